Context: an optimization exercise on an open-source flow, tuned for small area, a short achievable clock period and few clock cycles per item. The choices shown serve that exercise and are no tape-out recipe. Function was checked by simulation only, so behaviour that the tests miss may differ from the original. Order is by start time. A run may have started before the one above it ended, and the first run may already hold edits. Not every run is shown, and edits may drop behaviour that the tests do not exercise. Power and IR drop assume default switching activity.

**flow/run.sh**
```bash
#!/bin/bash
# synth_recipe.tcl (not shown) runs the flow's synth.tcl, then flattens the netlist and writes it again
# the make line also repeats each setting of config.mk as NAME=value (left out here)
make -C /OpenROAD-flow-scripts/flow DESIGN_CONFIG=/design/flow/config.mk WORK_HOME=/design/flow/orfs CLKGATE_MAP_FILE= SYNTH_SCRIPT=/design/flow/synth_recipe.tcl finish
```
**flow/config.mk**
```make
export PLATFORM = sky130hd
export DESIGN_NAME = fpmul_wb
export DESIGN_NICKNAME = fpmul_wb
export VERILOG_FILES = /design/flow/design.v
export SDC_FILE = /design/flow/constraint.sdc
export NUM_CORES = 4
export LEC_CHECK = 0
export CAP_MARGIN = 20
export CELL_PAD_IN_SITES_DETAIL_PLACEMENT = 1
export CELL_PAD_IN_SITES_GLOBAL_PLACEMENT = 2
export CORE_MARGIN = 2
export CORE_UTILIZATION = 35
export PLACE_DENSITY = 0.5
export SLEW_MARGIN = 20
```
**flow/constraint.sdc**
```tcl
create_clock -name core_clock -period 13.0 [get_ports {clk}]
set_input_delay 2.6000 -clock core_clock [delete_from_list [all_inputs] [get_ports {clk}]]
set_output_delay 2.6000 -clock core_clock [all_outputs]
set_load 0.01 [all_outputs]
```
**flow/design.v**
```verilog
`default_nettype none
package fpmul_pkg;
  typedef union packed {
    logic [32-1:0] raw;
    struct packed {
      logic              sign;
      logic [8-1:0] exp;
      logic [23-1:0] frc;
    } f;
  } fp32_u;
  typedef struct packed {
    logic              cyc;
    logic              stb;
    logic              we;
    logic [3-1:0] adr;
    logic [32-1:0]  dat;
  } wb_req_s;
  typedef struct packed {
    logic             ack;
    logic [32-1:0] dat;
  } wb_rsp_s;
  typedef struct packed {
    logic nan;
    logic inf;
    logic zer;
    logic ovrf;
    logic udrf;
  } fp_flags_s;
  typedef logic [2:0] round_mode_t;
  typedef logic [(9+1)*48-1:0] pp_array_t;
endpackage
`default_nettype wire
`timescale 1ns/100ps
`default_nettype none
import fpmul_pkg::*;
module fpmul_wb_ctrl
(
  input  logic        clk,
  input  logic        rst_n,
  input  fpmul_pkg::wb_req_s     wb_req,
  output fpmul_pkg::wb_rsp_s     wb_rsp,
  output fpmul_pkg::fp32_u       op_x,
  output fpmul_pkg::fp32_u       op_y,
  output fpmul_pkg::round_mode_t mode,
  input  fpmul_pkg::fp32_u       fp_z,
  input  fpmul_pkg::fp_flags_s   flags
);
  logic             acc;
  logic             ack_q;
  logic [32-1:0] rdat_d;
  logic [32-1:0] rdat_q;
  fpmul_pkg::fp32_u            x_q;
  fpmul_pkg::fp32_u            y_q;
  fpmul_pkg::fp32_u            result_q;
  fpmul_pkg::round_mode_t      mode_q;
  fpmul_pkg::fp_flags_s        status_q;
  assign acc = wb_req.cyc & wb_req.stb & ~ack_q;  
  always_comb begin
    case (wb_req.adr)
      3'd0:      rdat_d = x_q.raw;
      3'd1:      rdat_d = y_q.raw;
      3'd2:   rdat_d = {{(32-3){1'b0}}, mode_q};
      3'd3: rdat_d = result_q.raw;
      3'd4: rdat_d = {{(32-5){1'b0}}, status_q};
      default:     rdat_d = '0;
    endcase
  end
  always_ff @(posedge clk) begin
    if (!rst_n) begin
      ack_q  <= 1'b0;
      rdat_q <= '0;
      x_q    <= '0;
      y_q    <= '0;
      mode_q <= 3'd0;
    end else begin
      ack_q <= acc;
      if (acc) begin
        rdat_q <= rdat_d;
      end
      if (acc && wb_req.we) begin
        case (wb_req.adr)
          3'd0:    x_q.raw <= wb_req.dat;
          3'd1:    y_q.raw <= wb_req.dat;
          3'd2: mode_q  <= wb_req.dat[3-1:0];
          default: ;  
        endcase
      end
    end
  end
  always_ff @(posedge clk) begin
    result_q <= fp_z;
    status_q <= flags;
  end
  assign wb_rsp.ack = ack_q;
  assign wb_rsp.dat = rdat_q;
  assign op_x       = x_q;
  assign op_y       = y_q;
  assign mode       = mode_q;
endmodule
`default_nettype wire
`timescale 1ns/100ps
`default_nettype none
import fpmul_pkg::*;
module booth_pp_gen
(
  input  logic [23-1:0] frc_x,
  input  logic [23-1:0] frc_y,
  output fpmul_pkg::pp_array_t         pp
);
  localparam int MAG_W = 23 + 4;  
  logic [23:0]     sig_y;
  logic [23+2:0]   y3;
  logic [3*9:0]  xe;  
  logic [9-1:0]  neg_row;
  logic [48-1:0]    corr;
  assign sig_y = {1'b1, frc_y};
  assign xe    = {3'b000, 1'b1, frc_x, 1'b0};
  assign y3    = {1'b0, sig_y, 1'b0} + {2'b00, sig_y};  
  for (genvar i = 0; i < 9; i++) begin : g_row
    logic [3:0]         grp;
    logic [MAG_W-1:0]   mag;
    logic [48-1:0]   ext;
    assign grp = xe[3*i+3 -: 4];
    always_comb begin
      case (grp)
        4'b0001, 4'b0010, 4'b1101, 4'b1110: mag = {3'b000, sig_y};
        4'b0011, 4'b0100, 4'b1011, 4'b1100: mag = {2'b00, sig_y, 1'b0};
        4'b0101, 4'b0110, 4'b1001, 4'b1010: mag = {1'b0, y3};
        4'b0111, 4'b1000:                   mag = {1'b0, sig_y, 2'b00};
        default:                            mag = '0;
      endcase
    end
    assign neg_row[i] = grp[3] & ~(&grp);
    assign ext = {{(48-MAG_W){neg_row[i]}}, mag ^ {MAG_W{neg_row[i]}}};
    assign pp[i*48 +: 48] = ext << (3 * i);
  end
  always_comb begin
    corr = '0;
    for (int k = 0; k < 9; k++) begin
      corr[3*k] = neg_row[k];
    end
  end
  assign pp[9*48 +: 48] = corr;
endmodule
`default_nettype wire
`timescale 1ns/100ps
`default_nettype none
import fpmul_pkg::*;
module pp_sum_tree
(
  input  fpmul_pkg::pp_array_t          pp,
  output logic [48-1:0] prod
);
  localparam int ROWS = 9 + 1;
  function automatic integer next_rows(input integer n);
    next_rows = 2 * (n / 3) + n % 3;
  endfunction
  function automatic integer rows_at(input integer lev);
    integer n;
    integer k;
    n = ROWS;
    for (k = 0; k < lev; k = k + 1) begin
      n = next_rows(n);
    end
    rows_at = n;
  endfunction
  function automatic integer count_levels(input integer dummy);
    integer lev;
    integer n;
    lev = 0;
    n   = ROWS;
    for (integer k = 0; k < 16; k = k + 1) begin
      if (n > 2) begin
        n   = next_rows(n);
        lev = lev + 1;
      end
    end
    count_levels = lev;
  endfunction
  localparam int LEVELS = count_levels(0);  
  logic [(LEVELS+1)*ROWS*48-1:0] lvl;
  assign lvl[0 +: ROWS*48] = pp;
  for (genvar l = 0; l < LEVELS; l++) begin : g_lvl
    localparam int N = rows_at(l);
    localparam int G = N / 3;
    for (genvar g = 0; g < G; g++) begin : g_csa
      logic [48-1:0] a, b, c, maj;
      assign a   = lvl[(l*ROWS+3*g)*48 +: 48];
      assign b   = lvl[(l*ROWS+3*g+1)*48 +: 48];
      assign c   = lvl[(l*ROWS+3*g+2)*48 +: 48];
      assign maj = (a & b) | (a & c) | (b & c);
      assign lvl[((l+1)*ROWS+2*g)*48 +: 48]   = a ^ b ^ c;
      assign lvl[((l+1)*ROWS+2*g+1)*48 +: 48] = {maj[48-2:0], 1'b0};
    end
    for (genvar r = 3 * G; r < N; r++) begin : g_pass
      assign lvl[((l+1)*ROWS+r-G)*48 +: 48] = lvl[(l*ROWS+r)*48 +: 48];  
    end
    for (genvar r = N - G; r < ROWS; r++) begin : g_zero
      assign lvl[((l+1)*ROWS+r)*48 +: 48] = '0;
    end
  end
  assign prod = lvl[LEVELS*ROWS*48 +: 48] + lvl[(LEVELS*ROWS+1)*48 +: 48];  
endmodule
`default_nettype wire
`timescale 1ns/100ps
`default_nettype none
import fpmul_pkg::*;
module fp_norm_round
(
  input  logic               sign,
  input  fpmul_pkg::round_mode_t        mode,
  input  logic [48-1:0] prod,
  output logic [23-1:0]  frc_z,
  output logic               norm
);
  logic [48-1:0] prod_sh;
  logic [27-1:0] nrm;
  logic [23:0]    sig;
  logic               grd;
  logic               rnd;
  logic               stk;
  logic               inc;
  logic [23+1:0]  sum;
  assign prod_sh = prod[48-1] ? prod : prod << 1;
  assign nrm = {prod_sh[48-1 -: 27-1], |prod_sh[48-27:0]};
  assign sig = nrm[27-1:3];
  assign grd = nrm[2];
  assign rnd = nrm[1];
  assign stk = nrm[0];  
  always_comb begin
    case (mode)
      3'd0: inc = grd & (rnd | stk | sig[0]);
      3'd1: inc = 1'b0;
      3'd2: inc = sign & (grd | rnd | stk);  
      3'd3: inc = ~sign & (grd | rnd | stk);
      default: inc = grd;  
    endcase
  end
  assign sum = {1'b0, sig} + {{(23+1){1'b0}}, inc};
  assign frc_z = sum[23+1] ? sum[23:1] : sum[23-1:0];
  assign norm  = prod[48-1] | sum[23+1];
endmodule
`default_nettype wire
`timescale 1ns/100ps
`default_nettype none
import fpmul_pkg::*;
module fp_exp_except
(
  input  fpmul_pkg::fp32_u             op_x,
  input  fpmul_pkg::fp32_u             op_y,
  input  logic              norm,
  input  logic [23-1:0] frc_z,
  output fpmul_pkg::fp32_u             fp_z,
  output fpmul_pkg::fp_flags_s         flags
);
  logic [8:0]   exp_sum;
  logic [8:0]   bias;
  logic [8-1:0] exp_z;
  logic              ovrf, udrf;
  logic              max_x, max_y;
  logic              zero_x, zero_y;
  logic              is_nan, is_inf, is_zer;
  assign exp_sum = {1'b0, op_x.f.exp} + {1'b0, op_y.f.exp};
  assign bias    = {1'b0, 8'd127} - {{8{1'b0}}, norm};  
  assign ovrf  = {1'b0, exp_sum} >= ({2'b00, {8{1'b1}}} + {1'b0, bias});
  assign udrf  = exp_sum <= bias;
  assign exp_z = exp_sum[8-1:0] - bias[8-1:0];
  assign max_x  = &op_x.f.exp;
  assign max_y  = &op_y.f.exp;
  assign zero_x = ~|op_x.f.exp;  
  assign zero_y = ~|op_y.f.exp;
  assign is_inf = (max_x & ~|op_x.f.frc) | (max_y & ~|op_y.f.frc) | ovrf;
  assign is_zer = zero_x | zero_y | udrf;
  assign is_nan = (max_x & |op_x.f.frc) | (max_y & |op_y.f.frc)
                | (max_x & zero_y) | (max_y & zero_x);
  always_comb begin
    fp_z.f.sign = op_x.f.sign ^ op_y.f.sign;
    case ({is_nan, is_inf, is_zer})
      3'b000: begin
        fp_z.f.exp = exp_z;
        fp_z.f.frc = frc_z;
      end
      3'b010: begin
        fp_z.f.exp = '1;
        fp_z.f.frc = '0;
      end
      3'b001: begin
        fp_z.f.exp = '0;
        fp_z.f.frc = '0;
      end
      default: begin  
        fp_z.f.exp = '1;
        fp_z.f.frc = 23'h40_0000;
      end
    endcase
  end
  assign flags = {is_nan, is_inf, is_zer, ovrf, udrf};  
endmodule
`default_nettype wire
`timescale 1ns/100ps
`default_nettype none
import fpmul_pkg::*;
module fpmul_top
(
  input  logic    clk,
  input  logic    rst_n,
  input  fpmul_pkg::wb_req_s wb_req,
  output fpmul_pkg::wb_rsp_s wb_rsp
);
  fpmul_pkg::fp32_u              op_x;
  fpmul_pkg::fp32_u              op_y;
  fpmul_pkg::round_mode_t        mode;
  fpmul_pkg::pp_array_t          pp;
  logic [48-1:0] prod;
  logic [23-1:0]  frc_z;
  logic               norm;
  fpmul_pkg::fp32_u              fp_z;
  fpmul_pkg::fp_flags_s          flags;
  fpmul_wb_ctrl i_fpmul_wb_ctrl (
    .clk    (clk),
    .rst_n  (rst_n),
    .wb_req (wb_req),
    .wb_rsp (wb_rsp),
    .op_x   (op_x),
    .op_y   (op_y),
    .mode   (mode),
    .fp_z   (fp_z),
    .flags  (flags)
  );
  booth_pp_gen i_booth_pp_gen (
    .frc_x (op_x.f.frc),
    .frc_y (op_y.f.frc),
    .pp    (pp)
  );
  pp_sum_tree i_pp_sum_tree (
    .pp   (pp),
    .prod (prod)
  );
  fp_norm_round i_fp_norm_round (
    .sign  (op_x.f.sign ^ op_y.f.sign),
    .mode  (mode),
    .prod  (prod),
    .frc_z (frc_z),
    .norm  (norm)
  );
  fp_exp_except i_fp_exp_except (
    .op_x  (op_x),
    .op_y  (op_y),
    .norm  (norm),
    .frc_z (frc_z),
    .fp_z  (fp_z),
    .flags (flags)
  );
endmodule
`default_nettype wire
`timescale 1ns/100ps
`default_nettype none
import fpmul_pkg::*;
module fpmul_wb
(
  input  logic              clk,
  input  logic              rst_n,
  input  logic              wb_cyc_i,
  input  logic              wb_stb_i,
  input  logic              wb_we_i,
  input  logic [3-1:0] wb_adr_i,
  input  logic [32-1:0]  wb_dat_i,
  output logic              wb_ack_o,
  output logic [32-1:0]  wb_dat_o
);
  fpmul_pkg::wb_req_s wb_req;
  fpmul_pkg::wb_rsp_s wb_rsp;
  assign wb_req.cyc = wb_cyc_i;
  assign wb_req.stb = wb_stb_i;
  assign wb_req.we  = wb_we_i;
  assign wb_req.adr = wb_adr_i;
  assign wb_req.dat = wb_dat_i;
  fpmul_top i_fpmul_top (
    .clk    (clk),
    .rst_n  (rst_n),
    .wb_req (wb_req),
    .wb_rsp (wb_rsp)
  );
  assign wb_ack_o = wb_rsp.ack;
  assign wb_dat_o = wb_rsp.dat;
endmodule
`default_nettype wire
```
==> results.json, run 1 <==
{
  "setup_viol_count_final": 0,
  "slew_violations": 0,
  "cts.sinks": 137,
  "h-tree-depth": 4,
  "holdWs_ns": 0.493,
  "clk_latency_ns": 0.46,
  "nNetsFinal": 3570,
  "final.period_utilization": 0.967,
  "synth_edf_count": 0,
  "area_growth_pct": 13.3,
  "period_needed_ns": 12.57,
  "die_h_um": 268,
  "cts_hold_buf": 0,
  "comb_power_share": 0.522,
  "dpl.hpwl_mm": 93.3,
  "drc": 0,
  "start_kind": "flip-flop",
  "p_sw_frac": 0.456,
  "max-vdd-ir-drop_mv": 0.116,
  "grt_pass1_vias": 25500,
  "postSynthCellCount": 3141,
  "antenna_found_initial": 5,
  "clock_path_buffers": 2,
  "cap_violations": 0,
  "cts_root_buffer": "clkbuf_16",
  "die_width_um": 268,
  "yosys_warnings": 4,
  "port_buffers": 72,
  "power_leakage_nw": 11.4,
  "firstDrtPassIters": 13,
  "clkTransAtPathRegs_ns": 0.07,
  "slowest_stage": "a221oi_1",
  "end_kind": "flip-flop",
  "maxSlewHeadroom": 0.159,
  "synth_area_sq_um": 24400,
  "async_flop_share": 0,
  "p_sw_w": 0.000889,
  "r2r-start": "i_fpmul_top.i_fpmul_wb_ctrl.y_q[1]",
  "p_seq_frac": 0.219,
  "rows": 96,
  "critical_path_buf_inv_count": 6,
  "crit_required_ns": 13.38,
  "synth_seq_cells": 137,
  "layout_common_cells": "nand2_1, inv_1, xnor2_1, fa_1, o21ai_0",
  "dieArea_sq_um": 71700,
  "hold_viol": 0,
  "vias": 25100,
  "synth_fp_nets": 3554,
  "synth.avg_cell_area_sq_um": 7.75,
  "final_common_cell": "nand2_1",
  "synth.distinct_cells": 100,
  "multi_input_area_sq_um": 19800,
  "drt.antenna.violating_nets": 0,
  "initial_core_util": 0.354,
  "power_frac_clock": 0.259,
  "routed_wl_mm": 121,
  "max_stage_delay_ns": 0.78,
  "grt_pass1_wl_mm": 176,
  "overflow": 0,
  "hold_class": "reg -> reg",
  "hold_end": "i_fpmul_top.i_fpmul_wb_ctrl.y_q[20]",
  "regArea_sq_um": 2750,
  "worst-slew-pin-transition_ns": 1.25,
  "numCtsBuffers": 17,
  "worstHoldPathCells": 2,
  "layout-drive-gt1-share": 0.109,
  "routedWlPerCell_um": 29.4,
  "r2r_end": "i_fpmul_top.i_fpmul_wb_ctrl.result_q[22]",
  "cp_common_cell": "a21oi_1",
  "regToRegSetupSlack_ns": 0.43,
  "fmax_mhz": 79.6,
  "fillers": 8213,
  "path_class": "reg -> reg",
  "hp-start": "i_fpmul_top.i_fpmul_wb_ctrl.y_q[20]",
  "status": "complete, no violations",
  "drtIter0Drc": 2725,
  "grt_start_max_net_pins": 101,
  "worstPathArrival_ns": 12.95,
  "cts_tree": "built",
  "r2r_cells": 51,
  "via_per_inst": 6.10,
  "core_sq_um": 68700,
  "crit_family": "compound AO/OA/AOI/OAI gates",
  "ys.flop_type": "dfxtp_1",
  "io_pins": 73,
  "fin_skew_ns": 0.00963,
  "critPathMaxFanout": 7,
  "grtUsageTotal": 0.335,
  "gp_routability_congestion": 0.975,
  "yosysSeqAreaShare": 0.113,
  "p_int_w": 0.00106,
  "power-per-cell-area_nw_per_um2": 70.6,
  "total_power_w": 0.00195
}
## power groups by stage
stage | logic [W] | registers [W] | clock network, W
2_1_floorplan | 0.000623 | 0.000434 | 0
3_3_place_gp | 0.000957 | 0.000436 | 0
3_5_place_dp | 0.000966 | 0.000436 | 0
4_1_cts | 0.000991 | 0.000427 | 0.000517
5_1_grt | 0.00109 | 0.000427 | 0.000535
6_report | 0.00102 | 0.000427 | 0.000505
## cell usage after synthesis, types with 12 or more instances
| library cell | instances | area share |
|---|---|---|
| a211oi_1 | 31 | 0.0096 |
| a21boi_0 | 77 | 0.024 |
| a21o_1 | 34 | 0.010 |
| a21oi_1 | 140 | 0.029 |
| a221oi_1 | 23 | 0.0083 |
| a222oi_1 | 124 | 0.051 |
| a22o_1 | 42 | 0.015 |
| a22oi_1 | 33 | 0.010 |
| a31oi_1 | 13 | 0.0033 |
| and2_1 | 18 | 0.0046 |
| and3_1 | 16 | 0.0041 |
| buf_1 | 24 | 0.0037 |
| clkbuf_1 | 237 | 0.037 |
| dfxtp_1 | 137 | 0.11 |
| fa_1 | 204 | 0.17 |
| ha_1 | 169 | 0.087 |
| inv_1 | 274 | 0.042 |
| mux2_2 | 12 | 0.0055 |
| mux2i_1 | 41 | 0.017 |
| nand2_1 | 433 | 0.067 |
| nand3_1 | 53 | 0.011 |
| nand4_1 | 26 | 0.0067 |
| nor2_1 | 132 | 0.020 |
| nor2b_1 | 45 | 0.012 |
| nor3_1 | 26 | 0.0053 |
| nor4_1 | 14 | 0.0036 |
| o211ai_1 | 26 | 0.0080 |
| o21a_1 | 19 | 0.0059 |
| o21ai_0 | 210 | 0.043 |
| o21ai_1 | 12 | 0.0025 |
| o21bai_1 | 18 | 0.0055 |
| o22ai_1 | 19 | 0.0049 |
| xnor2_1 | 223 | 0.080 |
| xor2_1 | 67 | 0.024 |
## cells by family after synthesis
family          after synthesis  synth area share
compound gates              904             0.264
simple gates                826             0.154
buf+inv                     556            0.0865
fa+ha+maj                   374             0.255
xor+xnor                    291             0.105
flops                       137             0.113
mux                          53            0.0224
## worst min-delay path, cell delays in order (launching register included)
cell	delay (ns)
dfxtp_1	0.32
nand2_1	0.05
a21boi_0	0.07
## what timing repair did
item | in CTS | in global routing
setup buffers | 5 | 15
pin swaps | 7 | 18
resized for setup | 25 | 35
gates cloned | 0 | 0
endpoints found under the setup margin | 32 | 34
## state kept, by name, indices dropped and copies added (netlist names)
signal and flops:
i_fpmul_top.i_fpmul_wb_ctrl.ack_q 1, i_fpmul_top.i_fpmul_wb_ctrl.mode_q 3, i_fpmul_top.i_fpmul_wb_ctrl.result_q 32, i_fpmul_top.i_fpmul_wb_ctrl.y_q 32, i_fpmul_top.i_fpmul_wb_ctrl.x_q 32, i_fpmul_top.i_fpmul_wb_ctrl.rdat_q 32
i_fpmul_top.i_fpmul_wb_ctrl.status_q 5
## metal layers
metal / wire length, um / GRT usage / share of wire
met5: 47 / 0 / 0.00039
met4: 7210 / 0.174 / 0.060
met3: 8170 / 0.0516 / 0.068
met2: 55100 / 0.535 / 0.46
met1: 50200 / 0.437 / 0.42
## cell type report
class                           instances  area share
Multi-Input combinational cell       2448       0.718
Sequential cell                       137      0.0997
Timing Repair Buffer                  270      0.0796
Tap cell                              931      0.0422
Inverter                              283      0.0385
Clock buffer                           17      0.0154
Clock inverter                         15     0.00653
Antenna cell                            3    0.000272
## per-stage QoR
stage | std cells | setup slack, ns | TNS, ns | utilization | instance area, sq um
3_5_place_dp | 4049 | -0.512 | -10.66 | 0.387 | 26600
6_report | 4104 | 0.431 | 0 | 0.401 | 27600
2_1_floorplan | 3141 | 0.106 | 0 | - | 24400
4_1_cts | 4086 | 0.000391 | 0 | 0.398 | 27300
3_3_place_gp | 4049 | -0.0790 | -0.473 | 0.387 | 26600
5_1_grt | 4101 | -0.110 | -0.717 | 0.401 | 27600
## worst max-delay path by stage
stage / startpoint / to / slack [ns] / depth (start not counted)
2_1_floorplan: i_fpmul_top.i_fpmul_wb_ctrl.y_q[2] / i_fpmul_top.i_fpmul_wb_ctrl.result_q[22] / 0.11 / 60
3_3_place_gp: i_fpmul_top.i_fpmul_wb_ctrl.y_q[2] / i_fpmul_top.i_fpmul_wb_ctrl.result_q[22] / -0.08 / 56
3_5_place_dp: i_fpmul_top.i_fpmul_wb_ctrl.y_q[2] / i_fpmul_top.i_fpmul_wb_ctrl.result_q[22] / -0.51 / 56
4_1_cts: i_fpmul_top.i_fpmul_wb_ctrl.y_q[2] / i_fpmul_top.i_fpmul_wb_ctrl.result_q[22] / 0.0004 / 56
5_1_grt: i_fpmul_top.i_fpmul_wb_ctrl.y_q[2] / i_fpmul_top.i_fpmul_wb_ctrl.result_q[22] / -0.11 / 56
6_report: i_fpmul_top.i_fpmul_wb_ctrl.y_q[1] / i_fpmul_top.i_fpmul_wb_ctrl.result_q[22] / 0.43 / 51
Testbench counts, summed over its fixed seeds: cycles 94,540, items 12,000.
==> run 2: changes to the inputs <==
==> flow/design.v (replaced) <==
`timescale 1ns/100ps
`default_nettype none
module fpmul_wb
(
  input  wire        clk,
  input  wire        rst_n,
  input  wire        wb_cyc_i,
  input  wire        wb_stb_i,
  input  wire        wb_we_i,
  input  wire [2:0]  wb_adr_i,
  input  wire [31:0] wb_dat_i,
  output wire        wb_ack_o,
  output wire [31:0] wb_dat_o
);
  reg  [31:0] x_q, y_q;
  reg  [2:0]  mode_q;
  reg         ack_q;
  reg  [2:0]  adr_q;   
  reg         wr_q;    
  reg  [5:0]  neg, one, two;  
  reg  [23:0] l_q;     
  reg         lstk_q;  
  reg  [24:0] s_q;     
  reg         u0_q, u1_q;  
  wire acc = wb_cyc_i & wb_stb_i & ~ack_q;
  wire hi  = ~wr_q;
  wire        wr   = acc & wb_we_i;
  wire [31:0] y_n  = (wr & (wb_adr_i == 3'd1)) ? wb_dat_i : y_q;
  wire [12:0] blo  = {y_n[11:0], 1'b0};
  wire [12:0] bhi  = {1'b1, y_q[22:11]};
  wire [12:0] bsel = wr ? blo : bhi;
  wire [5:0]  neg_d, one_d, two_d;
  genvar gk;
  generate
    for (gk = 0; gk < 6; gk = gk + 1) begin : g_enc
      wire b2 = bsel[2*gk+2];
      wire b1 = bsel[2*gk+1];
      wire b0 = bsel[2*gk];
      assign neg_d[gk] = b2 & ~(b1 & b0);
      assign one_d[gk] = b1 ^ b0;
      assign two_d[gk] = (b2 & ~b1 & ~b0) | (~b2 & b1 & b0);
    end
  endgenerate
  wire [23:0] a = {1'b1, x_q[22:0]};
  wire [24:0] pp0, pp1, pp2, pp3, pp4, pp5;
  wire [25:0] a0 = {1'b0, a, 1'b0};
  function automatic [24:0] brow(input [25:0] ae, input o, input t, input n);
    integer i;
    begin
      for (i = 0; i < 25; i = i + 1)
        brow[i] = ((o & ae[i+1]) | (t & ae[i])) ^ n;
    end
  endfunction
  assign pp0 = brow(a0, one[0], two[0], neg[0]);
  assign pp1 = brow(a0, one[1], two[1], neg[1]);
  assign pp2 = brow(a0, one[2], two[2], neg[2]);
  assign pp3 = brow(a0, one[3], two[3], neg[3]);
  assign pp4 = brow(a0, one[4], two[4], neg[4]);
  assign pp5 = brow(a0, one[5], two[5], neg[5]);
  wire [23:0] arow = a & {24{hi}};
  wire [23:0] lrow = {~l_q[23], l_q[22:0]} & {24{hi}};
  wire [35:0] sr0, sr1;
  wire hs0, hc0;
  assign hs0 = lrow[8] ^ neg[4];
  assign hc0 = lrow[8] & neg[4];
  wire hs1, hc1;
  assign hs1 = lrow[9] ^ pp0[9];
  assign hc1 = lrow[9] & pp0[9];
  wire fs2, fc2;
  assign {fc2, fs2} = {1'b0, lrow[10]} + {1'b0, neg[5]} + {1'b0, pp0[10]};
  wire hs3, hc3;
  assign hs3 = pp1[8] ^ pp2[6];
  assign hc3 = pp1[8] & pp2[6];
  wire fs4, fc4;
  assign {fc4, fs4} = {1'b0, lrow[11]} + {1'b0, pp0[11]} + {1'b0, pp1[9]};
  wire hs5, hc5;
  assign hs5 = pp2[7] ^ pp3[5];
  assign hc5 = pp2[7] & pp3[5];
  wire fs6, fc6;
  assign {fc6, fs6} = {1'b0, arow[0]} + {1'b0, lrow[12]} + {1'b0, pp0[12]};
  wire fs7, fc7;
  assign {fc7, fs7} = {1'b0, pp1[10]} + {1'b0, pp2[8]} + {1'b0, pp3[6]};
  wire fs8, fc8;
  assign {fc8, fs8} = {1'b0, arow[1]} + {1'b0, lrow[13]} + {1'b0, pp0[13]};
  wire fs9, fc9;
  assign {fc9, fs9} = {1'b0, pp1[11]} + {1'b0, pp2[9]} + {1'b0, pp3[7]};
  wire fs10, fc10;
  assign {fc10, fs10} = {1'b0, arow[2]} + {1'b0, lrow[14]} + {1'b0, pp0[14]};
  wire fs11, fc11;
  assign {fc11, fs11} = {1'b0, pp1[12]} + {1'b0, pp2[10]} + {1'b0, pp3[8]};
  wire fs12, fc12;
  assign {fc12, fs12} = {1'b0, arow[3]} + {1'b0, lrow[15]} + {1'b0, pp0[15]};
  wire fs13, fc13;
  assign {fc13, fs13} = {1'b0, pp1[13]} + {1'b0, pp2[11]} + {1'b0, pp3[9]};
  wire fs14, fc14;
  assign {fc14, fs14} = {1'b0, arow[4]} + {1'b0, lrow[16]} + {1'b0, pp0[16]};
  wire fs15, fc15;
  assign {fc15, fs15} = {1'b0, pp1[14]} + {1'b0, pp2[12]} + {1'b0, pp3[10]};
  wire fs16, fc16;
  assign {fc16, fs16} = {1'b0, arow[5]} + {1'b0, lrow[17]} + {1'b0, pp0[17]};
  wire fs17, fc17;
  assign {fc17, fs17} = {1'b0, pp1[15]} + {1'b0, pp2[13]} + {1'b0, pp3[11]};
  wire fs18, fc18;
  assign {fc18, fs18} = {1'b0, arow[6]} + {1'b0, lrow[18]} + {1'b0, pp0[18]};
  wire fs19, fc19;
  assign {fc19, fs19} = {1'b0, pp1[16]} + {1'b0, pp2[14]} + {1'b0, pp3[12]};
  wire fs20, fc20;
  assign {fc20, fs20} = {1'b0, arow[7]} + {1'b0, lrow[19]} + {1'b0, pp0[19]};
  wire fs21, fc21;
  assign {fc21, fs21} = {1'b0, pp1[17]} + {1'b0, pp2[15]} + {1'b0, pp3[13]};
  wire fs22, fc22;
  assign {fc22, fs22} = {1'b0, arow[8]} + {1'b0, lrow[20]} + {1'b0, pp0[20]};
  wire fs23, fc23;
  assign {fc23, fs23} = {1'b0, pp1[18]} + {1'b0, pp2[16]} + {1'b0, pp3[14]};
  wire fs24, fc24;
  assign {fc24, fs24} = {1'b0, arow[9]} + {1'b0, lrow[21]} + {1'b0, pp0[21]};
  wire fs25, fc25;
  assign {fc25, fs25} = {1'b0, pp1[19]} + {1'b0, pp2[17]} + {1'b0, pp3[15]};
  wire fs26, fc26;
  assign {fc26, fs26} = {1'b0, arow[10]} + {1'b0, lrow[22]} + {1'b0, pp0[22]};
  wire fs27, fc27;
  assign {fc27, fs27} = {1'b0, pp1[20]} + {1'b0, pp2[18]} + {1'b0, pp3[16]};
  wire fs28, fc28;
  assign {fc28, fs28} = {1'b0, hi} + {1'b0, arow[11]} + {1'b0, lrow[23]};
  wire fs29, fc29;
  assign {fc29, fs29} = {1'b0, pp0[23]} + {1'b0, pp1[21]} + {1'b0, pp2[19]};
  wire hs30, hc30;
  assign hs30 = pp3[17] ^ pp4[15];
  assign hc30 = pp3[17] & pp4[15];
  wire fs31, fc31;
  assign {fc31, fs31} = {1'b0, hi} + {1'b0, arow[12]} + {1'b0, pp0[24]};
  wire fs32, fc32;
  assign {fc32, fs32} = {1'b0, pp1[22]} + {1'b0, pp2[20]} + {1'b0, pp3[18]};
  wire hs33, hc33;
  assign hs33 = pp4[16] ^ pp5[14];
  assign hc33 = pp4[16] & pp5[14];
  wire fs34, fc34;
  assign {fc34, fs34} = {1'b0, wr_q} + {1'b0, arow[13]} + {1'b0, ~neg[0]};
  wire fs35, fc35;
  assign {fc35, fs35} = {1'b0, pp1[23]} + {1'b0, pp2[21]} + {1'b0, pp3[19]};
  wire hs36, hc36;
  assign hs36 = pp4[17] ^ pp5[15];
  assign hc36 = pp4[17] & pp5[15];
  wire fs37, fc37;
  assign {fc37, fs37} = {1'b0, 1'b1} + {1'b0, arow[14]} + {1'b0, pp1[24]};
  wire fs38, fc38;
  assign {fc38, fs38} = {1'b0, pp2[22]} + {1'b0, pp3[20]} + {1'b0, pp4[18]};
  wire fs39, fc39;
  assign {fc39, fs39} = {1'b0, arow[15]} + {1'b0, ~neg[1]} + {1'b0, pp2[23]};
  wire hs40, hc40;
  assign hs40 = 1'b1 ^ arow[16];
  assign hc40 = 1'b1 & arow[16];
  wire hs41, hc41;
  assign hs41 = lrow[4] ^ neg[2];
  assign hc41 = lrow[4] & neg[2];
  wire hs42, hc42;
  assign hs42 = lrow[5] ^ pp0[5];
  assign hc42 = lrow[5] & pp0[5];
  wire fs43, fc43;
  assign {fc43, fs43} = {1'b0, lrow[6]} + {1'b0, neg[3]} + {1'b0, pp0[6]};
  wire hs44, hc44;
  assign hs44 = pp1[4] ^ pp2[2];
  assign hc44 = pp1[4] & pp2[2];
  wire fs45, fc45;
  assign {fc45, fs45} = {1'b0, lrow[7]} + {1'b0, pp0[7]} + {1'b0, pp1[5]};
  wire hs46, hc46;
  assign hs46 = pp2[3] ^ pp3[1];
  assign hc46 = pp2[3] & pp3[1];
  wire fs47, fc47;
  assign {fc47, fs47} = {1'b0, hs0} + {1'b0, pp0[8]} + {1'b0, pp1[6]};
  wire fs48, fc48;
  assign {fc48, fs48} = {1'b0, pp2[4]} + {1'b0, pp3[2]} + {1'b0, pp4[0]};
  wire fs49, fc49;
  assign {fc49, fs49} = {1'b0, hc0} + {1'b0, pp1[7]} + {1'b0, pp2[5]};
  wire fs50, fc50;
  assign {fc50, fs50} = {1'b0, pp3[3]} + {1'b0, pp4[1]} + {1'b0, hs1};
  wire fs51, fc51;
  assign {fc51, fs51} = {1'b0, pp3[4]} + {1'b0, pp4[2]} + {1'b0, pp5[0]};
  wire fs52, fc52;
  assign {fc52, fs52} = {1'b0, hc1} + {1'b0, hs3} + {1'b0, fs2};
  wire fs53, fc53;
  assign {fc53, fs53} = {1'b0, pp4[3]} + {1'b0, pp5[1]} + {1'b0, hc3};
  wire fs54, fc54;
  assign {fc54, fs54} = {1'b0, hs5} + {1'b0, fc2} + {1'b0, fs4};
  wire fs55, fc55;
  assign {fc55, fs55} = {1'b0, pp4[4]} + {1'b0, pp5[2]} + {1'b0, hc5};
  wire fs56, fc56;
  assign {fc56, fs56} = {1'b0, fc4} + {1'b0, fs6} + {1'b0, fs7};
  wire fs57, fc57;
  assign {fc57, fs57} = {1'b0, pp4[5]} + {1'b0, pp5[3]} + {1'b0, fc6};
  wire fs58, fc58;
  assign {fc58, fs58} = {1'b0, fc7} + {1'b0, fs8} + {1'b0, fs9};
  wire fs59, fc59;
  assign {fc59, fs59} = {1'b0, pp4[6]} + {1'b0, pp5[4]} + {1'b0, fc8};
  wire fs60, fc60;
  assign {fc60, fs60} = {1'b0, fc9} + {1'b0, fs10} + {1'b0, fs11};
  wire fs61, fc61;
  assign {fc61, fs61} = {1'b0, pp4[7]} + {1'b0, pp5[5]} + {1'b0, fc10};
  wire fs62, fc62;
  assign {fc62, fs62} = {1'b0, fc11} + {1'b0, fs12} + {1'b0, fs13};
  wire fs63, fc63;
  assign {fc63, fs63} = {1'b0, pp4[8]} + {1'b0, pp5[6]} + {1'b0, fc12};
  wire fs64, fc64;
  assign {fc64, fs64} = {1'b0, fc13} + {1'b0, fs14} + {1'b0, fs15};
  wire fs65, fc65;
  assign {fc65, fs65} = {1'b0, pp4[9]} + {1'b0, pp5[7]} + {1'b0, fc14};
  wire fs66, fc66;
  assign {fc66, fs66} = {1'b0, fc15} + {1'b0, fs16} + {1'b0, fs17};
  wire fs67, fc67;
  assign {fc67, fs67} = {1'b0, pp4[10]} + {1'b0, pp5[8]} + {1'b0, fc16};
  wire fs68, fc68;
  assign {fc68, fs68} = {1'b0, fc17} + {1'b0, fs18} + {1'b0, fs19};
  wire fs69, fc69;
  assign {fc69, fs69} = {1'b0, pp4[11]} + {1'b0, pp5[9]} + {1'b0, fc18};
  wire fs70, fc70;
  assign {fc70, fs70} = {1'b0, fc19} + {1'b0, fs20} + {1'b0, fs21};
  wire fs71, fc71;
  assign {fc71, fs71} = {1'b0, pp4[12]} + {1'b0, pp5[10]} + {1'b0, fc20};
  wire fs72, fc72;
  assign {fc72, fs72} = {1'b0, fc21} + {1'b0, fs22} + {1'b0, fs23};
  wire fs73, fc73;
  assign {fc73, fs73} = {1'b0, pp4[13]} + {1'b0, pp5[11]} + {1'b0, fc22};
  wire fs74, fc74;
  assign {fc74, fs74} = {1'b0, fc23} + {1'b0, fs24} + {1'b0, fs25};
  wire fs75, fc75;
  assign {fc75, fs75} = {1'b0, pp4[14]} + {1'b0, pp5[12]} + {1'b0, fc24};
  wire fs76, fc76;
  assign {fc76, fs76} = {1'b0, fc25} + {1'b0, fs26} + {1'b0, fs27};
  wire fs77, fc77;
  assign {fc77, fs77} = {1'b0, fs28} + {1'b0, pp5[13]} + {1'b0, hs30};
  wire fs78, fc78;
  assign {fc78, fs78} = {1'b0, fc26} + {1'b0, fc27} + {1'b0, fs29};
  wire fs79, fc79;
  assign {fc79, fs79} = {1'b0, fc28} + {1'b0, hc30} + {1'b0, hs33};
  wire fs80, fc80;
  assign {fc80, fs80} = {1'b0, fc29} + {1'b0, fs31} + {1'b0, fs32};
  wire fs81, fc81;
  assign {fc81, fs81} = {1'b0, fs34} + {1'b0, hc33} + {1'b0, hs36};
  wire fs82, fc82;
  assign {fc82, fs82} = {1'b0, fc31} + {1'b0, fc32} + {1'b0, fs35};
  wire fs83, fc83;
  assign {fc83, fs83} = {1'b0, fc34} + {1'b0, pp5[16]} + {1'b0, hc36};
  wire fs84, fc84;
  assign {fc84, fs84} = {1'b0, fc35} + {1'b0, fs37} + {1'b0, fs38};
  wire fs85, fc85;
  assign {fc85, fs85} = {1'b0, pp3[21]} + {1'b0, pp4[19]} + {1'b0, pp5[17]};
  wire fs86, fc86;
  assign {fc86, fs86} = {1'b0, fc37} + {1'b0, fc38} + {1'b0, fs39};
  wire fs87, fc87;
  assign {fc87, fs87} = {1'b0, hs40} + {1'b0, pp2[24]} + {1'b0, pp3[22]};
  wire fs88, fc88;
  assign {fc88, fs88} = {1'b0, pp4[20]} + {1'b0, pp5[18]} + {1'b0, fc39};
  wire fs89, fc89;
  assign {fc89, fs89} = {1'b0, arow[17]} + {1'b0, hc40} + {1'b0, ~neg[2]};
  wire fs90, fc90;
  assign {fc90, fs90} = {1'b0, pp3[23]} + {1'b0, pp4[21]} + {1'b0, pp5[19]};
  wire fs91, fc91;
  assign {fc91, fs91} = {1'b0, 1'b1} + {1'b0, arow[18]} + {1'b0, pp3[24]};
  wire hs92, hc92;
  assign hs92 = pp4[22] ^ pp5[20];
  assign hc92 = pp4[22] & pp5[20];
  wire fs93, fc93;
  assign {fc93, fs93} = {1'b0, arow[19]} + {1'b0, ~neg[3]} + {1'b0, pp4[23]};
  wire hs94, hc94;
  assign hs94 = 1'b1 ^ arow[20];
  assign hc94 = 1'b1 & arow[20];
  wire hs95, hc95;
  assign hs95 = lrow[2] ^ neg[1];
  assign hc95 = lrow[2] & neg[1];
  wire hs96, hc96;
  assign hs96 = lrow[3] ^ pp0[3];
  assign hc96 = lrow[3] & pp0[3];
  wire fs97, fc97;
  assign {fc97, fs97} = {1'b0, hs41} + {1'b0, pp0[4]} + {1'b0, pp1[2]};
  wire fs98, fc98;
  assign {fc98, fs98} = {1'b0, hc41} + {1'b0, pp1[3]} + {1'b0, pp2[1]};
  wire fs99, fc99;
  assign {fc99, fs99} = {1'b0, pp3[0]} + {1'b0, hc42} + {1'b0, hs44};
  wire fs100, fc100;
  assign {fc100, fs100} = {1'b0, hc44} + {1'b0, hs46} + {1'b0, fc43};
  wire fs101, fc101;
  assign {fc101, fs101} = {1'b0, hc46} + {1'b0, fc45} + {1'b0, fs47};
  wire fs102, fc102;
  assign {fc102, fs102} = {1'b0, fc47} + {1'b0, fc48} + {1'b0, fs49};
  wire fs103, fc103;
  assign {fc103, fs103} = {1'b0, fc49} + {1'b0, fs51} + {1'b0, fc50};
  wire fs104, fc104;
  assign {fc104, fs104} = {1'b0, fc51} + {1'b0, fs53} + {1'b0, fc52};
  wire fs105, fc105;
  assign {fc105, fs105} = {1'b0, fc53} + {1'b0, fs55} + {1'b0, fc54};
  wire fs106, fc106;
  assign {fc106, fs106} = {1'b0, fc55} + {1'b0, fc56} + {1'b0, fs57};
  wire fs107, fc107;
  assign {fc107, fs107} = {1'b0, fc57} + {1'b0, fc58} + {1'b0, fs59};
  wire fs108, fc108;
  assign {fc108, fs108} = {1'b0, fc59} + {1'b0, fc60} + {1'b0, fs61};
  wire fs109, fc109;
  assign {fc109, fs109} = {1'b0, fc61} + {1'b0, fc62} + {1'b0, fs63};
  wire fs110, fc110;
  assign {fc110, fs110} = {1'b0, fc63} + {1'b0, fc64} + {1'b0, fs65};
  wire fs111, fc111;
  assign {fc111, fs111} = {1'b0, fc65} + {1'b0, fc66} + {1'b0, fs67};
  wire fs112, fc112;
  assign {fc112, fs112} = {1'b0, fc67} + {1'b0, fc68} + {1'b0, fs69};
  wire fs113, fc113;
  assign {fc113, fs113} = {1'b0, fc69} + {1'b0, fc70} + {1'b0, fs71};
  wire fs114, fc114;
  assign {fc114, fs114} = {1'b0, fc71} + {1'b0, fc72} + {1'b0, fs73};
  wire fs115, fc115;
  assign {fc115, fs115} = {1'b0, fc73} + {1'b0, fc74} + {1'b0, fs75};
  wire fs116, fc116;
  assign {fc116, fs116} = {1'b0, fs77} + {1'b0, fc75} + {1'b0, fc76};
  wire fs117, fc117;
  assign {fc117, fs117} = {1'b0, fc77} + {1'b0, fs79} + {1'b0, fc78};
  wire fs118, fc118;
  assign {fc118, fs118} = {1'b0, fc79} + {1'b0, fs81} + {1'b0, fc80};
  wire fs119, fc119;
  assign {fc119, fs119} = {1'b0, fc81} + {1'b0, fs83} + {1'b0, fc82};
  wire fs120, fc120;
  assign {fc120, fs120} = {1'b0, fs85} + {1'b0, fc83} + {1'b0, fc84};
  wire fs121, fc121;
  assign {fc121, fs121} = {1'b0, fc85} + {1'b0, fs87} + {1'b0, fc86};
  wire fs122, fc122;
  assign {fc122, fs122} = {1'b0, fs89} + {1'b0, fc87} + {1'b0, fs90};
  wire fs123, fc123;
  assign {fc123, fs123} = {1'b0, fc89} + {1'b0, hs92} + {1'b0, fc90};
  wire fs124, fc124;
  assign {fc124, fs124} = {1'b0, pp5[21]} + {1'b0, hc92} + {1'b0, fc91};
  wire fs125, fc125;
  assign {fc125, fs125} = {1'b0, hs94} + {1'b0, pp4[24]} + {1'b0, pp5[22]};
  wire fs126, fc126;
  assign {fc126, fs126} = {1'b0, arow[21]} + {1'b0, hc94} + {1'b0, ~neg[4]};
  wire hs127, hc127;
  assign hs127 = 1'b1 ^ arow[22];
  assign hc127 = 1'b1 & arow[22];
  wire hs128, hc128;
  assign hs128 = lrow[0] ^ neg[0];
  assign hc128 = lrow[0] & neg[0];
  wire hs129, hc129;
  assign hs129 = lrow[1] ^ pp0[1];
  assign hc129 = lrow[1] & pp0[1];
  wire fs130, fc130;
  assign {fc130, fs130} = {1'b0, hs95} + {1'b0, pp0[2]} + {1'b0, pp1[0]};
  wire fs131, fc131;
  assign {fc131, fs131} = {1'b0, hc95} + {1'b0, pp1[1]} + {1'b0, hs96};
  wire fs132, fc132;
  assign {fc132, fs132} = {1'b0, pp2[0]} + {1'b0, hc96} + {1'b0, fs97};
  wire fs133, fc133;
  assign {fc133, fs133} = {1'b0, hs42} + {1'b0, fc97} + {1'b0, fs98};
  wire fs134, fc134;
  assign {fc134, fs134} = {1'b0, fc98} + {1'b0, fs43} + {1'b0, fs99};
  wire fs135, fc135;
  assign {fc135, fs135} = {1'b0, fs45} + {1'b0, fc99} + {1'b0, fs100};
  wire fs136, fc136;
  assign {fc136, fs136} = {1'b0, fs48} + {1'b0, fc100} + {1'b0, fs101};
  wire fs137, fc137;
  assign {fc137, fs137} = {1'b0, fs50} + {1'b0, fc101} + {1'b0, fs102};
  wire fs138, fc138;
  assign {fc138, fs138} = {1'b0, fc102} + {1'b0, fs52} + {1'b0, fs103};
  wire fs139, fc139;
  assign {fc139, fs139} = {1'b0, fs54} + {1'b0, fc103} + {1'b0, fs104};
  wire fs140, fc140;
  assign {fc140, fs140} = {1'b0, fs56} + {1'b0, fc104} + {1'b0, fs105};
  wire fs141, fc141;
  assign {fc141, fs141} = {1'b0, fs58} + {1'b0, fc105} + {1'b0, fs106};
  wire fs142, fc142;
  assign {fc142, fs142} = {1'b0, fs60} + {1'b0, fc106} + {1'b0, fs107};
  wire fs143, fc143;
  assign {fc143, fs143} = {1'b0, fs62} + {1'b0, fc107} + {1'b0, fs108};
  wire fs144, fc144;
  assign {fc144, fs144} = {1'b0, fs64} + {1'b0, fc108} + {1'b0, fs109};
  wire fs145, fc145;
  assign {fc145, fs145} = {1'b0, fs66} + {1'b0, fc109} + {1'b0, fs110};
  wire fs146, fc146;
  assign {fc146, fs146} = {1'b0, fs68} + {1'b0, fc110} + {1'b0, fs111};
  wire fs147, fc147;
  assign {fc147, fs147} = {1'b0, fs70} + {1'b0, fc111} + {1'b0, fs112};
  wire fs148, fc148;
  assign {fc148, fs148} = {1'b0, fs72} + {1'b0, fc112} + {1'b0, fs113};
  wire fs149, fc149;
  assign {fc149, fs149} = {1'b0, fs74} + {1'b0, fc113} + {1'b0, fs114};
  wire fs150, fc150;
  assign {fc150, fs150} = {1'b0, fs76} + {1'b0, fc114} + {1'b0, fs115};
  wire fs151, fc151;
  assign {fc151, fs151} = {1'b0, fs78} + {1'b0, fc115} + {1'b0, fs116};
  wire fs152, fc152;
  assign {fc152, fs152} = {1'b0, fs80} + {1'b0, fc116} + {1'b0, fs117};
  wire fs153, fc153;
  assign {fc153, fs153} = {1'b0, fs82} + {1'b0, fc117} + {1'b0, fs118};
  wire fs154, fc154;
  assign {fc154, fs154} = {1'b0, fs84} + {1'b0, fc118} + {1'b0, fs119};
  wire fs155, fc155;
  assign {fc155, fs155} = {1'b0, fs86} + {1'b0, fc119} + {1'b0, fs120};
  wire fs156, fc156;
  assign {fc156, fs156} = {1'b0, fs88} + {1'b0, fc120} + {1'b0, fs121};
  wire fs157, fc157;
  assign {fc157, fs157} = {1'b0, fc88} + {1'b0, fs122} + {1'b0, fc121};
  wire fs158, fc158;
  assign {fc158, fs158} = {1'b0, fs91} + {1'b0, fc122} + {1'b0, fs123};
  wire fs159, fc159;
  assign {fc159, fs159} = {1'b0, fs93} + {1'b0, fc123} + {1'b0, fs124};
  wire fs160, fc160;
  assign {fc160, fs160} = {1'b0, fc93} + {1'b0, fs125} + {1'b0, fc124};
  wire fs161, fc161;
  assign {fc161, fs161} = {1'b0, fs126} + {1'b0, pp5[23]} + {1'b0, fc125};
  wire fs162, fc162;
  assign {fc162, fs162} = {1'b0, hs127} + {1'b0, fc126} + {1'b0, pp5[24]};
  wire fs163, fc163;
  assign {fc163, fs163} = {1'b0, arow[23]} + {1'b0, hc127} + {1'b0, ~neg[5]};
  assign sr0 = {fc162, fc161, fc160, fc159, fc158, fc157, fc156, fc155, fc154, fc153, fc152, fc151, fc150, fc149, fc148, fc147, fc146, fc145, fc144, fc143, fc142, fc141, fc140, fc139, fc138, fc137, fc136, fc135, fc134, fc133, fc132, fc131, fc130, hc129, hc128, hs128};
  assign sr1 = {fs163, fs162, fs161, fs160, fs159, fs158, fs157, fs156, fs155, fs154, fs153, fs152, fs151, fs150, fs149, fs148, fs147, fs146, fs145, fs144, fs143, fs142, fs141, fs140, fs139, fs138, fs137, fs136, fs135, fs134, fs133, fs132, fs131, fs130, hs129, pp0[0]};
  wire [35:0] sum = sr0 + sr1;  
  wire        sgn  = x_q[31] ^ y_q[31];
  wire        stk0 = (|sum[8:0]) | lstk_q;   
  wire        stk1 = stk0 | sum[9];          
  function automatic rinc(input [2:0] m, input s, input l, input g, input r, input t);
    begin
      case (m)
        3'd0:    rinc = g & (r | t | l);
        3'd1:    rinc = 1'b0;
        3'd2:    rinc = s & (g | r | t);
        3'd3:    rinc = ~s & (g | r | t);
        default: rinc = g;
      endcase
    end
  endfunction
  wire inc0 = rinc(mode_q, sgn, sum[11], sum[10], sum[9],  stk0);
  wire inc1 = rinc(mode_q, sgn, sum[12], sum[11], sum[10], stk1);
  wire [24:0] q   = s_q;
  wire        p47 = q[24];
  wire        c1  = u1_q | (u0_q & q[0]);  
  wire [24:0] cy;                          
  assign cy[0] = u0_q;
  genvar gi;
  generate
    for (gi = 1; gi < 25; gi = gi + 1) begin : g_cy
      if (gi == 1) begin : g1
        assign cy[gi] = c1;
      end else begin : gn
        assign cy[gi] = c1 & (&q[gi-1:1]);
      end
    end
  endgenerate
  wire [24:0] qr  = q ^ cy;
  wire [22:0] fz  = p47 ? qr[23:1] : qr[22:0];
  wire        nrm = p47 | cy[24];
  wire [7:0] ex = x_q[30:23];
  wire [7:0] ey = y_q[30:23];
  wire [8:0] esum = {1'b0, ex} + {1'b0, ey};
  wire       mx = &ex;
  wire       my = &ey;
  wire       zx = ~|ex;
  wire       zy = ~|ey;
  wire       fxz = ~|x_q[22:0];
  wire       fyz = ~|y_q[22:0];
  wire       infx = (mx & fxz) | (my & fyz);
  wire       zerx = zx | zy;
  wire       nan  = (mx & ~fxz) | (my & ~fyz) | (mx & zy) | (my & zx);
  wire       ovrf0 = esum >= 9'd382;
  wire       ovrf1 = esum >= 9'd381;
  wire       udrf0 = esum <= 9'd127;
  wire       udrf1 = esum <= 9'd126;
  wire       inf0 = infx | ovrf0;
  wire       inf1 = infx | ovrf1;
  wire       zer0 = zerx | udrf0;
  wire       zer1 = zerx | udrf1;
  wire       qn0  = nan | (inf0 & zer0);
  wire       qn1  = nan | (inf1 & zer1);
  wire [7:0] ez0  = (qn0 | inf0) ? 8'hff : zer0 ? 8'h00 : esum[7:0] - 8'd127;
  wire [7:0] ez1  = (qn1 | inf1) ? 8'hff : zer1 ? 8'h00 : esum[7:0] - 8'd126;
  wire       fm0  = ~(qn0 | inf0 | zer0);
  wire       fm1  = ~(qn1 | inf1 | zer1);
  wire       ovrf = nrm ? ovrf1 : ovrf0;
  wire       udrf = nrm ? udrf1 : udrf0;
  wire       inf  = nrm ? inf1 : inf0;
  wire       zer  = nrm ? zer1 : zer0;
  wire       qn   = nrm ? qn1 : qn0;
  wire [7:0] ez   = nrm ? ez1 : ez0;
  wire       fm   = nrm ? fm1 : fm0;
  wire [31:0] res = {sgn, ez, (fz & {23{fm}}) | {qn, 22'b0}};
  reg [31:0] rdat;
  always @* begin
    case (adr_q)
      3'd0:    rdat = x_q;
      3'd1:    rdat = y_q;
      3'd2:    rdat = {29'b0, mode_q};
      3'd3:    rdat = res;
      3'd4:    rdat = {27'b0, nan, inf, zer, ovrf, udrf};
      default: rdat = 32'b0;
    endcase
  end
  always @(posedge clk) begin
    if (!rst_n) begin
      ack_q  <= 1'b0;
      wr_q   <= 1'b0;
      x_q    <= 32'b0;
      y_q    <= 32'b0;
      mode_q <= 3'b0;
      l_q    <= 24'b0;
      lstk_q <= 1'b0;
      neg    <= 6'b100000;  
      one    <= 6'b000000;
      two    <= 6'b100000;
    end else begin
      ack_q <= acc;
      wr_q  <= wr;
      neg   <= neg_d;
      one   <= one_d;
      two   <= two_d;
      if (wr & (wb_adr_i == 3'd0)) x_q <= wb_dat_i;
      if (wr & (wb_adr_i == 3'd1)) y_q <= wb_dat_i;
      if (wr & (wb_adr_i == 3'd2)) mode_q <= wb_dat_i[2:0];
      if (wr_q) begin
        l_q    <= sum[35:12];
        lstk_q <= |sum[11:0];
      end
    end
  end
  always @(posedge clk) begin
    adr_q  <= wb_adr_i;
    s_q    <= sum[35:11];
    u0_q   <= ~sum[35] & inc0;
    u1_q   <= sum[35] & inc1;
  end
  assign wb_ack_o = ack_q;
  assign wb_dat_o = rdat;
endmodule
`default_nettype wire
==> flow/flow/run.sh (new file) <==
#!/bin/bash
# The standard ORFS layout (standard.sh, standard synthesis) with two changes:
# setup repair aims for SETUP_SLACK_MARGIN ns of slack at the design's clock period, so
# the resizer sizes and buffers the critical paths, and the port buffers are buf_2 cells.
set -uo pipefail
export SETUP_SLACK_MARGIN=6.5
export BUFFER_PORTS_ARGS="-buffer_cell sky130_fd_sc_hd__buf_2"
bash standard.sh synth > synth.log 2>&1 || { tail -20 synth.log; exit 1; }
bash standard.sh finish > layout.log 2>&1 || { tail -20 layout.log; exit 1; }
==> flow/standard.sh (new file) <==
#!/bin/bash
# synth_recipe.tcl (not shown) runs the flow's synth.tcl, then flattens the netlist and writes it again
# the make line also repeats each setting of config.mk as NAME=value (left out here)
make -C /OpenROAD-flow-scripts/flow DESIGN_CONFIG=/design/flow/config.mk WORK_HOME=/design/flow/orfs CLKGATE_MAP_FILE= SYNTH_SCRIPT=/design/flow/synth_recipe.tcl "${@:-finish}"
==> flow/config.mk (replaced) <==
export PLATFORM = sky130hd
export DESIGN_NAME = fpmul_wb
export DESIGN_NICKNAME = fpmul_wb
export VERILOG_FILES = /design/flow/design.v
export SDC_FILE = /design/flow/constraint.sdc
export NUM_CORES = 4
export LEC_CHECK = 0
export CAP_MARGIN = 20
export CELL_PAD_IN_SITES_DETAIL_PLACEMENT = 0
export CELL_PAD_IN_SITES_GLOBAL_PLACEMENT = 0
export CORE_MARGIN = 2
export CORE_UTILIZATION = 45
export PLACE_DENSITY = 0.65
export SLEW_MARGIN = 20
removed: flow/run.sh
==> results.json, run 2 <==
{
  "power-per-cell-area_nw_per_um2": 94.8,
  "cts.sinks": 142,
  "comb_power_share": 0.344,
  "grt_start_max_net_pins": 84,
  "async_flop_share": 0,
  "layout_common_cells": "nand2_1, a22oi_1, fa_1, dfxtp_1, a21oi_1",
  "cts_tree": "built",
  "vias": 14200,
  "synth_fp_nets": 2103,
  "area_growth_pct": 10.7,
  "status": "complete, no violations",
  "drt.antenna.violating_nets": 0,
  "max_stage_delay_ns": 0.45,
  "dpl.hpwl_mm": 38.7,
  "crit_path_cell_trace": "ha_4 > fa_2 > a21o_1 > a21oi_4 > o211ai_1 > xnor2_2 > nor3_4 > a2111o_1 > o21ai_4 > nand3_4 > a211oi_2 > a221o_1 > buf_2",
  "fin_skew_ns": 0.0173,
  "worstPathArrival_ns": 3.80,
  "die_h_um": 189,
  "worst-slew-pin-transition_ns": 1.02,
  "nNetsFinal": 2101,
  "numCtsBuffers": 17,
  "synth.distinct_cells": 69,
  "routed_wl_mm": 53.9,
  "maxSlewHeadroom": 0.312,
  "end_kind": "output pin",
  "clk_latency_ns": 0.44,
  "p_sw_w": 0.000642,
  "slowest_stage": "a2111o_1",
  "final.setup.tns_ns": 0,
  "antenna_found_initial": 0,
  "die_width_um": 189,
  "power_leakage_nw": 6.49,
  "synth_comb_area_leader": "adder cells",
  "grt_pass1_vias": 13700,
  "hold_viol": 0,
  "total_power_w": 0.00162,
  "clkTransAtPathRegs_ns": 0.07,
  "period_needed_ns": 6.40,
  "endpoint": "wb_dat_o[12]",
  "p_sw_frac": 0.398,
  "crit_required_ns": 10.40,
  "yosys-top-cells-count": "nand2_1, a22oi_1, fa_1",
  "yosysTopAreaCell": "fa_1",
  "r2r_cells": 19,
  "overflow": 0,
  "layout-drive-gt1-share": 0.121,
  "synthSimpleGateAreaFrac": 0.154,
  "slew_violations": 0,
  "io_pins": 73,
  "path_class": "reg -> out",
  "via_per_inst": 6.15,
  "fillers": 3212,
  "routedWlPerCell_um": 23.4,
  "start_kind": "flip-flop",
  "synth_edf_count": 0,
  "yosysSeqAreaShare": 0.185,
  "ys.flop_type": "dfxtp_1",
  "clock_path_buffers": 2,
  "fin_util": 0.507,
  "regToRegSetupSlack_ns": 6.75,
  "setup_viol_count_final": 0,
  "cts_hold_buf": 0,
  "final_common_cell": "nand2_1",
  "synth_seq_cells": 142,
  "initial_core_util": 0.458,
  "synth.avg_cell_area_sq_um": 8.34,
  "drc": 0,
  "synth_area_sq_um": 15400,
  "antenna_cells": 0,
  "gp_routability_congestion": 0.958,
  "firstDrtPassIters": 5,
  "rows": 67,
  "rsz0062_at_grt": "false",
  "grtUsageTotal": 0.300,
  "critPathMaxFanout": 6,
  "synth_fa_ha_area_frac": 0.247,
  "core_sq_um": 33600,
  "drtIter0Drc": 1476,
  "startpoint": "x_q[23]",
  "p_seq_frac": 0.338,
  "p_int_w": 0.000973,
  "dieArea_sq_um": 35700,
  "reg.largest.list": "x_q: 32 flops, y_q: 32 flops, s_q: 25 flops",
  "synth-compound-area-share": 0.205,
  "synthTopCellsByArea": "fa_1, dfxtp_1, a22oi_1",
  "yosys_warnings": 1,
  "max-vdd-ir-drop_mv": 0.108,
  "h-tree-depth": 4,
  "cts_root_buffer": "clkbuf_16",
  "postSynthCellCount": 1845,
  "final.period_utilization": 0.492,
  "synth_top_cell_area_share": 0.186,
  "fmax_mhz": 156,
  "hold_class": "reg -> reg",
  "yosysMostFrequentCell": "nand2_1",
  "cap_violations": 0,
  "port_buffers": 72,
  "r2r_end": "l_q[22]",
  "synthXorXnorAreaFrac": 0.124,
  "synth_mux_area_frac": 0.0180,
  "power_frac_clock": 0.318,
  "grt_pass1_wl_mm": 82.3,
  "r2r-start": "wr_q"
}
run 2: power by group through the flow:
| stage | Clock, W | Combinational (W) | Sequential (W) |
|---|---|---|---|
| 2_1_floorplan | 0 | 0.000369 | 0.000527 |
| 4_1_cts | 0.000515 | 0.000541 | 0.000542 |
| 3_3_place_gp | 0 | 0.000531 | 0.000550 |
| 6_report | 0.000514 | 0.000556 | 0.000545 |
| 5_1_grt | 0.000535 | 0.000598 | 0.000551 |
| 3_5_place_dp | 0 | 0.000530 | 0.000551 |
run 2: cell families after synthesis:
kind of cell	Yosys count
xor+xnor	218
mux	27
buf+inv	274
compound gates	474
flops	142
simple gates	492
fa+ha+maj	218
run 2: routing by layer:
| metal | share of wire | GRT usage |
|---|---|---|
| met5 | 0 | 0 |
| met4 | 0.037 | 0.113 |
| met3 | 0.083 | 0.0647 |
| met2 | 0.45 | 0.459 |
| met1 | 0.43 | 0.415 |
run 2: area by class of cell:
cell class                 instances  area [sq um]  area share
inverter                         125           470      0.0276
clock inverter                    14           171      0.0101
timing repair buffer             126           773      0.0454
clock buffer                      17           425      0.0250
multi-input combinational       1431         11800       0.692
sequential                       142          2850       0.167
tap                              448           561      0.0329
run 2: worst max-delay path: cells and delay by family (launching register included):
family,cells,cell delay (ns)
AO/OA/AOI/OAI,7,1.71
adder cells (fa/ha/maj),2,0.57
AND/OR/NAND/NOR,2,0.30
flip-flops,1,0.37
XOR/XNOR,1,0.25
buffers and inverters,1,0.15
run 2: worst min-delay path by stage:
stage | startpoint | end | depth (start not counted)
after CTS | x_q[9] | x_q[9] | 2
final | x_q[10] | x_q[10] | 2
after floorplan | y_q[17] | y_q[17] | 2
after global routing | x_q[14] | x_q[14] | 2
after global placement | ack_q | ack_q | 1
after detailed placement | x_q[9] | x_q[9] | 2
run 2: repair_timing:
item	CTS	global route
gates resized for setup	18	36
pin swaps	9	19
setup endpoints to repair	31	48
setup buffers	9	6
cloned	2	0
run 2: metrics by stage:
step	instances	setup WS, ns	hold WS, ns	cell area [sq um]
2_1_floorplan	1845	7.10	0.463	15400
5_1_grt	2303	6.50	0.471	17000
3_5_place_dp	2255	6.12	0.448	16100
3_3_place_gp	2255	6.24	0.436	16100
4_1_cts	2297	6.51	0.457	16800
6_report	2303	6.60	0.456	17000
Testbench counts for the RTL of run 2, summed over its fixed seeds: cycles 94,540, items 12,000.
==> run 3: changes to the inputs <==
==> flow/design.v (replaced) <==
`timescale 1ns/100ps
`default_nettype none
module fpmul_wb
(
  input  wire        clk,
  input  wire        rst_n,
  input  wire        wb_cyc_i,
  input  wire        wb_stb_i,
  input  wire        wb_we_i,
  input  wire [2:0]  wb_adr_i,
  input  wire [31:0] wb_dat_i,
  output wire        wb_ack_o,
  output wire [31:0] wb_dat_o
);
  reg  [31:0] x_q, y_q;
  reg  [2:0]  mode_q;
  reg         ack_q;
  reg  [2:0]  adr_q;   
  reg         wr_q;    
  reg         hi_q;    
  reg  [5:0]  neg, one, two;     
  reg  [5:0]  negn, onen, twon;  
  reg  [23:0] l_q;     
  reg         lstk_q;  
  reg  [24:0] s_q;     
  reg         u0_q, u1_q;  
  reg  [7:0]  ez0_q;       
  reg         infx_q, zerx_q, nan_q, ovrf0_q, ovrf1_q, udrf0_q, udrf1_q;
  wire acc = wb_cyc_i & wb_stb_i & ~ack_q;
  wire        wr   = acc & wb_we_i;
  wire        wy   = wr & (wb_adr_i == 3'd1);
  function automatic [17:0] benc(input [12:0] bb);  
    integer g;
    reg b2, b1, b0;
    begin
      for (g = 0; g < 6; g = g + 1) begin
        b2 = bb[2*g+2];
        b1 = bb[2*g+1];
        b0 = bb[2*g];
        benc[12+g] = b2 & ~(b1 & b0);
        benc[6+g]  = b1 ^ b0;
        benc[g]    = (b2 & ~b1 & ~b0) | (~b2 & b1 & b0);
      end
    end
  endfunction
  wire [17:0] enc_wd = benc({wb_dat_i[11:0], 1'b0});  
  wire [17:0] enc_wq = benc({y_q[11:0], 1'b0});       
  wire [17:0] enc_hq = benc({1'b1, y_q[22:11]});      
  wire [17:0] enc_d  = wy ? enc_wd : wr ? enc_wq : enc_hq;
  wire [5:0]  neg_d = enc_d[17:12];
  wire [5:0]  one_d = enc_d[11:6];
  wire [5:0]  two_d = enc_d[5:0];
  genvar gk;
  wire [23:0] a = {1'b1, x_q[22:0]};
  wire [24:0] pp0, pp1, pp2, pp3, pp4, pp5;
  wire [25:0] a0 = {1'b0, a, 1'b0};
  function automatic [24:0] brow(input [25:0] ae, input o, input t, input n,
                                 input on, input tn, input nn);
    integer i;
    begin
      for (i = 0; i < 13; i = i + 1)
        brow[i] = ((o & ae[i+1]) | (t & ae[i])) ^ n;
      for (i = 13; i < 25; i = i + 1)
        brow[i] = ~(((~on & ae[i+1]) | (~tn & ae[i])) ^ nn);
    end
  endfunction
  assign pp0 = brow(a0, one[0], two[0], neg[0], onen[0], twon[0], negn[0]);
  assign pp1 = brow(a0, one[1], two[1], neg[1], onen[1], twon[1], negn[1]);
  assign pp2 = brow(a0, one[2], two[2], neg[2], onen[2], twon[2], negn[2]);
  assign pp3 = brow(a0, one[3], two[3], neg[3], onen[3], twon[3], negn[3]);
  assign pp4 = brow(a0, one[4], two[4], neg[4], onen[4], twon[4], negn[4]);
  assign pp5 = brow(a0, one[5], two[5], neg[5], onen[5], twon[5], negn[5]);
  wire [23:0] arow = a & {24{hi_q}};        
  wire [23:0] lrow = {~l_q[23], l_q[22:0]};  
  wire [35:0] sr0, sr1;
  wire hs0, hc0;
  assign hs0 = lrow[8] ^ neg[4];
  assign hc0 = lrow[8] & neg[4];
  wire hs1, hc1;
  assign hs1 = lrow[9] ^ pp0[9];
  assign hc1 = lrow[9] & pp0[9];
  wire fs2, fc2;
  assign {fc2, fs2} = {1'b0, lrow[10]} + {1'b0, neg[5]} + {1'b0, pp0[10]};
  wire hs3, hc3;
  assign hs3 = pp1[8] ^ pp2[6];
  assign hc3 = pp1[8] & pp2[6];
  wire fs4, fc4;
  assign {fc4, fs4} = {1'b0, lrow[11]} + {1'b0, pp0[11]} + {1'b0, pp1[9]};
  wire hs5, hc5;
  assign hs5 = pp2[7] ^ pp3[5];
  assign hc5 = pp2[7] & pp3[5];
  wire fs6, fc6;
  assign {fc6, fs6} = {1'b0, arow[0]} + {1'b0, lrow[12]} + {1'b0, pp0[12]};
  wire fs7, fc7;
  assign {fc7, fs7} = {1'b0, pp1[10]} + {1'b0, pp2[8]} + {1'b0, pp3[6]};
  wire fs8, fc8;
  assign {fc8, fs8} = {1'b0, arow[1]} + {1'b0, lrow[13]} + {1'b0, pp0[13]};
  wire fs9, fc9;
  assign {fc9, fs9} = {1'b0, pp1[11]} + {1'b0, pp2[9]} + {1'b0, pp3[7]};
  wire fs10, fc10;
  assign {fc10, fs10} = {1'b0, arow[2]} + {1'b0, lrow[14]} + {1'b0, pp0[14]};
  wire fs11, fc11;
  assign {fc11, fs11} = {1'b0, pp1[12]} + {1'b0, pp2[10]} + {1'b0, pp3[8]};
  wire fs12, fc12;
  assign {fc12, fs12} = {1'b0, arow[3]} + {1'b0, lrow[15]} + {1'b0, pp0[15]};
  wire fs13, fc13;
  assign {fc13, fs13} = {1'b0, pp1[13]} + {1'b0, pp2[11]} + {1'b0, pp3[9]};
  wire fs14, fc14;
  assign {fc14, fs14} = {1'b0, arow[4]} + {1'b0, lrow[16]} + {1'b0, pp0[16]};
  wire fs15, fc15;
  assign {fc15, fs15} = {1'b0, pp1[14]} + {1'b0, pp2[12]} + {1'b0, pp3[10]};
  wire fs16, fc16;
  assign {fc16, fs16} = {1'b0, arow[5]} + {1'b0, lrow[17]} + {1'b0, pp0[17]};
  wire fs17, fc17;
  assign {fc17, fs17} = {1'b0, pp1[15]} + {1'b0, pp2[13]} + {1'b0, pp3[11]};
  wire fs18, fc18;
  assign {fc18, fs18} = {1'b0, arow[6]} + {1'b0, lrow[18]} + {1'b0, pp0[18]};
  wire fs19, fc19;
  assign {fc19, fs19} = {1'b0, pp1[16]} + {1'b0, pp2[14]} + {1'b0, pp3[12]};
  wire fs20, fc20;
  assign {fc20, fs20} = {1'b0, arow[7]} + {1'b0, lrow[19]} + {1'b0, pp0[19]};
  wire fs21, fc21;
  assign {fc21, fs21} = {1'b0, pp1[17]} + {1'b0, pp2[15]} + {1'b0, pp3[13]};
  wire fs22, fc22;
  assign {fc22, fs22} = {1'b0, arow[8]} + {1'b0, lrow[20]} + {1'b0, pp0[20]};
  wire fs23, fc23;
  assign {fc23, fs23} = {1'b0, pp1[18]} + {1'b0, pp2[16]} + {1'b0, pp3[14]};
  wire fs24, fc24;
  assign {fc24, fs24} = {1'b0, arow[9]} + {1'b0, lrow[21]} + {1'b0, pp0[21]};
  wire fs25, fc25;
  assign {fc25, fs25} = {1'b0, pp1[19]} + {1'b0, pp2[17]} + {1'b0, pp3[15]};
  wire fs26, fc26;
  assign {fc26, fs26} = {1'b0, arow[10]} + {1'b0, lrow[22]} + {1'b0, pp0[22]};
  wire fs27, fc27;
  assign {fc27, fs27} = {1'b0, pp1[20]} + {1'b0, pp2[18]} + {1'b0, pp3[16]};
  wire fs28, fc28;
  assign {fc28, fs28} = {1'b0, 1'b1} + {1'b0, arow[11]} + {1'b0, lrow[23]};
  wire fs29, fc29;
  assign {fc29, fs29} = {1'b0, pp0[23]} + {1'b0, pp1[21]} + {1'b0, pp2[19]};
  wire hs30, hc30;
  assign hs30 = pp3[17] ^ pp4[15];
  assign hc30 = pp3[17] & pp4[15];
  wire fs31, fc31;
  assign {fc31, fs31} = {1'b0, 1'b1} + {1'b0, arow[12]} + {1'b0, pp0[24]};
  wire fs32, fc32;
  assign {fc32, fs32} = {1'b0, pp1[22]} + {1'b0, pp2[20]} + {1'b0, pp3[18]};
  wire hs33, hc33;
  assign hs33 = pp4[16] ^ pp5[14];
  assign hc33 = pp4[16] & pp5[14];
  wire fs34, fc34;
  assign {fc34, fs34} = {1'b0, arow[13]} + {1'b0, negn[0]} + {1'b0, pp1[23]};
  wire fs35, fc35;
  assign {fc35, fs35} = {1'b0, pp2[21]} + {1'b0, pp3[19]} + {1'b0, pp4[17]};
  wire fs36, fc36;
  assign {fc36, fs36} = {1'b0, 1'b1} + {1'b0, arow[14]} + {1'b0, pp1[24]};
  wire hs37, hc37;
  assign hs37 = pp2[22] ^ pp3[20];
  assign hc37 = pp2[22] & pp3[20];
  wire fs38, fc38;
  assign {fc38, fs38} = {1'b0, arow[15]} + {1'b0, negn[1]} + {1'b0, pp2[23]};
  wire hs39, hc39;
  assign hs39 = 1'b1 ^ arow[16];
  assign hc39 = 1'b1 & arow[16];
  wire hs40, hc40;
  assign hs40 = lrow[4] ^ neg[2];
  assign hc40 = lrow[4] & neg[2];
  wire hs41, hc41;
  assign hs41 = lrow[5] ^ pp0[5];
  assign hc41 = lrow[5] & pp0[5];
  wire fs42, fc42;
  assign {fc42, fs42} = {1'b0, lrow[6]} + {1'b0, neg[3]} + {1'b0, pp0[6]};
  wire hs43, hc43;
  assign hs43 = pp1[4] ^ pp2[2];
  assign hc43 = pp1[4] & pp2[2];
  wire fs44, fc44;
  assign {fc44, fs44} = {1'b0, lrow[7]} + {1'b0, pp0[7]} + {1'b0, pp1[5]};
  wire hs45, hc45;
  assign hs45 = pp2[3] ^ pp3[1];
  assign hc45 = pp2[3] & pp3[1];
  wire fs46, fc46;
  assign {fc46, fs46} = {1'b0, hs0} + {1'b0, pp0[8]} + {1'b0, pp1[6]};
  wire fs47, fc47;
  assign {fc47, fs47} = {1'b0, pp2[4]} + {1'b0, pp3[2]} + {1'b0, pp4[0]};
  wire fs48, fc48;
  assign {fc48, fs48} = {1'b0, hc0} + {1'b0, pp1[7]} + {1'b0, pp2[5]};
  wire fs49, fc49;
  assign {fc49, fs49} = {1'b0, pp3[3]} + {1'b0, pp4[1]} + {1'b0, hs1};
  wire fs50, fc50;
  assign {fc50, fs50} = {1'b0, pp3[4]} + {1'b0, pp4[2]} + {1'b0, pp5[0]};
  wire fs51, fc51;
  assign {fc51, fs51} = {1'b0, hc1} + {1'b0, hs3} + {1'b0, fs2};
  wire fs52, fc52;
  assign {fc52, fs52} = {1'b0, pp4[3]} + {1'b0, pp5[1]} + {1'b0, hc3};
  wire fs53, fc53;
  assign {fc53, fs53} = {1'b0, hs5} + {1'b0, fc2} + {1'b0, fs4};
  wire fs54, fc54;
  assign {fc54, fs54} = {1'b0, pp4[4]} + {1'b0, pp5[2]} + {1'b0, hc5};
  wire fs55, fc55;
  assign {fc55, fs55} = {1'b0, fc4} + {1'b0, fs6} + {1'b0, fs7};
  wire fs56, fc56;
  assign {fc56, fs56} = {1'b0, pp4[5]} + {1'b0, pp5[3]} + {1'b0, fc6};
  wire fs57, fc57;
  assign {fc57, fs57} = {1'b0, fc7} + {1'b0, fs8} + {1'b0, fs9};
  wire fs58, fc58;
  assign {fc58, fs58} = {1'b0, pp4[6]} + {1'b0, pp5[4]} + {1'b0, fc8};
  wire fs59, fc59;
  assign {fc59, fs59} = {1'b0, fc9} + {1'b0, fs10} + {1'b0, fs11};
  wire fs60, fc60;
  assign {fc60, fs60} = {1'b0, pp4[7]} + {1'b0, pp5[5]} + {1'b0, fc10};
  wire fs61, fc61;
  assign {fc61, fs61} = {1'b0, fc11} + {1'b0, fs12} + {1'b0, fs13};
  wire fs62, fc62;
  assign {fc62, fs62} = {1'b0, pp4[8]} + {1'b0, pp5[6]} + {1'b0, fc12};
  wire fs63, fc63;
  assign {fc63, fs63} = {1'b0, fc13} + {1'b0, fs14} + {1'b0, fs15};
  wire fs64, fc64;
  assign {fc64, fs64} = {1'b0, pp4[9]} + {1'b0, pp5[7]} + {1'b0, fc14};
  wire fs65, fc65;
  assign {fc65, fs65} = {1'b0, fc15} + {1'b0, fs16} + {1'b0, fs17};
  wire fs66, fc66;
  assign {fc66, fs66} = {1'b0, pp4[10]} + {1'b0, pp5[8]} + {1'b0, fc16};
  wire fs67, fc67;
  assign {fc67, fs67} = {1'b0, fc17} + {1'b0, fs18} + {1'b0, fs19};
  wire fs68, fc68;
  assign {fc68, fs68} = {1'b0, pp4[11]} + {1'b0, pp5[9]} + {1'b0, fc18};
  wire fs69, fc69;
  assign {fc69, fs69} = {1'b0, fc19} + {1'b0, fs20} + {1'b0, fs21};
  wire fs70, fc70;
  assign {fc70, fs70} = {1'b0, pp4[12]} + {1'b0, pp5[10]} + {1'b0, fc20};
  wire fs71, fc71;
  assign {fc71, fs71} = {1'b0, fc21} + {1'b0, fs22} + {1'b0, fs23};
  wire fs72, fc72;
  assign {fc72, fs72} = {1'b0, pp4[13]} + {1'b0, pp5[11]} + {1'b0, fc22};
  wire fs73, fc73;
  assign {fc73, fs73} = {1'b0, fc23} + {1'b0, fs24} + {1'b0, fs25};
  wire fs74, fc74;
  assign {fc74, fs74} = {1'b0, pp4[14]} + {1'b0, pp5[12]} + {1'b0, fc24};
  wire fs75, fc75;
  assign {fc75, fs75} = {1'b0, fc25} + {1'b0, fs26} + {1'b0, fs27};
  wire fs76, fc76;
  assign {fc76, fs76} = {1'b0, fs28} + {1'b0, pp5[13]} + {1'b0, hs30};
  wire fs77, fc77;
  assign {fc77, fs77} = {1'b0, fc26} + {1'b0, fc27} + {1'b0, fs29};
  wire fs78, fc78;
  assign {fc78, fs78} = {1'b0, fc28} + {1'b0, hc30} + {1'b0, hs33};
  wire fs79, fc79;
  assign {fc79, fs79} = {1'b0, fc29} + {1'b0, fs31} + {1'b0, fs32};
  wire fs80, fc80;
  assign {fc80, fs80} = {1'b0, pp5[15]} + {1'b0, hc33} + {1'b0, fc31};
  wire fs81, fc81;
  assign {fc81, fs81} = {1'b0, fc32} + {1'b0, fs34} + {1'b0, fs35};
  wire fs82, fc82;
  assign {fc82, fs82} = {1'b0, pp4[18]} + {1'b0, pp5[16]} + {1'b0, hs37};
  wire fs83, fc83;
  assign {fc83, fs83} = {1'b0, fc34} + {1'b0, fc35} + {1'b0, fs36};
  wire fs84, fc84;
  assign {fc84, fs84} = {1'b0, pp3[21]} + {1'b0, pp4[19]} + {1'b0, pp5[17]};
  wire fs85, fc85;
  assign {fc85, fs85} = {1'b0, hc37} + {1'b0, fc36} + {1'b0, fs38};
  wire fs86, fc86;
  assign {fc86, fs86} = {1'b0, hs39} + {1'b0, pp2[24]} + {1'b0, pp3[22]};
  wire fs87, fc87;
  assign {fc87, fs87} = {1'b0, pp4[20]} + {1'b0, pp5[18]} + {1'b0, fc38};
  wire fs88, fc88;
  assign {fc88, fs88} = {1'b0, arow[17]} + {1'b0, hc39} + {1'b0, negn[2]};
  wire fs89, fc89;
  assign {fc89, fs89} = {1'b0, pp3[23]} + {1'b0, pp4[21]} + {1'b0, pp5[19]};
  wire fs90, fc90;
  assign {fc90, fs90} = {1'b0, 1'b1} + {1'b0, arow[18]} + {1'b0, pp3[24]};
  wire hs91, hc91;
  assign hs91 = pp4[22] ^ pp5[20];
  assign hc91 = pp4[22] & pp5[20];
  wire fs92, fc92;
  assign {fc92, fs92} = {1'b0, arow[19]} + {1'b0, negn[3]} + {1'b0, pp4[23]};
  wire hs93, hc93;
  assign hs93 = 1'b1 ^ arow[20];
  assign hc93 = 1'b1 & arow[20];
  wire hs94, hc94;
  assign hs94 = lrow[2] ^ neg[1];
  assign hc94 = lrow[2] & neg[1];
  wire hs95, hc95;
  assign hs95 = lrow[3] ^ pp0[3];
  assign hc95 = lrow[3] & pp0[3];
  wire fs96, fc96;
  assign {fc96, fs96} = {1'b0, hs40} + {1'b0, pp0[4]} + {1'b0, pp1[2]};
  wire fs97, fc97;
  assign {fc97, fs97} = {1'b0, hc40} + {1'b0, pp1[3]} + {1'b0, pp2[1]};
  wire fs98, fc98;
  assign {fc98, fs98} = {1'b0, pp3[0]} + {1'b0, hc41} + {1'b0, hs43};
  wire fs99, fc99;
  assign {fc99, fs99} = {1'b0, hc43} + {1'b0, hs45} + {1'b0, fc42};
  wire fs100, fc100;
  assign {fc100, fs100} = {1'b0, hc45} + {1'b0, fc44} + {1'b0, fs46};
  wire fs101, fc101;
  assign {fc101, fs101} = {1'b0, fc46} + {1'b0, fc47} + {1'b0, fs48};
  wire fs102, fc102;
  assign {fc102, fs102} = {1'b0, fc48} + {1'b0, fs50} + {1'b0, fc49};
  wire fs103, fc103;
  assign {fc103, fs103} = {1'b0, fc50} + {1'b0, fs52} + {1'b0, fc51};
  wire fs104, fc104;
  assign {fc104, fs104} = {1'b0, fc52} + {1'b0, fs54} + {1'b0, fc53};
  wire fs105, fc105;
  assign {fc105, fs105} = {1'b0, fc54} + {1'b0, fc55} + {1'b0, fs56};
  wire fs106, fc106;
  assign {fc106, fs106} = {1'b0, fc56} + {1'b0, fc57} + {1'b0, fs58};
  wire fs107, fc107;
  assign {fc107, fs107} = {1'b0, fc58} + {1'b0, fc59} + {1'b0, fs60};
  wire fs108, fc108;
  assign {fc108, fs108} = {1'b0, fc60} + {1'b0, fc61} + {1'b0, fs62};
  wire fs109, fc109;
  assign {fc109, fs109} = {1'b0, fc62} + {1'b0, fc63} + {1'b0, fs64};
  wire fs110, fc110;
  assign {fc110, fs110} = {1'b0, fc64} + {1'b0, fc65} + {1'b0, fs66};
  wire fs111, fc111;
  assign {fc111, fs111} = {1'b0, fc66} + {1'b0, fc67} + {1'b0, fs68};
  wire fs112, fc112;
  assign {fc112, fs112} = {1'b0, fc68} + {1'b0, fc69} + {1'b0, fs70};
  wire fs113, fc113;
  assign {fc113, fs113} = {1'b0, fc70} + {1'b0, fc71} + {1'b0, fs72};
  wire fs114, fc114;
  assign {fc114, fs114} = {1'b0, fc72} + {1'b0, fc73} + {1'b0, fs74};
  wire fs115, fc115;
  assign {fc115, fs115} = {1'b0, fs76} + {1'b0, fc74} + {1'b0, fc75};
  wire fs116, fc116;
  assign {fc116, fs116} = {1'b0, fc76} + {1'b0, fs78} + {1'b0, fc77};
  wire fs117, fc117;
  assign {fc117, fs117} = {1'b0, fc78} + {1'b0, fc79} + {1'b0, fs80};
  wire fs118, fc118;
  assign {fc118, fs118} = {1'b0, fs82} + {1'b0, fc80} + {1'b0, fc81};
  wire fs119, fc119;
  assign {fc119, fs119} = {1'b0, fs84} + {1'b0, fc82} + {1'b0, fc83};
  wire fs120, fc120;
  assign {fc120, fs120} = {1'b0, fc84} + {1'b0, fs86} + {1'b0, fc85};
  wire fs121, fc121;
  assign {fc121, fs121} = {1'b0, fs88} + {1'b0, fc86} + {1'b0, fs89};
  wire fs122, fc122;
  assign {fc122, fs122} = {1'b0, fc88} + {1'b0, hs91} + {1'b0, fc89};
  wire fs123, fc123;
  assign {fc123, fs123} = {1'b0, pp5[21]} + {1'b0, hc91} + {1'b0, fc90};
  wire fs124, fc124;
  assign {fc124, fs124} = {1'b0, hs93} + {1'b0, pp4[24]} + {1'b0, pp5[22]};
  wire fs125, fc125;
  assign {fc125, fs125} = {1'b0, arow[21]} + {1'b0, hc93} + {1'b0, negn[4]};
  wire hs126, hc126;
  assign hs126 = 1'b1 ^ arow[22];
  assign hc126 = 1'b1 & arow[22];
  wire hs127, hc127;
  assign hs127 = lrow[0] ^ neg[0];
  assign hc127 = lrow[0] & neg[0];
  wire hs128, hc128;
  assign hs128 = lrow[1] ^ pp0[1];
  assign hc128 = lrow[1] & pp0[1];
  wire fs129, fc129;
  assign {fc129, fs129} = {1'b0, hs94} + {1'b0, pp0[2]} + {1'b0, pp1[0]};
  wire fs130, fc130;
  assign {fc130, fs130} = {1'b0, hc94} + {1'b0, pp1[1]} + {1'b0, hs95};
  wire fs131, fc131;
  assign {fc131, fs131} = {1'b0, pp2[0]} + {1'b0, hc95} + {1'b0, fs96};
  wire fs132, fc132;
  assign {fc132, fs132} = {1'b0, hs41} + {1'b0, fc96} + {1'b0, fs97};
  wire fs133, fc133;
  assign {fc133, fs133} = {1'b0, fc97} + {1'b0, fs42} + {1'b0, fs98};
  wire fs134, fc134;
  assign {fc134, fs134} = {1'b0, fs44} + {1'b0, fc98} + {1'b0, fs99};
  wire fs135, fc135;
  assign {fc135, fs135} = {1'b0, fs47} + {1'b0, fc99} + {1'b0, fs100};
  wire fs136, fc136;
  assign {fc136, fs136} = {1'b0, fs49} + {1'b0, fc100} + {1'b0, fs101};
  wire fs137, fc137;
  assign {fc137, fs137} = {1'b0, fc101} + {1'b0, fs51} + {1'b0, fs102};
  wire fs138, fc138;
  assign {fc138, fs138} = {1'b0, fs53} + {1'b0, fc102} + {1'b0, fs103};
  wire fs139, fc139;
  assign {fc139, fs139} = {1'b0, fs55} + {1'b0, fc103} + {1'b0, fs104};
  wire fs140, fc140;
  assign {fc140, fs140} = {1'b0, fs57} + {1'b0, fc104} + {1'b0, fs105};
  wire fs141, fc141;
  assign {fc141, fs141} = {1'b0, fs59} + {1'b0, fc105} + {1'b0, fs106};
  wire fs142, fc142;
  assign {fc142, fs142} = {1'b0, fs61} + {1'b0, fc106} + {1'b0, fs107};
  wire fs143, fc143;
  assign {fc143, fs143} = {1'b0, fs63} + {1'b0, fc107} + {1'b0, fs108};
  wire fs144, fc144;
  assign {fc144, fs144} = {1'b0, fs65} + {1'b0, fc108} + {1'b0, fs109};
  wire fs145, fc145;
  assign {fc145, fs145} = {1'b0, fs67} + {1'b0, fc109} + {1'b0, fs110};
  wire fs146, fc146;
  assign {fc146, fs146} = {1'b0, fs69} + {1'b0, fc110} + {1'b0, fs111};
  wire fs147, fc147;
  assign {fc147, fs147} = {1'b0, fs71} + {1'b0, fc111} + {1'b0, fs112};
  wire fs148, fc148;
  assign {fc148, fs148} = {1'b0, fs73} + {1'b0, fc112} + {1'b0, fs113};
  wire fs149, fc149;
  assign {fc149, fs149} = {1'b0, fs75} + {1'b0, fc113} + {1'b0, fs114};
  wire fs150, fc150;
  assign {fc150, fs150} = {1'b0, fs77} + {1'b0, fc114} + {1'b0, fs115};
  wire fs151, fc151;
  assign {fc151, fs151} = {1'b0, fs79} + {1'b0, fc115} + {1'b0, fs116};
  wire fs152, fc152;
  assign {fc152, fs152} = {1'b0, fs81} + {1'b0, fc116} + {1'b0, fs117};
  wire fs153, fc153;
  assign {fc153, fs153} = {1'b0, fs83} + {1'b0, fc117} + {1'b0, fs118};
  wire fs154, fc154;
  assign {fc154, fs154} = {1'b0, fs85} + {1'b0, fc118} + {1'b0, fs119};
  wire fs155, fc155;
  assign {fc155, fs155} = {1'b0, fs87} + {1'b0, fc119} + {1'b0, fs120};
  wire fs156, fc156;
  assign {fc156, fs156} = {1'b0, fc87} + {1'b0, fs121} + {1'b0, fc120};
  wire fs157, fc157;
  assign {fc157, fs157} = {1'b0, fs90} + {1'b0, fc121} + {1'b0, fs122};
  wire fs158, fc158;
  assign {fc158, fs158} = {1'b0, fs92} + {1'b0, fc122} + {1'b0, fs123};
  wire fs159, fc159;
  assign {fc159, fs159} = {1'b0, fc92} + {1'b0, fs124} + {1'b0, fc123};
  wire fs160, fc160;
  assign {fc160, fs160} = {1'b0, fs125} + {1'b0, pp5[23]} + {1'b0, fc124};
  wire fs161, fc161;
  assign {fc161, fs161} = {1'b0, hs126} + {1'b0, fc125} + {1'b0, pp5[24]};
  wire fs162, fc162;
  assign {fc162, fs162} = {1'b0, arow[23]} + {1'b0, hc126} + {1'b0, negn[5]};
  assign sr0 = {fc161, fc160, fc159, fc158, fc157, fc156, fc155, fc154, fc153, fc152, fc151, fc150, fc149, fc148, fc147, fc146, fc145, fc144, fc143, fc142, fc141, fc140, fc139, fc138, fc137, fc136, fc135, fc134, fc133, fc132, fc131, fc130, fc129, hc128, hc127, hs127};
  assign sr1 = {fs162, fs161, fs160, fs159, fs158, fs157, fs156, fs155, fs154, fs153, fs152, fs151, fs150, fs149, fs148, fs147, fs146, fs145, fs144, fs143, fs142, fs141, fs140, fs139, fs138, fs137, fs136, fs135, fs134, fs133, fs132, fs131, fs130, fs129, hs128, pp0[0]};
  wire [35:0] sum;  
  wire [35:0] pg0 = sr0 ^ sr1;
  wire [35:0] gg0 = sr0 & sr1;
  wire cg0 = gg0[1] | (pg0[1] & gg0[0]);
  wire cg1 = gg0[3] | (pg0[3] & gg0[2]);
  wire cp1 = pg0[3] & pg0[2];
  wire cg2 = gg0[5] | (pg0[5] & gg0[4]);
  wire cp2 = pg0[5] & pg0[4];
  wire cg3 = gg0[7] | (pg0[7] & gg0[6]);
  wire cp3 = pg0[7] & pg0[6];
  wire cg4 = gg0[9] | (pg0[9] & gg0[8]);
  wire cp4 = pg0[9] & pg0[8];
  wire cg5 = gg0[11] | (pg0[11] & gg0[10]);
  wire cp5 = pg0[11] & pg0[10];
  wire cg6 = gg0[13] | (pg0[13] & gg0[12]);
  wire cp6 = pg0[13] & pg0[12];
  wire cg7 = gg0[15] | (pg0[15] & gg0[14]);
  wire cp7 = pg0[15] & pg0[14];
  wire cg8 = gg0[17] | (pg0[17] & gg0[16]);
  wire cp8 = pg0[17] & pg0[16];
  wire cg9 = gg0[19] | (pg0[19] & gg0[18]);
  wire cp9 = pg0[19] & pg0[18];
  wire cg10 = gg0[21] | (pg0[21] & gg0[20]);
  wire cp10 = pg0[21] & pg0[20];
  wire cg11 = gg0[23] | (pg0[23] & gg0[22]);
  wire cp11 = pg0[23] & pg0[22];
  wire cg12 = gg0[25] | (pg0[25] & gg0[24]);
  wire cp12 = pg0[25] & pg0[24];
  wire cg13 = gg0[27] | (pg0[27] & gg0[26]);
  wire cp13 = pg0[27] & pg0[26];
  wire cg14 = gg0[29] | (pg0[29] & gg0[28]);
  wire cp14 = pg0[29] & pg0[28];
  wire cg15 = gg0[31] | (pg0[31] & gg0[30]);
  wire cp15 = pg0[31] & pg0[30];
  wire cg16 = gg0[33] | (pg0[33] & gg0[32]);
  wire cp16 = pg0[33] & pg0[32];
  wire cg17 = gg0[35] | (pg0[35] & gg0[34]);
  wire cp17 = pg0[35] & pg0[34];
  wire cg18 = gg0[2] | (pg0[2] & cg0);
  wire cg19 = cg1 | (cp1 & cg0);
  wire cg20 = gg0[6] | (pg0[6] & cg2);
  wire cp20 = pg0[6] & cp2;
  wire cg21 = cg3 | (cp3 & cg2);
  wire cp21 = cp3 & cp2;
  wire cg22 = gg0[10] | (pg0[10] & cg4);
  wire cp22 = pg0[10] & cp4;
  wire cg23 = cg5 | (cp5 & cg4);
  wire cp23 = cp5 & cp4;
  wire cg24 = gg0[14] | (pg0[14] & cg6);
  wire cp24 = pg0[14] & cp6;
  wire cg25 = cg7 | (cp7 & cg6);
  wire cp25 = cp7 & cp6;
  wire cg26 = gg0[18] | (pg0[18] & cg8);
  wire cp26 = pg0[18] & cp8;
  wire cg27 = cg9 | (cp9 & cg8);
  wire cp27 = cp9 & cp8;
  wire cg28 = gg0[22] | (pg0[22] & cg10);
  wire cp28 = pg0[22] & cp10;
  wire cg29 = cg11 | (cp11 & cg10);
  wire cp29 = cp11 & cp10;
  wire cg30 = gg0[26] | (pg0[26] & cg12);
  wire cp30 = pg0[26] & cp12;
  wire cg31 = cg13 | (cp13 & cg12);
  wire cp31 = cp13 & cp12;
  wire cg32 = gg0[30] | (pg0[30] & cg14);
  wire cp32 = pg0[30] & cp14;
  wire cg33 = cg15 | (cp15 & cg14);
  wire cp33 = cp15 & cp14;
  wire cg34 = gg0[34] | (pg0[34] & cg16);
  wire cp34 = pg0[34] & cp16;
  wire cg35 = cg17 | (cp17 & cg16);
  wire cp35 = cp17 & cp16;
  wire cg36 = gg0[4] | (pg0[4] & cg19);
  wire cg37 = cg2 | (cp2 & cg19);
  wire cg38 = cg20 | (cp20 & cg19);
  wire cg39 = cg21 | (cp21 & cg19);
  wire cg40 = gg0[12] | (pg0[12] & cg23);
  wire cp40 = pg0[12] & cp23;
  wire cg41 = cg6 | (cp6 & cg23);
  wire cp41 = cp6 & cp23;
  wire cg42 = cg24 | (cp24 & cg23);
  wire cp42 = cp24 & cp23;
  wire cg43 = cg25 | (cp25 & cg23);
  wire cp43 = cp25 & cp23;
  wire cg44 = gg0[20] | (pg0[20] & cg27);
  wire cp44 = pg0[20] & cp27;
  wire cg45 = cg10 | (cp10 & cg27);
  wire cp45 = cp10 & cp27;
  wire cg46 = cg28 | (cp28 & cg27);
  wire cp46 = cp28 & cp27;
  wire cg47 = cg29 | (cp29 & cg27);
  wire cp47 = cp29 & cp27;
  wire cg48 = gg0[28] | (pg0[28] & cg31);
  wire cp48 = pg0[28] & cp31;
  wire cg49 = cg14 | (cp14 & cg31);
  wire cp49 = cp14 & cp31;
  wire cg50 = cg32 | (cp32 & cg31);
  wire cp50 = cp32 & cp31;
  wire cg51 = cg33 | (cp33 & cg31);
  wire cp51 = cp33 & cp31;
  wire cg52 = gg0[8] | (pg0[8] & cg39);
  wire cg53 = cg4 | (cp4 & cg39);
  wire cg54 = cg22 | (cp22 & cg39);
  wire cg55 = cg23 | (cp23 & cg39);
  wire cg56 = cg40 | (cp40 & cg39);
  wire cg57 = cg41 | (cp41 & cg39);
  wire cg58 = cg42 | (cp42 & cg39);
  wire cg59 = cg43 | (cp43 & cg39);
  wire cg60 = gg0[24] | (pg0[24] & cg47);
  wire cp60 = pg0[24] & cp47;
  wire cg61 = cg12 | (cp12 & cg47);
  wire cp61 = cp12 & cp47;
  wire cg62 = cg30 | (cp30 & cg47);
  wire cp62 = cp30 & cp47;
  wire cg63 = cg31 | (cp31 & cg47);
  wire cp63 = cp31 & cp47;
  wire cg64 = cg48 | (cp48 & cg47);
  wire cp64 = cp48 & cp47;
  wire cg65 = cg49 | (cp49 & cg47);
  wire cp65 = cp49 & cp47;
  wire cg66 = cg50 | (cp50 & cg47);
  wire cp66 = cp50 & cp47;
  wire cg67 = cg51 | (cp51 & cg47);
  wire cp67 = cp51 & cp47;
  wire cg68 = gg0[16] | (pg0[16] & cg59);
  wire cg69 = cg8 | (cp8 & cg59);
  wire cg70 = cg26 | (cp26 & cg59);
  wire cg71 = cg27 | (cp27 & cg59);
  wire cg72 = cg44 | (cp44 & cg59);
  wire cg73 = cg45 | (cp45 & cg59);
  wire cg74 = cg46 | (cp46 & cg59);
  wire cg75 = cg47 | (cp47 & cg59);
  wire cg76 = cg60 | (cp60 & cg59);
  wire cg77 = cg61 | (cp61 & cg59);
  wire cg78 = cg62 | (cp62 & cg59);
  wire cg79 = cg63 | (cp63 & cg59);
  wire cg80 = cg64 | (cp64 & cg59);
  wire cg81 = cg65 | (cp65 & cg59);
  wire cg82 = cg66 | (cp66 & cg59);
  wire cg83 = cg67 | (cp67 & cg59);
  wire cg84 = gg0[32] | (pg0[32] & cg83);
  wire cg85 = cg16 | (cp16 & cg83);
  wire cg86 = cg34 | (cp34 & cg83);
  wire cg87 = cg35 | (cp35 & cg83);
  assign sum[0] = pg0[0];
  assign sum[1] = pg0[1] ^ gg0[0];
  assign sum[2] = pg0[2] ^ cg0;
  assign sum[3] = pg0[3] ^ cg18;
  assign sum[4] = pg0[4] ^ cg19;
  assign sum[5] = pg0[5] ^ cg36;
  assign sum[6] = pg0[6] ^ cg37;
  assign sum[7] = pg0[7] ^ cg38;
  assign sum[8] = pg0[8] ^ cg39;
  assign sum[9] = pg0[9] ^ cg52;
  assign sum[10] = pg0[10] ^ cg53;
  assign sum[11] = pg0[11] ^ cg54;
  assign sum[12] = pg0[12] ^ cg55;
  assign sum[13] = pg0[13] ^ cg56;
  assign sum[14] = pg0[14] ^ cg57;
  assign sum[15] = pg0[15] ^ cg58;
  assign sum[16] = pg0[16] ^ cg59;
  assign sum[17] = pg0[17] ^ cg68;
  assign sum[18] = pg0[18] ^ cg69;
  assign sum[19] = pg0[19] ^ cg70;
  assign sum[20] = pg0[20] ^ cg71;
  assign sum[21] = pg0[21] ^ cg72;
  assign sum[22] = pg0[22] ^ cg73;
  assign sum[23] = pg0[23] ^ cg74;
  assign sum[24] = pg0[24] ^ cg75;
  assign sum[25] = pg0[25] ^ cg76;
  assign sum[26] = pg0[26] ^ cg77;
  assign sum[27] = pg0[27] ^ cg78;
  assign sum[28] = pg0[28] ^ cg79;
  assign sum[29] = pg0[29] ^ cg80;
  assign sum[30] = pg0[30] ^ cg81;
  assign sum[31] = pg0[31] ^ cg82;
  assign sum[32] = pg0[32] ^ cg83;
  assign sum[33] = pg0[33] ^ cg84;
  assign sum[34] = pg0[34] ^ cg85;
  assign sum[35] = pg0[35] ^ cg86;
  wire        sgn  = x_q[31] ^ y_q[31];
  wire        stk0 = (|sum[8:0]) | lstk_q;   
  wire        stk1 = stk0 | sum[9];          
  function automatic rinc(input [2:0] m, input s, input l, input g, input r, input t);
    begin
      case (m)
        3'd0:    rinc = g & (r | t | l);
        3'd1:    rinc = 1'b0;
        3'd2:    rinc = s & (g | r | t);
        3'd3:    rinc = ~s & (g | r | t);
        default: rinc = g;
      endcase
    end
  endfunction
  wire inc0 = rinc(mode_q, sgn, sum[11], sum[10], sum[9],  stk0);
  wire inc1 = rinc(mode_q, sgn, sum[12], sum[11], sum[10], stk1);
  wire [24:0] q   = s_q;
  wire        p47 = q[24];
  wire        c1  = u1_q | (u0_q & q[0]);  
  wire [24:0] cy;                          
  assign cy[0] = u0_q;
  genvar gi;
  generate
    for (gi = 1; gi < 25; gi = gi + 1) begin : g_cy
      if (gi == 1) begin : g1
        assign cy[gi] = c1;
      end else begin : gn
        assign cy[gi] = c1 & (&q[gi-1:1]);
      end
    end
  endgenerate
  wire [24:0] qr  = q ^ cy;
  wire [22:0] fz  = p47 ? qr[23:1] : qr[22:0];
  wire        nrm = p47 | cy[24];
  wire [7:0] ex = x_q[30:23];
  wire [7:0] ey = y_q[30:23];
  wire [8:0] esum = {1'b0, ex} + {1'b0, ey};
  wire       mx = &ex;
  wire       my = &ey;
  wire       zx = ~|ex;
  wire       zy = ~|ey;
  wire       fxz = ~|x_q[22:0];
  wire       fyz = ~|y_q[22:0];
  always @(posedge clk) begin
    ez0_q   <= esum[7:0] - 8'd127;
    infx_q  <= (mx & fxz) | (my & fyz);
    zerx_q  <= zx | zy;
    nan_q   <= (mx & ~fxz) | (my & ~fyz) | (mx & zy) | (my & zx);
    ovrf0_q <= esum >= 9'd382;
    ovrf1_q <= esum >= 9'd381;
    udrf0_q <= esum <= 9'd127;
    udrf1_q <= esum <= 9'd126;
  end
  wire       nan  = nan_q;
  wire       inf0 = infx_q | ovrf0_q;
  wire       inf1 = infx_q | ovrf1_q;
  wire       zer0 = zerx_q | udrf0_q;
  wire       zer1 = zerx_q | udrf1_q;
  wire       qn0  = nan | (inf0 & zer0);
  wire       qn1  = nan | (inf1 & zer1);
  wire [7:0] ez1p = ez0_q + 8'd1;
  wire [7:0] ez0  = (qn0 | inf0) ? 8'hff : zer0 ? 8'h00 : ez0_q;
  wire [7:0] ez1  = (qn1 | inf1) ? 8'hff : zer1 ? 8'h00 : ez1p;
  wire       fm0  = ~(qn0 | inf0 | zer0);
  wire       fm1  = ~(qn1 | inf1 | zer1);
  wire       ovrf = nrm ? ovrf1_q : ovrf0_q;
  wire       udrf = nrm ? udrf1_q : udrf0_q;
  wire       inf  = nrm ? inf1 : inf0;
  wire       zer  = nrm ? zer1 : zer0;
  wire       qn   = nrm ? qn1 : qn0;
  wire [7:0] ez   = nrm ? ez1 : ez0;
  wire       fm   = nrm ? fm1 : fm0;
  wire [31:0] res = {sgn, ez, (fz & {23{fm}}) | {qn, 22'b0}};
  reg [31:0] rdat;
  always @* begin
    case (adr_q)
      3'd0:    rdat = x_q;
      3'd1:    rdat = y_q;
      3'd2:    rdat = {29'b0, mode_q};
      3'd3:    rdat = res;
      3'd4:    rdat = {27'b0, nan, inf, zer, ovrf, udrf};
      default: rdat = 32'b0;
    endcase
  end
  always @(posedge clk) begin
    if (!rst_n) begin
      ack_q  <= 1'b0;
      wr_q   <= 1'b0;
      hi_q   <= 1'b1;
      x_q    <= 32'b0;
      y_q    <= 32'b0;
      mode_q <= 3'b0;
      l_q    <= 24'b0;
      lstk_q <= 1'b0;
      neg    <= 6'b100000;  
      one    <= 6'b000000;
      two    <= 6'b100000;
      negn   <= 6'b011111;
      onen   <= 6'b111111;
      twon   <= 6'b011111;
    end else begin
      ack_q <= acc;
      wr_q  <= wr;
      hi_q  <= ~wr;
      neg   <= neg_d;
      one   <= one_d;
      two   <= two_d;
      negn  <= ~neg_d;
      onen  <= ~one_d;
      twon  <= ~two_d;
      if (wr & (wb_adr_i == 3'd0)) x_q <= wb_dat_i;
      if (wr & (wb_adr_i == 3'd1)) y_q <= wb_dat_i;
      if (wr & (wb_adr_i == 3'd2)) mode_q <= wb_dat_i[2:0];
      if (wr) begin
        l_q    <= 24'b0;
        lstk_q <= 1'b0;
      end else if (wr_q) begin
        l_q    <= sum[35:12];
        lstk_q <= |sum[11:0];
      end
    end
  end
  always @(posedge clk) begin
    adr_q  <= wb_adr_i;
    s_q    <= sum[35:11];
    u0_q   <= ~sum[35] & inc0;
    u1_q   <= sum[35] & inc1;
  end
  assign wb_ack_o = ack_q;
  assign wb_dat_o = rdat;
endmodule
`default_nettype wire
==> flow/flow/run.sh (replaced) <==
#!/bin/bash
# The standard ORFS layout (standard.sh, standard synthesis) with two changes:
# setup repair aims for SETUP_SLACK_MARGIN ns of slack at the design's clock period, so
# the resizer sizes and buffers the critical paths, and the port buffers are buf_2 cells.
set -uo pipefail
export SETUP_SLACK_MARGIN=7.0
export BUFFER_PORTS_ARGS="-buffer_cell sky130_fd_sc_hd__buf_2"
bash standard.sh synth > synth.log 2>&1 || { tail -20 synth.log; exit 1; }
bash standard.sh finish > layout.log 2>&1 || { tail -20 layout.log; exit 1; }
--- a/flow/config.mk
+++ b/flow/config.mk
@@ -5,6 +5,7 @@
 export SDC_FILE = /design/flow/constraint.sdc
 export NUM_CORES = 4
 export LEC_CHECK = 0
+export ABC_AREA = 1
 export CAP_MARGIN = 20
 export CELL_PAD_IN_SITES_DETAIL_PLACEMENT = 0
 export CELL_PAD_IN_SITES_GLOBAL_PLACEMENT = 0
==> results.json, run 3 <==
{
  "grtUsageTotal": 0.267,
  "synth_edf_count": 0,
  "dpl.hpwl_mm": 41.0,
  "fmax_mhz": 176,
  "synth_fp_nets": 2492,
  "yosysMostFrequentCell": "inv_1",
  "drt.antenna.violating_nets": 0,
  "r2r_end": "l_q[21]",
  "antenna_found_initial": 0,
  "clk_latency_ns": 0.47,
  "yosysTopAreaCell": "dfxtp_1",
  "ys.flop_type": "dfxtp_1",
  "grt_pass1_wl_mm": 79.2,
  "max-vdd-ir-drop_mv": 0.106,
  "r2r-start": "x_q[9]",
  "firstDrtPassIters": 6,
  "period_needed_ns": 5.69,
  "routedWlPerCell_um": 19.1,
  "cts_hold_buf": 0,
  "worstPathArrival_ns": 3.09,
  "path_class": "reg -> out",
  "maxSlewHeadroom": 0.292,
  "reg.largest.list": "x_q: 32 flops, y_q: 32 flops, s_q: 25 flops",
  "port_buffers": 72,
  "worstHoldPathCells": 1,
  "slowest_stage": "nand3_4",
  "end_kind": "output pin",
  "synthTopCellsByArea": "dfxtp_1, fa_1, xor2_1",
  "rsz0062_at_grt": "false",
  "h-tree-depth": 4,
  "r2r_cells": 19,
  "dieArea_sq_um": 38600,
  "synth_seq_cells": 176,
  "hold_viol": 0,
  "layout_common_cells": "inv_1, nand2_1, xor2_1, dfxtp_1, o22ai_1",
  "max_stage_delay_ns": 0.40,
  "postSynthCellCount": 2221,
  "crit_path_cell_trace": "ha_1 > nor2_1 > inv_2 > nand3_2 > nand2_4 > o21ai_1 > nand3_4 > o21bai_2 > buf_2",
  "vias": 15100,
  "hold_class": "reg -> reg",
  "status": "complete, no violations",
  "overflow": 0,
  "yosys_warnings": 1,
  "synth_area_sq_um": 16700,
  "crit_required_ns": 10.40,
  "grt_pass1_vias": 14100,
  "numCtsBuffers": 17,
  "cts_tree": "built",
  "core_sq_um": 36500,
  "cts_root_buffer": "clkbuf_16",
  "yosysSeqAreaShare": 0.212,
  "nNetsFinal": 2479,
  "final.period_utilization": 0.437,
  "final_common_cell": "inv_1",
  "power-per-cell-area_nw_per_um2": 104,
  "hp-start": "ack_q",
  "grt_start_max_net_pins": 75,
  "async_flop_share": 0,
  "slew_violations": 0,
  "initial_core_util": 0.456,
  "layout-drive-gt1-share": 0.0775,
  "io_pins": 73,
  "hold_end": "ack_q",
  "cap_violations": 0,
  "holdWs_ns": 0.444,
  "drc": 0,
  "routed_wl_mm": 51.3,
  "critPathMaxFanout": 20,
  "clkTransAtPathRegs_ns": 0.07,
  "clock_path_buffers": 2,
  "area_growth_pct": 7.03,
  "die_width_um": 196,
  "yosys-top-cells-count": "inv_1, nand2_1, dfxtp_1",
  "die_h_um": 196,
  "critical_path_buf_inv_count": 2,
  "setup_viol_count_final": 0,
  "synth.distinct_cells": 55,
  "cts.sinks": 176,
  "synth_top_cell_area_share": 0.212,
  "regToRegSetupSlack_ns": 7.39,
  "worst-slew-pin-transition_ns": 1.05,
  "post_cts_buffers": 0,
  "power_leakage_nw": 8.32,
  "final.setup.tns_ns": 0,
  "rows": 70,
  "crit_family": "simple AND/OR/NAND/NOR gates",
  "synth.avg_cell_area_sq_um": 7.50,
  "via_per_inst": 5.61,
  "antenna_cells": 0,
  "gp_routability_congestion": 0.982,
  "start_kind": "flip-flop",
  "drtIter0Drc": 1527,
  "fin_skew_ns": 0.0135
}
[run 3: cell types whose count changed in the layout (fill, tap and decap cells not counted), sizes merged, moves of 62 or more]
cell | previous run | this run
inv | 132 | 407
nand2 | 216 | 370
o22ai | 3 | 155
a22oi | 151 | 0
xnor2 | 100 | 12
nand3 | 27 | 96
o21ai | 59 | 121
[run 3: what timing repair did]
item                       CTS  global route
setup endpoints to repair   21             5
pin swaps                    0             0
resized for setup            2             4
cloned                       0             0
[run 3: through the flow]
stage               instance area (sq um)  instances  worst slack (ns)  power, W   util
global placement                    17200       2657              7.30   0.00129  0.471
global route                        17800       2688              7.03   0.00195  0.488
finish                              17800       2688              7.31   0.00185  0.488
CTS                                 17800       2688              7.20   0.00184  0.488
floorplan                           16700       2221              8.09   0.00111      -
detailed placement                  17200       2657              7.23   0.00131  0.471
[run 3: cell families (layout without fill, tap and decap cells)]
kind of cell	after synthesis	count (layout)	share of synthesized area
flip-flops	176	176	0.212
adder cells (fa/ha/maj)	231	231	0.239
multiplexers	2	2	0.00120
XOR/XNOR	187	187	0.0983
buffers and inverters	515	514	0.118
AND/OR/NAND/NOR	652	652	0.167
AO/OA/AOI/OAI	458	458	0.166
[run 3: routing by layer]
layer  GRT usage  share of wire
met1       0.379           0.45
met3      0.0334          0.074
met4      0.0951          0.033
met2       0.418           0.44
met5           0              0
[run 3: worst register-to-register path, stage by stage, from the launching register on]
cell and delay [ns]:
dfxtp_1 0.42, clkinvlp_4 0.34, o22ai_1 0.32, xor2_1 0.22
fa_1 0.47, fa_1 0.44, fa_1 0.49, fa_1 0.51
inv_1 0.04, ha_1 0.31, a21oi_1 0.25, nand2_1 0.14
a21oi_1 0.19, nand2_2 0.22, nand2_1 0.13, nand2_1 0.14
fa_1 0.41, xor2_1 0.27, nand2_1 0.10, a21oi_1 0.12
[run 3: cell type report]
class                   count  area (sq um)
clock inverters            14           171
fillers                  3588         18700
flip-flops and latches    176          3530
well taps                 468           586
clock buffers              17           425
multi-input cells        1530         11200
inverters                 405          1530
repair buffers             78           405
[run 3: worst max path at each step]
| stage | cells after the start | slack, ns | end | from |
|---|---|---|---|---|
| 2_1_floorplan | 19 | 8.09 | l_q[21] | negn[2] |
| 3_3_place_gp | 7 | 7.30 | wb_dat_o[8] | s_q[24] |
| 3_5_place_dp | 18 | 7.23 | l_q[21] | neg[0] |
| 4_1_cts | 9 | 7.20 | wb_dat_o[7] | u0_q |
| 5_1_grt | 19 | 7.03 | l_q[21] | x_q[9] |
| 6_report | 9 | 7.31 | wb_dat_o[7] | u0_q |
[run 3: report_power, final]
| part | switching (W) | total, W | internal (W) |
|---|---|---|---|
| Clock | 0.000265 | 0.000539 | 0.000274 |
| Sequential | 0.0000470 | 0.000639 | 0.000592 |
| Combinational | 0.000457 | 0.000670 | 0.000213 |
| Total | 0.000769 | 0.00185 | 0.00108 |
Testbench counts for the RTL of run 3, summed over its fixed seeds: cycles 94,540, items 12,000.
==> run 4: changes to the inputs <==
==> flow/flow/run.sh (replaced) <==
#!/bin/bash
# The standard ORFS layout (standard.sh, standard synthesis) with two changes:
# setup repair aims for SETUP_SLACK_MARGIN ns of slack at the design's clock period, so
# the resizer sizes and buffers the critical paths, and the port buffers are buf_2 cells.
set -uo pipefail
export SETUP_SLACK_MARGIN=7.5
export BUFFER_PORTS_ARGS="-buffer_cell sky130_fd_sc_hd__buf_2"
bash standard.sh synth > synth.log 2>&1 || { tail -20 synth.log; exit 1; }
bash standard.sh finish > layout.log 2>&1 || { tail -20 layout.log; exit 1; }
--- a/flow/config.mk
+++ b/flow/config.mk
@@ -10,6 +10,6 @@
 export CELL_PAD_IN_SITES_DETAIL_PLACEMENT = 0
 export CELL_PAD_IN_SITES_GLOBAL_PLACEMENT = 0
 export CORE_MARGIN = 2
-export CORE_UTILIZATION = 45
-export PLACE_DENSITY = 0.65
+export CORE_UTILIZATION = 40
+export PLACE_DENSITY = 0.6
 export SLEW_MARGIN = 20
==> results.json, run 4 <==
{
  "status": "complete, no violations",
  "placed_cell_area_sq_um": 17300,
  "p_sw_frac": 0.424,
  "nNetsFinal": 2524,
  "rsz0062_at_grt": "false",
  "fmax_mhz": 187,
  "drc": 0,
  "max-vdd-ir-drop_mv": 0.162,
  "total_power_w": 0.00185,
  "yosysSeqAreaShare": 0.212,
  "grt_pass1_vias": 14200,
  "cap_violations": 0,
  "final.period_utilization": 0.412,
  "critical_path_buf_inv_count": 1,
  "rows": 74,
  "routed_wl_mm": 54.5,
  "end_kind": "output pin",
  "drt.antenna.violating_nets": 0,
  "async_flop_share": 0,
  "dieArea_sq_um": 43300,
  "cts_root_buffer": "clkbuf_16",
  "max_stage_delay_ns": 0.77,
  "firstDrtPassIters": 6,
  "worstPathArrival_ns": 2.76,
  "fin_area_sq_um": 18300,
  "path_class": "reg -> out",
  "grt_use_met3": 0.0465,
  "slew_violations": 0,
  "grtUsageTotal": 0.247,
  "clkTransAtPathRegs_ns": 0.07,
  "comb_power_share": 0.371,
  "worst-slew-pin-transition_ns": 1.05,
  "clk_latency_ns": 0.47,
  "synthTopCellsByArea": "dfxtp_1, fa_1, xor2_1",
  "fin_skew_ns": 0.0184,
  "ys.flop_type": "dfxtp_1",
  "dpl.hpwl_mm": 42.8,
  "instances_no_fill": 2801,
  "synth_top_cell_area_share": 0.212,
  "crit_family": "simple AND/OR/NAND/NOR gates",
  "layout_common_cells": "inv_1, nand2_1, xor2_1, dfxtp_1, o22ai_1",
  "crit_path_cell_trace": "nand2_1 > nor3_4 > nand2_2 > nor2_8 > nand4_1 > xor2_1 > o21ai_0 > nand2_2 > nand2_2 > buf_2",
  "reg.largest.list": "x_q: 32 flops, y_q: 32 flops, s_q: 25 flops",
  "fin_util": 0.448,
  "synth_seq_cells": 176,
  "synth_area_sq_um": 16700,
  "synth.avg_cell_area_sq_um": 7.50,
  "die_width_um": 208,
  "power-per-cell-area_nw_per_um2": 101,
  "yosys_warnings": 1,
  "synth.distinct_cells": 55,
  "hold_viol": 0,
  "drtIter0Drc": 1364,
  "yosys-top-cells-count": "inv_1, nand2_1, dfxtp_1",
  "io_pins": 73,
  "start_kind": "flip-flop",
  "die_h_um": 208,
  "antenna_found_initial": 3,
  "cts_hold_buf": 0,
  "yosysMostFrequentCell": "inv_1",
  "cts.sinks": 176,
  "area_growth_pct": 9.99,
  "cts_tree": "built",
  "via_per_inst": 5.43,
  "busiest_layer": "met2",
  "grt_start_max_net_pins": 75,
  "period_needed_ns": 5.36,
  "synth_edf_count": 0,
  "numCtsBuffers": 17,
  "synth_fp_nets": 2492,
  "layout-drive-gt1-share": 0.104,
  "placed_cells_incl_taps": 2722,
  "core_sq_um": 40900,
  "maxSlewHeadroom": 0.291,
  "vias": 15200,
  "initial_core_util": 0.407,
  "clock_path_buffers": 2,
  "final_common_cell": "inv_1",
  "crit_required_ns": 10.40,
  "h-tree-depth": 4,
  "postSynthCellCount": 2221,
  "p_sw_w": 0.000787,
  "setup_viol_count_final": 0,
  "p_seq_frac": 0.346,
  "final.setup.tns_ns": 0,
  "p_int_w": 0.00107,
  "grt_util_met1": 0.337,
  "hold_class": "reg -> reg",
  "critPathMaxFanout": 9,
  "slowest_stage": "o21ai_0",
  "routedWlPerCell_um": 19.5,
  "grt_pass1_wl_mm": 82.7,
  "cp_common_cell": "nand2_2",
  "power_frac_clock": 0.282,
  "overflow": 0,
  "met2_usage": 0.389,
  "yosysTopAreaCell": "dfxtp_1",
  "multi_input_area_sq_um": 11200,
  "power_leakage_nw": 8.50,
  "regArea_sq_um": 3540,
  "gp_routability_congestion": 0.919,
  "fillers": 4177,
  "port_buffers": 72
}
[run 4: cell types whose count changed in the layout (fill, tap and decap cells not counted), moves of 5 or more]
cell and delta:
dfxtp_2 +5, clkinvlp_4 +8, buf_4 +37, inv_1 -9, dfxtp_1 -6
[run 4: per-layer routing]
layer | vias to the layer above | wire [um] | share of wire
met5 | - | 0 | 0
met1 | 7274 | 23800 | 0.44
li1 | 7220 | - | -
met2 | 632 | 24800 | 0.46
met4 | 0 | 1770 | 0.032
met3 | 91 | 4080 | 0.075
[run 4: power groups by stage]
stage               sequential [W]  combinational (W)  clock, W
finish                    0.000642           0.000689  0.000523
global route              0.000648           0.000769  0.000553
floorplan                 0.000630           0.000475         0
global placement          0.000650           0.000662         0
detailed placement        0.000651           0.000669         0
CTS                       0.000640           0.000676  0.000530
[run 4: timing repair]
item / 4_1_cts / 5_1_grt
hold endpoints to repair: 0 / 0
cloned: 1 / 3
setup buffers: 0 / 39
endpoints found under the setup margin: 29 / 30
gates resized for setup: 6 / 21
pin swaps: 2 / 1
[run 4: path summary, 6_finish.rpt]
path,slack [ns],to,from,cells after the start
worst max-delay path,7.64,wb_dat_o[22],s_q[1],10
worst min-delay path,0.45,ack_q,ack_q,1
worst min register to register,0.45,ack_q,ack_q,1
worst max register to register,7.70,l_q[21],negn[3],18
[run 4: cell type report]
type	instances	share of cell area
diodes	3	0.000410
clock buffers	17	0.0232
clock inverters	15	0.00908
inverters	405	0.0853
multi-input cells	1531	0.612
flip-flops and latches	176	0.193
well taps	532	0.0363
repair buffers	119	0.0395
repair inverters	3	0.000820
[run 4: kinds of logic (layout without fill, tap and decap cells)]
| kind of cell | after synthesis | after routing | share of synthesized area |
|---|---|---|---|
| AOI/OAI and AO/OA | 458 | 458 | 0.166 |
| xor gates and xnor gates | 187 | 187 | 0.0983 |
| adders and majority gates | 231 | 231 | 0.239 |
| buffers and inverters | 515 | 559 | 0.118 |
| DFF | 176 | 176 | 0.212 |
| muxes | 2 | 2 | 0.00120 |
| other | 0 | 3 | 0 |
| and+or+nand+nor | 652 | 653 | 0.167 |
[run 4: worst register-to-register path, stage by stage (launching register included)]
cell     delay [ns]
dfxtp_1        0.76
inv_2          0.25
xor2_1         0.25
fa_1           0.51
inv_1          0.05
fa_1           0.42
fa_1           0.51
fa_1           0.54
inv_1          0.05
ha_1           0.32
a21o_1         0.20
a21oi_1        0.12
nand2_1        0.19
a21oi_1        0.17
nand2_1        0.14
fa_1           0.40
xor2_1         0.18
nand2_1        0.07
a21oi_1        0.12
[run 4: metrics by stage]
| stage | setup WS (ns) | hold WS (ns) |
|---|---|---|
| floorplan | 8.09 | 0.445 |
| global placement | 7.48 | 0.426 |
| detailed placement | 7.36 | 0.443 |
| CTS | 7.57 | 0.453 |
| global route | 7.50 | 0.490 |
| finish | 7.64 | 0.447 |

what the ideal ports hide:
Ports are ideal in the flow. The routed layouts listed here were re-timed in OpenROAD.
Step 1 assumes that a clkbuf_16 drives the clock port and a buf_2 every other input.
Step 2, shift: input delay + t, output delay - t, t = (earliest + latest rising clock arrival at the registers) / 2. This alone moves slack from input paths to output paths.
a / b / c = ideal / step 1 / step 2; a / b = the first two.
| run | shift t [ns] | setup slack, ns | cell pins on the clock port's net |
|---|---|---|---|
| run 1 | 0.513 | 0.431 / 0.431 / 0.431 | 1 |
| run 2 | 0.484 | 6.602 / 6.553 / 6.751 | 1 |
| run 3 | 0.517 | 7.313 / 7.260 / 7.284 | 1 |
| run 4 | 0.517 | 7.640 / 7.584 / 7.697 | 1 |
After both steps every run listed still meets setup and hold. The setup slack of run 3, which loses most, moves by -0.053 ns with the drivers and by -0.029 ns with both steps.
